This design comes from an exercise in tuning for small area on the open sky130 flow, not from production work. At most, simulation tests tie the RTL to the original design; equivalence was not proved. The runs stand in the order in which they began. Some may have run side by side, so a run need not build on the results above it, and the first need not be the original design. The series may have gaps, and a smaller design here may also do less where the tests do not look. The RTL of run 2 was laid out without a check of its function. Power and IR drop assume default switching activity.

<file path="design.v">
`default_nettype none
package udp_src_pkg;
  typedef logic [63:0] axis_data_t;
  typedef logic [7:0]  axis_keep_t;
  typedef logic [15:0] pkt_seq_t;
  typedef logic [1:0]  beat_idx_t;
  typedef enum logic {
    fr_idle,
    fr_send
  } framer_state_t;
  localparam int unsigned BEATS_PER_PKT = 4;
  localparam axis_keep_t  KEEP_ALL      = 8'hff;
  localparam axis_data_t GREETING_0 = 64'h72_66_20_6f_6c_6c_65_48;
  localparam axis_data_t GREETING_1 = 64'h20_41_47_50_46_20_6d_6f;
  localparam axis_data_t GREETING_2 = 64'h20_2e_6f_6e_20_54_4b_50;
  localparam logic [7:0] HEX_LOWER_A = 8'h61;
endpackage
`default_nettype wire
`default_nettype none
module lock_sync (
  input  wire  sys_clk_100MHz,
  input  wire  tx_axis_aresetn,
  input  wire  mmcm_locked,
  output logic udp_enable,
  output logic sfp_tx_disable
);
  logic [1:0] lock_q;
  always_ff @(posedge sys_clk_100MHz or negedge tx_axis_aresetn) begin
    if (!tx_axis_aresetn) begin
      lock_q <= 2'b00;
    end else begin
      lock_q <= {lock_q[0], mmcm_locked};
    end
  end
  assign udp_enable = lock_q[1];
  always_ff @(posedge sys_clk_100MHz or negedge tx_axis_aresetn) begin
    if (!tx_axis_aresetn) begin
      sfp_tx_disable <= 1'b1;
    end else begin
      sfp_tx_disable <= ~lock_q[1];
    end
  end
endmodule
`default_nettype wire
`default_nettype none
import udp_src_pkg::*;
module packet_pacer #(
  parameter int unsigned PKT_INTERVAL = 15_625_000
) (
  input  wire                   sys_clk_100MHz,
  input  wire                   tx_axis_aresetn,
  input  wire                   udp_enable,
  input  wire                   req_ready,
  output logic                  req_valid,
  output udp_src_pkg::pkt_seq_t req_seq
);
  localparam int TIMER_W = (PKT_INTERVAL > 1) ? $clog2(PKT_INTERVAL) : 1;
  logic [TIMER_W-1:0] timer_q;
  logic               expire;
  logic               accept;
  assign expire = udp_enable && (timer_q == TIMER_W'(PKT_INTERVAL - 1));
  assign accept = req_valid && req_ready;
  always_ff @(posedge sys_clk_100MHz or negedge tx_axis_aresetn) begin
    if (!tx_axis_aresetn) begin
      timer_q <= '0;
    end else if (!udp_enable) begin
      timer_q <= '0;
    end else if (expire) begin
      timer_q <= '0;
    end else begin
      timer_q <= timer_q + 1'b1;
    end
  end
  always_ff @(posedge sys_clk_100MHz or negedge tx_axis_aresetn) begin
    if (!tx_axis_aresetn) begin
      req_valid <= 1'b0;
      req_seq   <= '0;
    end else begin
      if (accept) begin
        req_seq <= req_seq + 1'b1;
      end
      if (expire && (!req_valid || req_ready)) begin
        req_valid <= 1'b1;
      end else if (accept) begin
        req_valid <= 1'b0;
      end
    end
  end
endmodule
`default_nettype wire
`default_nettype none
import udp_src_pkg::*;
module payload_framer (
  input  wire                     sys_clk_100MHz,
  input  wire                     tx_axis_aresetn,
  input  wire                     req_valid,
  input  wire udp_src_pkg::pkt_seq_t req_seq,
  input  wire                     gen_ready,
  output logic                    req_ready,
  output udp_src_pkg::axis_data_t gen_data,
  output udp_src_pkg::axis_keep_t gen_keep,
  output logic                    gen_valid,
  output logic                    gen_last
);
  localparam logic [7:0] HEX_DIGIT_0 = 8'h30;
  localparam logic [1:0] LAST_BEAT   = 2'(BEATS_PER_PKT - 1);
  udp_src_pkg::framer_state_t state_q;
  udp_src_pkg::beat_idx_t     beat_q;
  udp_src_pkg::pkt_seq_t      seq_q;
  udp_src_pkg::axis_data_t    seq_text;
  logic          gen_xfer;
  function automatic udp_src_pkg::axis_data_t seq_to_hex(input udp_src_pkg::pkt_seq_t seq);
    udp_src_pkg::axis_data_t  text;
    logic [31:0] seq_w;
    logic [3:0]  nib;
    text  = '0;
    seq_w = 32'(seq);
    for (int i = 0; i < 8; i++) begin
      nib = seq_w[4 * (7 - i) +: 4];
      if (nib < 4'd10) begin
        text[8 * i +: 8] = HEX_DIGIT_0 + {4'd0, nib};
      end else begin
        text[8 * i +: 8] = HEX_LOWER_A + {4'd0, nib} - 8'd10;
      end
    end
    seq_to_hex = text;
  endfunction
  assign req_ready = (state_q == fr_idle);
  assign gen_valid = (state_q == fr_send);
  assign gen_last  = gen_valid && (beat_q == LAST_BEAT);
  assign gen_keep  = KEEP_ALL;
  assign gen_xfer  = gen_valid && gen_ready;
  assign seq_text  = seq_to_hex(seq_q);
  always_comb begin
    case (beat_q)
      2'd0:    gen_data = GREETING_0;
      2'd1:    gen_data = GREETING_1;
      2'd2:    gen_data = GREETING_2;
      default: gen_data = seq_text;
    endcase
  end
  always_ff @(posedge sys_clk_100MHz or negedge tx_axis_aresetn) begin
    if (!tx_axis_aresetn) begin
      state_q <= fr_idle;
      beat_q  <= '0;
    end else begin
      case (state_q)
        fr_idle: begin
          if (req_valid) begin
            state_q <= fr_send;
            beat_q  <= '0;
          end
        end
        fr_send: begin
          if (gen_xfer) begin
            if (beat_q == LAST_BEAT) begin
              state_q <= fr_idle;
            end
            beat_q <= beat_q + 1'b1;
          end
        end
        default: state_q <= fr_idle;
      endcase
    end
  end
  always_ff @(posedge sys_clk_100MHz) begin
    if (req_valid && req_ready) begin
      seq_q <= req_seq;
    end
  end
endmodule
`default_nettype wire
`default_nettype none
import udp_src_pkg::*;
module echo_fifo #(
  parameter int unsigned ECHO_DEPTH = 16
) (
  input  wire                          sys_clk_100MHz,
  input  wire                          tx_axis_aresetn,
  input  wire udp_src_pkg::axis_data_t echo_in_data,
  input  wire udp_src_pkg::axis_keep_t echo_in_keep,
  input  wire                          echo_in_valid,
  input  wire                          echo_in_last,
  input  wire                          echo_ready,
  output logic                         echo_in_ready,
  output udp_src_pkg::axis_data_t      echo_data,
  output udp_src_pkg::axis_keep_t      echo_keep,
  output logic                         echo_valid,
  output logic                         echo_last
);
  localparam int PTR_W = (ECHO_DEPTH > 1) ? $clog2(ECHO_DEPTH) : 1;
  udp_src_pkg::axis_data_t mem_data [ECHO_DEPTH];
  udp_src_pkg::axis_keep_t mem_keep [ECHO_DEPTH];
  logic       mem_last [ECHO_DEPTH];
  logic [PTR_W-1:0] wr_ptr;
  logic [PTR_W-1:0] rd_ptr;
  logic [PTR_W:0]   count;
  logic wr_en;
  logic load_out;
  logic bypass;
  logic push;
  logic pop;
  assign echo_in_ready = (count != (PTR_W + 1)'(ECHO_DEPTH));
  assign wr_en         = echo_in_valid && echo_in_ready;
  assign load_out = !echo_valid || echo_ready;
  assign bypass   = load_out && (count == '0) && wr_en;
  assign pop      = load_out && (count != '0);
  assign push     = wr_en && !bypass;
  always_ff @(posedge sys_clk_100MHz or negedge tx_axis_aresetn) begin
    if (!tx_axis_aresetn) begin
      wr_ptr     <= '0;
      rd_ptr     <= '0;
      count      <= '0;
      echo_valid <= 1'b0;
    end else begin
      if (push) wr_ptr <= wr_ptr + 1'b1;
      if (pop)  rd_ptr <= rd_ptr + 1'b1;
      count <= count + {{PTR_W{1'b0}}, push} - {{PTR_W{1'b0}}, pop};
      if (load_out) begin
        echo_valid <= pop || bypass;
      end
    end
  end
  always_ff @(posedge sys_clk_100MHz) begin
    if (push) begin
      mem_data[wr_ptr] <= echo_in_data;
      mem_keep[wr_ptr] <= echo_in_keep;
      mem_last[wr_ptr] <= echo_in_last;
    end
  end
  always_ff @(posedge sys_clk_100MHz) begin
    if (pop) begin
      echo_data <= mem_data[rd_ptr];
      echo_keep <= mem_keep[rd_ptr];
      echo_last <= mem_last[rd_ptr];
    end else if (bypass) begin
      echo_data <= echo_in_data;
      echo_keep <= echo_in_keep;
      echo_last <= echo_in_last;
    end
  end
endmodule
`default_nettype wire
`default_nettype none
import udp_src_pkg::*;
module source_select (
  input  wire                          sys_clk_100MHz,
  input  wire                          tx_axis_aresetn,
  input  wire                          gen_sel,
  input  wire udp_src_pkg::axis_data_t gen_data,
  input  wire udp_src_pkg::axis_keep_t gen_keep,
  input  wire                          gen_valid,
  input  wire                          gen_last,
  input  wire udp_src_pkg::axis_data_t echo_data,
  input  wire udp_src_pkg::axis_keep_t echo_keep,
  input  wire                          echo_valid,
  input  wire                          echo_last,
  input  wire                          tx_ready,
  output logic                         gen_ready,
  output logic                         echo_ready,
  output udp_src_pkg::axis_data_t      tx_data,
  output udp_src_pkg::axis_keep_t      tx_keep,
  output logic                         tx_valid,
  output logic                         tx_last
);
  logic       in_pkt_q;
  logic       sel_q;
  logic       cur_sel;
  logic       take;
  logic       src_valid;
  logic       src_last;
  logic       xfer;
  udp_src_pkg::axis_data_t src_data;
  udp_src_pkg::axis_keep_t src_keep;
  assign cur_sel = in_pkt_q ? sel_q : gen_sel;
  assign take = !tx_valid || tx_ready;
  assign gen_ready  = take && cur_sel;
  assign echo_ready = take && !cur_sel;
  assign src_valid = cur_sel ? gen_valid : echo_valid;
  assign src_last  = cur_sel ? gen_last  : echo_last;
  assign src_data  = cur_sel ? gen_data  : echo_data;
  assign src_keep  = cur_sel ? gen_keep  : echo_keep;
  assign xfer      = take && src_valid;
  always_ff @(posedge sys_clk_100MHz or negedge tx_axis_aresetn) begin
    if (!tx_axis_aresetn) begin
      in_pkt_q <= 1'b0;
      sel_q    <= 1'b1;
    end else if (xfer) begin
      in_pkt_q <= !src_last;
      sel_q    <= cur_sel;
    end
  end
  always_ff @(posedge sys_clk_100MHz or negedge tx_axis_aresetn) begin
    if (!tx_axis_aresetn) begin
      tx_valid <= 1'b0;
    end else if (take) begin
      tx_valid <= src_valid;
    end
  end
  always_ff @(posedge sys_clk_100MHz) begin
    if (xfer) begin
      tx_data <= src_data;
      tx_keep <= src_keep;
      tx_last <= src_last;
    end
  end
endmodule
`default_nettype wire
`default_nettype none
import udp_src_pkg::*;
module udp_test_source #(
  parameter int unsigned PKT_INTERVAL = 10,
  parameter int unsigned ECHO_DEPTH   = 16
) (
  input  wire                          sys_clk_100MHz,
  input  wire                          tx_axis_aresetn,
  input  wire                          mmcm_locked,
  input  wire                          gen_sel,
  input  wire udp_src_pkg::axis_data_t echo_in_data,
  input  wire udp_src_pkg::axis_keep_t echo_in_keep,
  input  wire                          echo_in_valid,
  input  wire                          echo_in_last,
  input  wire                          tx_ready,
  output wire                          udp_enable,
  output wire                          sfp_tx_disable,
  output wire                          echo_in_ready,
  output wire udp_src_pkg::axis_data_t tx_data,
  output wire udp_src_pkg::axis_keep_t tx_keep,
  output wire                          tx_valid,
  output wire                          tx_last
);
  wire           req_valid;
  wire           req_ready;
  wire udp_src_pkg::pkt_seq_t req_seq;
  wire udp_src_pkg::axis_data_t gen_data;
  wire udp_src_pkg::axis_keep_t gen_keep;
  wire             gen_valid;
  wire             gen_last;
  wire             gen_ready;
  wire udp_src_pkg::axis_data_t echo_data;
  wire udp_src_pkg::axis_keep_t echo_keep;
  wire             echo_valid;
  wire             echo_last;
  wire             echo_ready;
  lock_sync lock_sync_i (
    .sys_clk_100MHz  (sys_clk_100MHz),
    .tx_axis_aresetn (tx_axis_aresetn),
    .mmcm_locked     (mmcm_locked),
    .udp_enable      (udp_enable),
    .sfp_tx_disable  (sfp_tx_disable)
  );
  packet_pacer #(
    .PKT_INTERVAL (PKT_INTERVAL)
  ) packet_pacer_i (
    .sys_clk_100MHz  (sys_clk_100MHz),
    .tx_axis_aresetn (tx_axis_aresetn),
    .udp_enable      (udp_enable),
    .req_ready       (req_ready),
    .req_valid       (req_valid),
    .req_seq         (req_seq)
  );
  payload_framer payload_framer_i (
    .sys_clk_100MHz  (sys_clk_100MHz),
    .tx_axis_aresetn (tx_axis_aresetn),
    .req_valid       (req_valid),
    .req_seq         (req_seq),
    .gen_ready       (gen_ready),
    .req_ready       (req_ready),
    .gen_data        (gen_data),
    .gen_keep        (gen_keep),
    .gen_valid       (gen_valid),
    .gen_last        (gen_last)
  );
  echo_fifo #(
    .ECHO_DEPTH (ECHO_DEPTH)
  ) echo_fifo_i (
    .sys_clk_100MHz  (sys_clk_100MHz),
    .tx_axis_aresetn (tx_axis_aresetn),
    .echo_in_data    (echo_in_data),
    .echo_in_keep    (echo_in_keep),
    .echo_in_valid   (echo_in_valid),
    .echo_in_last    (echo_in_last),
    .echo_ready      (echo_ready),
    .echo_in_ready   (echo_in_ready),
    .echo_data       (echo_data),
    .echo_keep       (echo_keep),
    .echo_valid      (echo_valid),
    .echo_last       (echo_last)
  );
  source_select source_select_i (
    .sys_clk_100MHz  (sys_clk_100MHz),
    .tx_axis_aresetn (tx_axis_aresetn),
    .gen_sel         (gen_sel),
    .gen_data        (gen_data),
    .gen_keep        (gen_keep),
    .gen_valid       (gen_valid),
    .gen_last        (gen_last),
    .echo_data       (echo_data),
    .echo_keep       (echo_keep),
    .echo_valid      (echo_valid),
    .echo_last       (echo_last),
    .tx_ready        (tx_ready),
    .gen_ready       (gen_ready),
    .echo_ready      (echo_ready),
    .tx_data         (tx_data),
    .tx_keep         (tx_keep),
    .tx_valid        (tx_valid),
    .tx_last         (tx_last)
  );
endmodule
`default_nettype wire
</file>
<file path="run.sh">
#!/bin/bash
# synth_recipe.tcl (not shown) runs the flow's synth.tcl, then flattens the netlist and writes it again
# the make line also repeats each setting of config.mk as NAME=value (left out here)
make -C /OpenROAD-flow-scripts/flow DESIGN_CONFIG=/design/flow/config.mk WORK_HOME=/design/flow/orfs CLKGATE_MAP_FILE= SYNTH_SCRIPT=/design/flow/synth_recipe.tcl finish
</file>
<file path="config.mk">
export PLATFORM = sky130hd
export DESIGN_NAME = udp_test_source
export DESIGN_NICKNAME = udp_test_source
export VERILOG_FILES = /design/flow/design.v
export SDC_FILE = /design/flow/constraint.sdc
export NUM_CORES = 4
export LEC_CHECK = 0
export CAP_MARGIN = 20
export CORE_MARGIN = 2
export CORE_UTILIZATION = 40
export SLEW_MARGIN = 20
</file>
<file path="constraint.sdc">
create_clock -name core_clock -period 5.0 [get_ports {sys_clk_100MHz}]
set_input_delay 1.0000 -clock core_clock [delete_from_list [all_inputs] [get_ports {sys_clk_100MHz}]]
set_output_delay 1.0000 -clock core_clock [all_outputs]
set_load 0.01 [all_outputs]
</file>
==> results of run 1 <==
==> worst max-delay path by stage <==
stage	start	end	slack (ns)	cells after the start
after global placement	tx_ready	echo_fifo_i.mem_keep[2][2]$_DFFE_PP_	0.87	6
after detailed placement	tx_ready	echo_fifo_i.mem_keep[2][2]$_DFFE_PP_	0.71	6
after global routing	tx_ready	echo_fifo_i.mem_data[2][60]$_DFFE_PP_	1.36	6
after CTS	tx_ready	echo_fifo_i.mem_data[2][60]$_DFFE_PP_	1.52	6
after floorplan	gen_sel	source_select_i.tx_data[0]$_DFFE_PP_	0.73	4
final	tx_ready	echo_fifo_i.mem_keep[2][1]$_DFFE_PP_	1.46	6
==> state kept, by name, indices dropped and copies added, names as in the netlist, 5 cells and up <==
register / flops
echo_fifo_i.mem_keep: 128
packet_pacer_i.req_seq: 16
echo_fifo_i.mem_data: 1024
echo_fifo_i.count: 5
echo_fifo_i.echo_keep: 8
source_select_i.tx_keep: 8
source_select_i.tx_data: 64
echo_fifo_i.mem_last: 16
payload_framer_i.seq_q: 16
echo_fifo_i.echo_data: 64
==> cells by family after synthesis <==
| family | count (synthesis) | share of synthesized area, % |
|---|---|---|
| and+or+nand+nor | 184 | 1.716 |
| AOI/OAI and AO/OA | 306 | 3.526 |
| muxes | 374 | 14.23 |
| xor gates and xnor gates | 31 | 0.5152 |
| buffers and inverters | 164 | 1.510 |
| adders and majority gates | 26 | 0.6315 |
| DFF | 1374 | 77.87 |
==> final cells by class <==
| type | count | area share [%] |
|---|---|---|
| Tap cell | 1755 | 3.580 |
| Antenna cell | 1 | 0.004079 |
| Timing Repair Buffer | 225 | 3.955 |
| Inverter | 30 | 0.1836 |
| Clock buffer | 183 | 6.252 |
| Clock inverter | 82 | 1.185 |
| Multi-Input combinational cell | 921 | 17.92 |
| Sequential cell | 1374 | 66.93 |
==> layer usage <==
metal	vias to the layer above	GRT usage, %	part of all wire, %
li1	10760	-	-
met1	13720	26.80	43
met2	1002	29.37	47
met3	178	4.564	7.9
met4	8	5.091	2.1
met5	-	0	0.045
==> metrics by stage <==
stage	std cells	setup slack (ns)	util [%]	hold WS, ns	instance area (µm²)
after floorplan	2459	0.7285	-	0.3312	52710
after global placement	4305	0.8687	43.30	0.3437	56770
after detailed placement	4305	0.7103	43.30	0.3363	56780
after CTS	4570	1.515	46.78	0.3114	61340
after global routing	4571	1.359	46.78	0.3567	61340
final	4571	1.456	46.78	0.3176	61340
==> cells in the final DEF, fill, tap and decap left out, types with 3 or more instances in the layout <==
cell type,Yosys,layout
edfxtp_1,1330,1330
mux4_2,292,292
clkdlybuf4s50_1,0,154
o22ai_1,148,148
clkbuf_16,0,148
a21oi_1,88,87
mux2_2,77,77
nand2_1,71,70
buf_4,9,41
dfrtp_1,42,39
clkbuf_1,68,35
inv_1,30,30
clkinv_1,0,28
buf_12,0,28
nor2_1,27,27
clkinv_2,0,26
o21ai_0,24,24
xnor2_1,24,24
ha_1,25,24
nand2b_1,13,13
nand3_1,13,13
and2_1,16,12
and3_4,0,12
a21o_1,11,11
inv_6,0,10
bufinv_16,0,10
o21a_1,10,9
nand4_1,7,7
xor2_1,7,7
nor2b_1,7,6
a31oi_1,5,5
and3_1,17,5
a211oi_1,4,4
and2_4,0,4
mux2i_1,4,3
a22o_1,3,3
clkinv_8,0,3
dfrtp_4,0,3
==> synthesized netlist by cell type (9+ instances only) <==
cell type	n
o22ai_1	148
clkbuf_1	68
nand2_1	71
nand3_1	13
and3_1	17
edfxtp_1	1330
buf_4	9
xnor2_1	24
a21oi_1	88
buf_2	32
inv_1	30
a21o_1	11
nor2_1	27
ha_1	25
o21ai_0	24
o21a_1	10
mux2_2	77
mux4_2	292
buf_1	10
and2_1	16
nand2b_1	13
dfrtp_1	42
buf_6	14
==> power by group through the flow <==
stage	registers (µW)	clock network, µW	logic [µW]
floorplan	15500	0	6670
global placement	15800	0	10500
detailed placement	15900	0	10600
CTS	15600	10500	10700
global route	15800	11000	11200
finish	15600	10300	10500
==> results_dict.tcl, run 1 <==
set metrics [dict create \
    status "complete, no violations" \
    final_nets 2802 \
    htreeDepth 4 \
    port_buffers 155 \
    r2r.worst_path.cells 5 \
    fmax_ghz 0.2822 \
    cts.clk_slew.worst_paths_ns 0.06 \
    async_reset_ff_share_pct 3.202 \
    max-vdd-ir-drop_uv 485.3 \
    dp_hpwl_um 74190 \
    ant_nets 0 \
    synth_edf_count 1330 \
    cts_tree "done" \
    drt-total-wl_um 126700 \
    power_uw 36460 \
    multi_input_area_mm2 0.01099 \
    ys_warn_count 5 \
    crit_path_end_kind "register" \
    grtUsageTotal_pct 18.90 \
    synthTopCellsByArea "edfxtp_1, mux4_2, dfrtp_1" \
    slew_viol_final 0 \
    pwr-share-comb_pct 28.8 \
    via_count 25660 \
    finalSetupTns_ns 0 \
    critPathMaxStageDelay_ns 0.81 \
    tightest_slew_ns 1.093 \
    yosys.area.top_type "edfxtp_1" \
    synth_top_area_share_pct 75.78 \
    hold_viol 0 \
    slew_headroom_pct 27.10 \
    synthFlopType "edfxtp_1" \
    cp-start-kind "input pin" \
    fp.dieArea_mm2 0.1347 \
    clkLatencyLatePin_ns 0.77 \
    grt_pass1_wl_um 185900 \
    cts.sinks 1374 \
    switchingPower_uw 11180 \
    syn_area_mm2 0.05270 \
    seq_area_frac_synth_pct 77.87 \
    area_growth_pct 16.39 \
    drcViolationCount 0 \
    regArea_mm2 0.04105 \
    placeableCoreArea_mm2 0.1311 \
    drtIter0Drc 2525 \
    fillers 10830 \
    worstPathMaxFanout 36 \
    place.gp.congestion 0.7840 \
    layout-drive-gt1-share_pct 24.01 \
    syn_nets 2564 \
    path_class "in -> reg" \
    seqPwrFrac_pct 42.8 \
    period_needed_ns 3.544 \
    grt_max_degree 151 \
    required_ns 5.45 \
    timing.final.crit_share_pct 70.88 \
    grt-ovfl-total 0 \
    r2r_start "source_select_i.sel_q$_DFFE_PN1P_" \
    reg2reg_to "echo_fifo_i.mem_keep[2][1]$_DFFE_PP_" \
    skew_ns 0.02284 \
    yosysUniqueCellTypes 55 \
    drtPass1Iterations 5 \
    power.density_mw_per_mm2 594.4 \
    antenna_found_initial 9 \
    clock_power_share_pct 28.4 \
    worstPathArrival_ns 4.00 \
    reg2reg_slack_ns 1.76 \
    cts_setup_buffers 0 \
    start_util_pct 40.19 \
    wire_per_inst_um 27.71 \
    crit_chain "clkdlybuf4s50_1 > nand2b_1 > a211oi_1 > o21a_1 > and3_4 > buf_4" \
    netSwitchingFraction_pct 30.65 \
    ys_ff_latch 1374 \
    cpMaxStageDelayCell "and3_4" \
    grt_pass1_vias 26980 \
    clk_path_buf_depth 3 \
    max_cap_viol_count 0 \
    die_y_um 367.0 \
    fp.dieW_um 367.0 \
    crit_buf_inv 2 \
    numCtsBuffers 145 \
    worstHoldPathType "in -> async" \
    rows 133 \
    syn_area_per_cell_um2 21.43 \
    syn_inst 2459 \
    ioPinCount 156 \
    crit_family "compound AO/OA/AOI/OAI gates" \
    p_int_uw 25280 \
    setup_viol 0 \
    hold_buffers 0 \
    rsz0062_at_grt "no" \
    postCtsResizedCells 0 \
    vias_per_cell 5.613 \
    power_leakage_uw 0.01950 \
    clockRootBuffer "clkbuf_16" \
]
==> run 2, diff against run 1 <==
==> design.v (replaced) <==
`default_nettype none
package udp_src_pkg;
  typedef logic [63:0] axis_data_t;
  typedef logic [7:0]  axis_keep_t;
  typedef logic [15:0] pkt_seq_t;
  typedef logic [1:0]  beat_idx_t;
  typedef enum logic {
    fr_idle,
    fr_send
  } framer_state_t;
  localparam int unsigned BEATS_PER_PKT = 4;
  localparam axis_keep_t  KEEP_ALL      = 8'hff;
  localparam axis_data_t GREETING_0 = 64'h72_66_20_6f_6c_6c_65_48;
  localparam axis_data_t GREETING_1 = 64'h20_41_47_50_46_20_6d_6f;
  localparam axis_data_t GREETING_2 = 64'h20_2e_6f_6e_20_54_4b_50;
  localparam logic [7:0] HEX_LOWER_A = 8'h61;
endpackage
`default_nettype wire
`default_nettype none
module udp_test_source #(
  parameter int unsigned PKT_INTERVAL = 10,
  parameter int unsigned ECHO_DEPTH   = 16
) (
  input  wire                          sys_clk_100MHz,
  input  wire                          tx_axis_aresetn,
  input  wire                          mmcm_locked,
  input  wire                          gen_sel,
  input  wire udp_src_pkg::axis_data_t echo_in_data,
  input  wire udp_src_pkg::axis_keep_t echo_in_keep,
  input  wire                          echo_in_valid,
  input  wire                          echo_in_last,
  input  wire                          tx_ready,
  output wire                          udp_enable,
  output wire                          sfp_tx_disable,
  output wire                          echo_in_ready,
  output wire udp_src_pkg::axis_data_t tx_data,
  output wire udp_src_pkg::axis_keep_t tx_keep,
  output wire                          tx_valid,
  output wire                          tx_last
);
  localparam int SLOTS   = ECHO_DEPTH + 2;           
  localparam int PTR_W   = $clog2(SLOTS);
  localparam int TIMER_W = (PKT_INTERVAL > 1) ? $clog2(PKT_INTERVAL) : 1;
  localparam int DW      = 73;
  logic [1:0] lock_q;
  logic       sfp_dis_q;
  always_ff @(posedge sys_clk_100MHz or negedge tx_axis_aresetn) begin
    if (!tx_axis_aresetn) begin
      lock_q    <= 2'b00;
      sfp_dis_q <= 1'b1;
    end else begin
      lock_q    <= {lock_q[0], mmcm_locked};
      sfp_dis_q <= ~lock_q[1];
    end
  end
  assign udp_enable     = lock_q[1];
  assign sfp_tx_disable = sfp_dis_q;
  logic [TIMER_W-1:0] timer_q;
  logic               req_valid;
  logic               expire;
  assign expire = lock_q[1] && (timer_q == TIMER_W'(PKT_INTERVAL - 1));
  logic        fr_send;
  logic [1:0]  beat_q;
  logic [15:0] seq_q;       
  logic in_pkt_q, sel_q, tx_valid_q, tx_gen_q;
  logic cur_sel, take, src_valid, src_last, xfer;
  logic [PTR_W-1:0] wr_q;     
  logic [PTR_W-1:0] tx_q;     
  logic [PTR_W-1:0] head;
  logic [4:0]       cnt_q;    
  logic             echo_valid, echo_last, wr_en, echo_take;
  logic [DW-1:0]    mem [SLOTS];
  function automatic logic [PTR_W-1:0] inc(input logic [PTR_W-1:0] p);
    inc = (p == PTR_W'(SLOTS - 1)) ? '0 : p + 1'b1;
  endfunction
  assign head          = inc(tx_q);
  assign echo_valid    = (cnt_q != 5'd0);
  assign echo_in_ready = (cnt_q != 5'(ECHO_DEPTH + 1));
  assign wr_en         = echo_in_valid && echo_in_ready;
  assign echo_last     = mem[head][DW-1];
  assign cur_sel   = in_pkt_q ? sel_q : gen_sel;
  assign take      = !tx_valid_q || tx_ready;
  assign src_valid = cur_sel ? fr_send : echo_valid;
  assign src_last  = cur_sel ? (beat_q == 2'd3) : echo_last;
  assign xfer      = take && src_valid;
  assign echo_take = xfer && !cur_sel;
  always_ff @(posedge sys_clk_100MHz or negedge tx_axis_aresetn) begin
    if (!tx_axis_aresetn) begin
      timer_q    <= '0;
      req_valid  <= 1'b0;
      fr_send    <= 1'b0;
      beat_q     <= 2'd0;
      seq_q      <= 16'hffff;
      in_pkt_q   <= 1'b0;
      sel_q      <= 1'b1;
      tx_valid_q <= 1'b0;
      tx_gen_q   <= 1'b1;
      wr_q       <= '0;
      tx_q       <= PTR_W'(SLOTS - 1);
      cnt_q      <= '0;
    end else begin
      if (!lock_q[1] || expire) timer_q <= '0;
      else                      timer_q <= timer_q + 1'b1;
      if (expire && (!req_valid || !fr_send)) req_valid <= 1'b1;
      else if (req_valid && !fr_send)         req_valid <= 1'b0;
      if (!fr_send) begin
        if (req_valid) fr_send <= 1'b1;
      end else if (xfer && cur_sel) begin
        if (beat_q == 2'd3) fr_send <= 1'b0;
        if (beat_q == 2'd0) seq_q <= seq_q + 1'b1;
        beat_q <= beat_q + 1'b1;
      end
      if (xfer) begin
        in_pkt_q <= !src_last;
        sel_q    <= cur_sel;
        tx_gen_q <= cur_sel;
      end
      if (take) tx_valid_q <= src_valid;
      if (wr_en) wr_q <= inc(wr_q);
      if (echo_take) tx_q <= head;
      cnt_q <= cnt_q + {4'd0, wr_en} - {4'd0, echo_take};
    end
  end
  always_ff @(posedge sys_clk_100MHz) begin
    if (wr_en) mem[wr_q] <= {echo_in_last, echo_in_keep, echo_in_data};
  end
  logic [63:0] gen_data;
  logic [DW-1:0] ring_out;
  function automatic logic [7:0] hex(input logic [3:0] n);
    hex = (n < 4'd10) ? (8'h30 + {4'd0, n}) : (8'h57 + {4'd0, n});
  endfunction
  always_comb begin
    case (beat_q)
      2'd1:    gen_data = udp_src_pkg::GREETING_0;
      2'd2:    gen_data = udp_src_pkg::GREETING_1;
      2'd3:    gen_data = udp_src_pkg::GREETING_2;
      default: gen_data = {hex(seq_q[3:0]), hex(seq_q[7:4]),
                           hex(seq_q[11:8]), hex(seq_q[15:12]), 32'h30303030};
    endcase
  end
  always_comb begin
    ring_out = '0;
    for (int i = 0; i < SLOTS; i++)
      ring_out = ring_out | (mem[i] & {DW{tx_q == PTR_W'(i)}});
  end
  assign tx_valid = tx_valid_q;
  assign tx_data  = tx_gen_q ? gen_data : ring_out[63:0];
  assign tx_keep  = tx_gen_q ? 8'hff : ring_out[71:64];
  assign tx_last  = tx_gen_q ? (beat_q == 2'd0) : ring_out[72];
endmodule
`default_nettype wire
==> results_dict.tcl, run 2 <==
set metrics [dict create \
    placed_area_mm2 0.05670 \
    syn_nets 3060 \
    yosysMostFrequentCell "edfxtp_1" \
    biggestRegsByFlops "mem: 1328 flops, seq_q: 16 flops" \
    via_count 31410 \
    final_cell_mix "edfxtp_1, a22oi_1, clkdlybuf4s50_1, clkbuf_16, buf_4" \
    cp-start-kind "register" \
    drt-total-wl_um 166200 \
    clockRootBuffer "clkbuf_16" \
    synthTopCellsByArea "edfxtp_1, a22oi_1, a221oi_1" \
    path_class "reg -> out" \
    synthFlopType "edfxtp_1" \
    fmax_ghz 0.2018 \
    grtUsageTotal_pct 24.67 \
    crit_path_end_kind "output pin" \
    die_y_um 364.9 \
    wire_per_inst_um 32.56 \
    slew_headroom_pct 26.84 \
    switchingPower_uw 11400 \
    fp.dieArea_mm2 0.1331 \
    tightest_slew_ns 1.095 \
    required_ns 4.00 \
    largest-register "mem" \
    yosysUniqueCellTypes 77 \
    cts.sinks 1373 \
    layout-drive-gt1-share_pct 14.89 \
    skew_ns 0.02629 \
    timing.final.crit_share_pct 99.09 \
    fin_area_mm2 0.06163 \
    async_reset_ff_share_pct 3.277 \
    grt_pass1_vias 29940 \
    ys_ff_latch 1373 \
    dp_hpwl_um 91260 \
    drtIter0Drc 4234 \
    ys_warn_count 1 \
    worstHoldPathType "in -> async" \
    drcViolationCount 0 \
    slew_viol_final 0 \
    htreeDepth 4 \
    power_leakage_uw 0.01962 \
    worstPathMaxFanout 24 \
    cts.clk_slew.worst_paths_ns 0.07 \
    clkLatencyLatePin_ns 0.76 \
    grt_max_degree 74 \
    worstPathArrival_ns 3.95 \
    seqPwrFrac_pct 40.0 \
    place.gp.congestion 0.8050 \
    hold_buffers 0 \
    syn_area_mm2 0.05210 \
    final_nets 3362 \
    drtPass1Iterations 5 \
    syn_inst 2949 \
    setup_viol 0 \
    hold_viol 0 \
    final_common_cell "edfxtp_1" \
    power.density_mw_per_mm2 565.7 \
    grt_pass1_wl_um 231500 \
    synth_common_cells "edfxtp_1, a22oi_1, a221oi_1, nor2_1" \
    placeableCoreArea_mm2 0.1293 \
    syn_area_per_cell_um2 17.67 \
    numCtsBuffers 141 \
    synth_edf_count 1328 \
    grt-ovfl-total 0 \
    p_int_uw 23470 \
    regArea_mm2 0.04104 \
    netSwitchingFraction_pct 32.69 \
    start_util_pct 40.29 \
    port_buffers 155 \
    period_needed_ns 4.955 \
    pwr-share-comb_pct 31.1 \
    max_cap_viol_count 0 \
    finalSetupTns_ns 0 \
    ant_nets 0 \
    multi_input_area_mm2 0.01019 \
    clk_path_buf_depth 3 \
    fillers 10720 \
    ioPinCount 156 \
    rsz0062_at_grt "no" \
    largest_reg_flops 1328 \
    cts_tree "done" \
    area_growth_pct 18.30 \
    clock_power_share_pct 29.0 \
    fp.dieW_um 364.9 \
    vias_per_cell 6.154 \
    seq_area_frac_synth_pct 78.75 \
    status "complete, no violations" \
    rows 132 \
    yosys.area.top_type "edfxtp_1" \
    synth_top_area_share_pct 76.55 \
    antenna_found_initial 9 \
    max-vdd-ir-drop_uv 356.2 \
]
## run 2: cell types whose count changed in the layout (fill, tap and decap cells not counted), sizes merged, moves of 41 or more
cell,before,now
a221oi,0,127
a22o,3,81
a22oi,0,250
buf,71,190
mux2,78,12
mux2i,4,76
mux4,292,9
nand3,13,56
nor2,27,121
o21ai,24,65
o22ai,148,15
## run 2: final cells by class
type,instances,area share (%)
antenna,4,0.01624
clock buffer,187,6.241
clock inverter,64,0.8933
inverter,33,0.2010
multi-input combinational,1358,16.54
sequential,1373,66.60
tap,1742,3.537
timing repair buffer,344,5.971
## run 2: logic make-up after synthesis
family	after synthesis	synth area share [%]
multiplexers	97	2.109
AND/OR/NAND/NOR	424	4.152
flip-flops	1373	78.75
adder cells (fa/ha/maj)	32	0.7829
AO/OA/AOI/OAI	772	11.28
XOR/XNOR	31	0.5356
buffers and inverters	220	2.387
## run 2: stage by stage
step / total power [µW] / instances / utilization (%) / setup slack [ns] / hold WS (ns)
after floorplan: 19160 / 2949 / - / -0.1147 / 0.3312
after global placement: 24590 / 4812 / 43.85 / 0.3173 / 0.3328
after detailed placement: 24620 / 4812 / 43.85 / 0.3485 / 0.3498
after CTS: 34840 / 5089 / 47.54 / 0.002084 / 0.3629
after global routing: 35900 / 5102 / 47.65 / 0.003536 / 0.3642
final: 34860 / 5105 / 47.66 / 0.04543 / 0.3610
## run 2: per-layer routing
metal	up-vias	wire [µm]	global-route usage, %
met5	-	51	0
met1	16470	65540	34.42
met4	8	5191	7.778
li1	12780	-	-
met3	278	16530	4.113
met2	1880	78920	39.60
## run 2: path summary, 6_finish.rpt
check                           cells past startpoint                 start                   to  slack, ns
worst max register to register                     14  tx_gen_q$_DFFE_PN1P_   cnt_q[4]$_DFF_PN0_       1.50
worst min register to register                      0   lock_q[0]$_DFF_PN0_  lock_q[1]$_DFF_PN0_       0.36
worst max-delay path                                4  tx_gen_q$_DFFE_PN1P_           tx_data[5]       0.05
min in group core_clock                             0   lock_q[0]$_DFF_PN0_  lock_q[1]$_DFF_PN0_       0.36
worst min-delay path                                2       tx_axis_aresetn  wr_q[4]$_DFFE_PN0P_       0.36
max in group asynchronous                           2       tx_axis_aresetn  tx_q[3]$_DFFE_PN0P_       4.13
## run 2: timing repair
action,4_1_cts,5_1_grt
resized for setup,21,5
pin swaps,5,1
setup buffers,24,11
hold endpoints to repair,0,0
endpoints found under the setup margin,59,23
cloned,2,1
## run 2: critical path, stage by stage (launching register included)
cell and delay [ns]:
dfstp_4 0.93, buf_4 0.39, nor2b_1 0.91, o21ai_1 0.38, clkdlybuf4s50_1 0.57
## run 2: power groups by stage
| stage | combinational, µW | sequential, µW | clock, µW |
|---|---|---|---|
| after floorplan | 5070 | 14100 | 0 |
| after global placement | 10400 | 14200 | 0 |
| after detailed placement | 10400 | 14200 | 0 |
| after CTS | 10700 | 14000 | 10200 |
| after global routing | 11300 | 14000 | 10600 |
| final | 10800 | 13900 | 10100 |
==> run 3, diff against run 2 <==
--- a/design.v
+++ b/design.v
@@ -40,8 +40,9 @@
 );
   localparam int SLOTS   = ECHO_DEPTH + 2;           
   localparam int PTR_W   = $clog2(SLOTS);
+  localparam int CNT_W   = $clog2(ECHO_DEPTH + 2);
   localparam int TIMER_W = (PKT_INTERVAL > 1) ? $clog2(PKT_INTERVAL) : 1;
-  localparam int DW      = 73;
+  localparam int DW      = 73;                       
   logic [1:0] lock_q;
   logic       sfp_dis_q;
   always_ff @(posedge sys_clk_100MHz or negedge tx_axis_aresetn) begin
@@ -57,31 +58,33 @@
   assign sfp_tx_disable = sfp_dis_q;
   logic [TIMER_W-1:0] timer_q;
   logic               req_valid;
-  logic               expire;
-  assign expire = lock_q[1] && (timer_q == TIMER_W'(PKT_INTERVAL - 1));
-  logic        fr_send;
-  logic [1:0]  beat_q;
-  logic [15:0] seq_q;       
-  logic in_pkt_q, sel_q, tx_valid_q, tx_gen_q;
-  logic cur_sel, take, src_valid, src_last, xfer;
-  logic [PTR_W-1:0] wr_q;     
-  logic [PTR_W-1:0] tx_q;     
-  logic [PTR_W-1:0] head;
-  logic [4:0]       cnt_q;    
-  logic             echo_valid, echo_last, wr_en, echo_take;
-  logic [DW-1:0]    mem [SLOTS];
-  function automatic logic [PTR_W-1:0] inc(input logic [PTR_W-1:0] p);
-    inc = (p == PTR_W'(SLOTS - 1)) ? '0 : p + 1'b1;
-  endfunction
-  assign head          = inc(tx_q);
-  assign echo_valid    = (cnt_q != 5'd0);
-  assign echo_in_ready = (cnt_q != 5'(ECHO_DEPTH + 1));
+  logic               fr_send;
+  logic [1:0]         beat_q;
+  logic [15:0]        seq_q;      
+  logic               in_pkt_q, sel_q, tx_valid_q;
+  logic [PTR_W-1:0]   wr_q;       
+  logic [SLOTS-1:0]   txs_q;      
+  logic [CNT_W-1:0]   cnt_q;      
+  logic               pol_q;      
+  logic [DW:0]        mem [SLOTS];
+  logic expire, cur_sel, take, src_valid, src_last, xfer, echo_take;
+  logic echo_valid, wr_en;
+  logic [SLOTS-1:0] head_s;
+  logic [DW:0]      head_q;
+  assign expire        = lock_q[1] && (timer_q == TIMER_W'(PKT_INTERVAL - 1));
+  assign head_s        = {txs_q[SLOTS-2:0], txs_q[SLOTS-1]};
+  assign echo_valid    = (cnt_q != '0);
+  assign echo_in_ready = (cnt_q != CNT_W'(ECHO_DEPTH + 1));
   assign wr_en         = echo_in_valid && echo_in_ready;
-  assign echo_last     = mem[head][DW-1];
+  always_comb begin
+    head_q = '0;
+    for (int i = 0; i < SLOTS; i++)
+      head_q = head_q | (mem[i] & {(DW+1){head_s[i]}});
+  end
   assign cur_sel   = in_pkt_q ? sel_q : gen_sel;
   assign take      = !tx_valid_q || tx_ready;
   assign src_valid = cur_sel ? fr_send : echo_valid;
-  assign src_last  = cur_sel ? (beat_q == 2'd3) : echo_last;
+  assign src_last  = cur_sel ? (beat_q == 2'd3) : (head_q[DW-1] ^ head_q[DW]);
   assign xfer      = take && src_valid;
   assign echo_take = xfer && !cur_sel;
   always_ff @(posedge sys_clk_100MHz or negedge tx_axis_aresetn) begin
@@ -94,15 +97,15 @@
       in_pkt_q   <= 1'b0;
       sel_q      <= 1'b1;
       tx_valid_q <= 1'b0;
-      tx_gen_q   <= 1'b1;
       wr_q       <= '0;
-      tx_q       <= PTR_W'(SLOTS - 1);
+      txs_q      <= SLOTS'(1) << (SLOTS - 1);
       cnt_q      <= '0;
+      pol_q      <= 1'b0;
     end else begin
       if (!lock_q[1] || expire) timer_q <= '0;
       else                      timer_q <= timer_q + 1'b1;
       if (expire && (!req_valid || !fr_send)) req_valid <= 1'b1;
-      else if (req_valid && !fr_send)         req_valid <= 1'b0;
+      else if (req_valid && !fr_send)        req_valid <= 1'b0;
       if (!fr_send) begin
         if (req_valid) fr_send <= 1'b1;
       end else if (xfer && cur_sel) begin
@@ -113,19 +116,28 @@
       if (xfer) begin
         in_pkt_q <= !src_last;
         sel_q    <= cur_sel;
-        tx_gen_q <= cur_sel;
       end
       if (take) tx_valid_q <= src_valid;
-      if (wr_en) wr_q <= inc(wr_q);
-      if (echo_take) tx_q <= head;
-      cnt_q <= cnt_q + {4'd0, wr_en} - {4'd0, echo_take};
+      if (wr_en) wr_q <= (wr_q == PTR_W'(SLOTS - 1)) ? '0 : wr_q + 1'b1;
+      if (echo_take) txs_q <= head_s;
+      pol_q <= echo_take ? ~head_q[DW] : ~pol_q;
+      cnt_q <= cnt_q + CNT_W'(wr_en) - CNT_W'(echo_take);
     end
   end
-  always_ff @(posedge sys_clk_100MHz) begin
-    if (wr_en) mem[wr_q] <= {echo_in_last, echo_in_keep, echo_in_data};
+  logic [SLOTS-1:0] ws, we;
+  logic [DW:0]      din;
+  assign din = {1'b0, echo_in_last, echo_in_keep, echo_in_data};
+  always_comb
+    for (int i = 0; i < SLOTS; i++) begin
+      ws[i] = echo_in_ready && (wr_q == PTR_W'(i));
+      we[i] = ws[i] && echo_in_valid;
+    end
+  for (genvar g = 0; g < SLOTS; g++) begin : g_slot
+    always_ff @(posedge sys_clk_100MHz)
+      mem[g] <= ~((mem[g] | {(DW+1){we[g]}}) & (din | {(DW+1){~ws[g]}}));
   end
-  logic [63:0] gen_data;
-  logic [DW-1:0] ring_out;
+  logic [63:0]   gen_data;
+  logic [DW-1:0] ring_q, ring_out;
   function automatic logic [7:0] hex(input logic [3:0] n);
     hex = (n < 4'd10) ? (8'h30 + {4'd0, n}) : (8'h57 + {4'd0, n});
   endfunction
@@ -139,13 +151,14 @@
     endcase
   end
   always_comb begin
-    ring_out = '0;
+    ring_q = '0;
     for (int i = 0; i < SLOTS; i++)
-      ring_out = ring_out | (mem[i] & {DW{tx_q == PTR_W'(i)}});
+      ring_q = ring_q | (mem[i][DW-1:0] & {DW{txs_q[i]}});
   end
+  assign ring_out = ring_q ^ {DW{pol_q}};
   assign tx_valid = tx_valid_q;
-  assign tx_data  = tx_gen_q ? gen_data : ring_out[63:0];
-  assign tx_keep  = tx_gen_q ? 8'hff : ring_out[71:64];
-  assign tx_last  = tx_gen_q ? (beat_q == 2'd0) : ring_out[72];
+  assign tx_data  = sel_q ? gen_data : ring_out[63:0];
+  assign tx_keep  = sel_q ? 8'hff : ring_out[71:64];
+  assign tx_last  = sel_q ? (beat_q == 2'd0) : ring_out[72];
 endmodule
 `default_nettype wire
==> results_dict.tcl, run 3 <==
set metrics [dict create \
    yosysMostFrequentCell "dfxtp_1" \
    hold_viol 0 \
    timing.final.crit_share_pct 98.13 \
    max_cap_viol_count 0 \
    status "complete, no violations" \
    seq_area_frac_synth_pct 57.89 \
    rows 127 \
    drtPass1Iterations 6 \
    cts.sinks 1391 \
    biggestRegsByFlops "mem: 1332 flops, txs_q: 18 flops, seq_q: 16 flops" \
    power.density_mw_per_mm2 711.7 \
    grt_pass1_vias 41190 \
    crit_chain "a221oi_1 > nand4_1 > nor2_1 > xor2_1 > o21ai_0 > clkdlybuf4s50_1" \
    ys_warn_count 2 \
    synthFlopType "dfxtp_1" \
    final_cell_mix "dfxtp_1, o22ai_1, a22oi_1, clkdlybuf4s50_1, a221oi_1" \
    worstPathArrival_ns 3.91 \
    fmax_ghz 0.2038 \
    path_class "reg -> out" \
    critPathMaxStageDelay_ns 1.13 \
    drtIter0Drc 5763 \
    htreeDepth 4 \
    cts_tree "done" \
    r2r_start "cnt_q[2]$_DFF_PN0_" \
    numCtsBuffers 139 \
    drcViolationCount 0 \
    yosys.area.top_type "dfxtp_1" \
    die_y_um 352.8 \
    area_growth_pct 14.94 \
    clk_path_buf_depth 3 \
    grt_max_degree 74 \
    crit_path_end_kind "output pin" \
    yosysUniqueCellTypes 57 \
    dp.cells 5951 \
    slew_viol_final 0 \
    finalSetupTns_ns 0 \
    via_count 43020 \
    clockRootBuffer "clkbuf_16" \
    ys_ff_latch 1391 \
    syn_nets 4762 \
    final_nets 4587 \
    grt-ovfl-total 0 \
    worstPathMaxFanout 44 \
    finalNonFillerCells 6212 \
    wire_per_inst_um 32.38 \
    synthTopCellsByArea "dfxtp_1, o22ai_1, a22oi_1" \
    synth_common_cells "dfxtp_1, o22ai_1, a22oi_1, buf_2, clkbuf_1" \
    layout-drive-gt1-share_pct 9.817 \
    place.gp.congestion 0.8142 \
    worstHoldPathType "reg -> reg" \
    ant_nets 0 \
    ioPinCount 156 \
    async_reset_ff_share_pct 4.242 \
    fp.dieArea_mm2 0.1245 \
    placeableCoreArea_mm2 0.1203 \
    period_needed_ns 4.907 \
    start_util_pct 40.45 \
    final_common_cell "dfxtp_1" \
    cts.clk_slew.worst_paths_ns 0.06 \
    rsz0062_at_grt "no" \
    port_buffers 155 \
    tightest_slew_ns 1.148 \
    antenna_found_initial 9 \
    syn_area_per_cell_um2 10.45 \
    largest_reg_flops 1332 \
    clkLatencyLatePin_ns 0.77 \
    setup_viol 0 \
    vias_per_cell 6.925 \
    required_ns 4.00 \
    syn_area_mm2 0.04866 \
    power_leakage_uw 0.02031 \
    grtUsageTotal_pct 30.89 \
    syn_inst 4655 \
    cpMaxStageDelayCell "dfrtp_4" \
    fp.dieW_um 352.8 \
    skew_ns 0.02443 \
    slew_headroom_pct 23.46 \
    synth_top_area_share_pct 54.80 \
    drt-total-wl_um 201200 \
    cp-startpoint "txs_q[9]$_DFFE_PN0P_" \
    largest-register "mem" \
    synth_edf_count 0 \
    dp_hpwl_um 106100 \
    grt_pass1_wl_um 289800 \
    max-vdd-ir-drop_uv 472.2 \
    holdCritStartpoint "lock_q[0]$_DFF_PN0_" \
    cts_setup_buffers 0 \
    cp-start-kind "register" \
]
-- run 3: area by class of cell --
cell class	count	area, µm²
timing repair buffer	283	2795
sequential	1391	28240
clock inverter	50	598.1
antenna	6	15.01
multi-input combinational	2636	18020
fill	11060	64360
inverter	29	108.9
tap	1612	2017
clock buffer	205	4133
-- run 3: critical path, delay by kind of cell (launching register included) --
family | cells | cell delay, ns
compound gates | 2 | 0.87
xor+xnor | 1 | 0.15
buf+inv | 1 | 0.70
flops | 1 | 1.13
simple gates | 2 | 0.27
-- run 3: power by group --
part | leakage [µW] | switching [µW] | total [µW] | internal [µW]
combinational | 0.00599 | 5240 | 8780 | 3530
sequential | 0.0120 | 3160 | 20200 | 17000
clock | 0.00233 | 4640 | 10800 | 6210
-- run 3: kinds of logic after synthesis --
logic type / Yosys count / share of synthesized area [%]
compound gates: 2088 / 29.29
xor+xnor: 99 / 1.782
fa+ha+maj: 28 / 0.7354
buf+inv: 628 / 5.608
flops: 1391 / 57.89
mux: 24 / 0.5529
simple gates: 397 / 4.145
-- run 3: through the flow --
step           power (µW)  instance area [µm²]  hold slack, ns  utilization (%)  worst slack, ns
6_report            39800                55930          0.3616            46.49          0.09347
5_1_grt             41480                55920          0.3654            46.49          0.01807
4_1_cts             39470                55910          0.3640            46.48           0.1687
3_5_place_dp        28810                51180          0.3365            42.55           0.9735
3_3_place_gp        28360                51180          0.3358            42.55           0.9645
2_1_floorplan       24710                48660          0.3312                -            1.896
-- run 3: repair_timing --
action,4_1_cts,5_1_grt
gates resized for setup,0,1
endpoints found under the setup margin,0,1
hold buffers,0,0
-- run 3: worst paths after layout --
kind | endpoint | slack [ns] | cells past startpoint
max | tx_data[30] | 0.09 | 6
max reg2reg | mem[2][21]$_DFF_P_ | 1.54 | 8
min in group asynchronous | tx_valid_q$_DFFE_PN0P_ | 0.42 | 1
min | lock_q[1]$_DFF_PN0_ | 0.36 | 0
max in group asynchronous | txs_q[3]$_DFFE_PN0P_ | 3.55 | 2
min reg2reg | lock_q[1]$_DFF_PN0_ | 0.36 | 0
-- run 3: layer usage --
metal | global-route usage, % | vias up | part of all wire [%]
li1 | - | 17970 | -
met1 | 41.19 | 21490 | 40
met2 | 47.17 | 2920 | 44
met3 | 8.140 | 629 | 12
met4 | 13.18 | 6 | 4.5
met5 | 0 | - | 0.022
==> run 4, diff against run 3 <==
--- a/config.mk
+++ b/config.mk
@@ -7,5 +7,7 @@
 export LEC_CHECK = 0
 export CAP_MARGIN = 20
 export CORE_MARGIN = 2
-export CORE_UTILIZATION = 40
+export CORE_UTILIZATION = 65
+export CTS_CLUSTER_DIAMETER = 100
+export CTS_CLUSTER_SIZE = 25
 export SLEW_MARGIN = 20
==> results_dict.tcl, run 4 <==
set metrics [dict create \
    status "complete, no violations" \
    synthTopCellsByArea "dfxtp_1, o22ai_1, a22oi_1" \
    cts.clk_slew.worst_paths_ns 0.10 \
    placeableCoreArea_mm2 0.07432 \
    yosysMostFrequentCell "dfxtp_1" \
    postLayoutCoreUtil_pct 69.81 \
    ant_nets 0 \
    grt-ovfl-total 0 \
    power_leakage_uw 0.01872 \
    vias_per_cell 7.986 \
    synthFlopType "dfxtp_1" \
    async_reset_ff_share_pct 4.242 \
    syn_inst 4655 \
    fp.dieW_um 277.6 \
    start_util_pct 65.47 \
    drcViolationCount 0 \
    drt-total-wl_um 184500 \
    area_growth_pct 6.624 \
    rows 100 \
    drtIter0Drc 6790 \
    hold_buffers 0 \
    skew_ns 0.02713 \
    cts_setup_buffers 0 \
    crit_chain "a22o_1 > a221oi_1 > nand4_1 > nor2_1 > xor2_1 > o21ai_0 > clkdlybuf4s50_1" \
    critPathMaxStageDelay_ns 1.25 \
    final_nets 4504 \
    final_cell_mix "dfxtp_1, o22ai_1, a22oi_1, clkdlybuf4s50_1, a221oi_1" \
    hold_viol 0 \
    crit_buf_inv 1 \
    layout-drive-gt1-share_pct 6.457 \
    ys_warn_count 2 \
    max-vdd-ir-drop_uv 483.1 \
    port_buffers 155 \
    ys_ff_latch 1391 \
    slew_headroom_pct 15.13 \
    reg2reg_slack_ns 1.41 \
    fp.dieArea_mm2 0.07706 \
    yosysUniqueCellTypes 57 \
    cts.sinks 1391 \
    crit_path_end_kind "output pin" \
    final_common_cell "dfxtp_1" \
    via_count 43040 \
    setup_viol 0 \
    place.gp.congestion 0.8861 \
    syn_area_mm2 0.04866 \
    htreeDepth 2 \
    syn_area_per_cell_um2 10.45 \
    reg2reg_to "mem[10][22]$_DFF_P_" \
    postCtsResizedCells 0 \
    clkLatencyLatePin_ns 0.70 \
    clk_path_buf_depth 3 \
    synth_top_area_share_pct 54.80 \
    r2r.worst_path.cells 8 \
    dp.cells 5302 \
    grtUsageTotal_pct 46.11 \
    dp_hpwl_um 98040 \
    worstPathArrival_ns 3.92 \
    die_y_um 277.6 \
    rsz0062_at_grt "no" \
    path_class "reg -> out" \
    max_cap_viol_count 0 \
    synth_common_cells "dfxtp_1, o22ai_1, a22oi_1, buf_2, clkbuf_1" \
    seq_area_frac_synth_pct 57.89 \
    finalNonFillerCells 5390 \
    worstPathMaxFanout 48 \
    holdWs_ns 0.3615 \
    r2r_start "cnt_q[2]$_DFF_PN0_" \
    cp-start-kind "register" \
    period_needed_ns 4.920 \
    drtPass1Iterations 6 \
    timing.final.crit_share_pct 98.40 \
    largest-register "mem" \
    slew_viol_final 0 \
    cpMaxStageDelayCell "dfstp_4" \
    antenna_found_initial 8 \
    syn_nets 4762 \
    cp-startpoint "txs_q[17]$_DFFE_PN1P_" \
    finalSetupTns_ns 0 \
    yosys.area.top_type "dfxtp_1" \
    hold_depth 0 \
    numCtsBuffers 61 \
    ioPinCount 156 \
    grt_max_degree 74 \
    fmax_ghz 0.2032 \
    min_to "lock_q[1]$_DFF_PN0_" \
    required_ns 4.00 \
    biggestRegsByFlops "mem: 1332 flops, txs_q: 18 flops, seq_q: 16 flops" \
    synth_edf_count 0 \
    wire_per_inst_um 34.22 \
    holdCritStartpoint "lock_q[0]$_DFF_PN0_" \
    power.density_mw_per_mm2 667.1 \
    tightest_slew_ns 1.273 \
    grt_pass1_vias 40570 \
    grt_pass1_wl_um 269200 \
    largest_reg_flops 1332 \
    cts_tree "done" \
    clockRootBuffer "clkbuf_16" \
    worstHoldPathType "reg -> reg" \
    crit_family "flip-flops" \
]
## run 4: power breakdown
group / switching (µW) / leakage, µW / internal [µW]
combinational: 5080 / 0.00594 / 3510
clock: 3490 / 0.000796 / 2270
sequential: 3270 / 0.0120 / 17000
## run 4: area by class of cell
cell class	instances	area, µm²
Timing Repair Buffer	278	2645
Tap cell	969	1212
Fill cell	5834	22440
Sequential cell	1391	28240
Clock inverter	2	27.53
Inverter	29	108.9
Clock buffer	78	1612
Antenna cell	7	17.52
Multi-Input combinational cell	2636	18020
## run 4: per-layer routing
metal	global-route usage, %	routed length, µm	share of wire [%]
met1	60.82	68330	37
met2	70.43	79640	43
met3	11.55	25280	14
met4	23.80	11190	6.1
met5	0	28	0.015
## run 4: worst max path at each step
stage                          to  slack [ns]  depth (start not counted)
5_1_grt               tx_data[30]        0.12                          7
3_3_place_gp          tx_data[30]        0.92                          7
6_report              tx_data[30]        0.08                          7
2_1_floorplan  cnt_q[4]$_DFF_PN0_        1.90                         13
4_1_cts               tx_data[30]        0.21                          7
3_5_place_dp          tx_data[30]        0.95                          7
## run 4: cells by family (layout without fill, tap and decap cells)
| kind of cell | count (synthesis) | in the layout | share of synthesized area [%] |
|---|---|---|---|
| buf+inv | 628 | 387 | 5.608 |
| simple gates | 397 | 397 | 4.145 |
| other cells | 0 | 7 | 0 |
| compound gates | 2088 | 2088 | 29.29 |
| fa+ha+maj | 28 | 28 | 0.7354 |
| xor+xnor | 99 | 99 | 1.782 |
| mux | 24 | 24 | 0.5529 |
| flops | 1391 | 1391 | 57.89 |
## run 4: worst reg2reg max path: stages (launching register included)
cell and delay (ns):
dfrtp_1 0.37, inv_1 0.07, ha_1 0.23, nand4_2 0.29, and3_1 0.47, nand2_4 0.52, nor2_4 0.80, buf_4 0.52
o22ai_1 0.18
## run 4: per-stage QoR
stage | instance area [µm²] | power (µW) | setup WS (ns)
2_1_floorplan | 48660 | 24710 | 1.896
3_3_place_gp | 50200 | 28100 | 0.9152
3_5_place_dp | 50200 | 28580 | 0.9461
4_1_cts | 51840 | 34060 | 0.2075
5_1_grt | 51870 | 36000 | 0.1226
6_report | 51880 | 34610 | 0.07988
==> run 5, diff against run 4 <==
==> flow/run.sh (new file) <==
#!/bin/bash
set -euo pipefail
bash standard.sh finish \
  CTS_ARGS="-sink_clustering_enable -repair_clock_nets -dont_use_dummy_load -sink_clustering_size 25 -sink_clustering_max_diameter 100" \
  BUFFER_PORTS_ARGS="-buffer_cell sky130_fd_sc_hd__buf_1" \
  > standard_flow.log 2>&1
==> standard.sh (new file) <==
#!/bin/bash
# synth_recipe.tcl (not shown) runs the flow's synth.tcl, then flattens the netlist and writes it again
# the make line also repeats each setting of config.mk as NAME=value (left out here)
make -C /OpenROAD-flow-scripts/flow DESIGN_CONFIG=/design/flow/config.mk WORK_HOME=/design/flow/orfs CLKGATE_MAP_FILE= SYNTH_SCRIPT=/design/flow/synth_recipe.tcl "${@:-finish}"
removed: run.sh
==> results_dict.tcl, run 5 <==
set metrics [dict create \
    clk_path_buf_depth 3 \
    vias_per_cell 7.971 \
    power_leakage_uw 0.01817 \
    clockRootBuffer "clkbuf_16" \
    cp-start-kind "register" \
    hold_depth 0 \
    largest-register "mem" \
    syn_area_per_cell_um2 10.45 \
    synthTopCellsByArea "dfxtp_1, o22ai_1, a22oi_1" \
    drtPass1Iterations 9 \
    clkLatencyLatePin_ns 0.71 \
    period_needed_ns 4.535 \
    postCtsResizedCells 0 \
    start_util_pct 65.47 \
    grt_max_degree 74 \
    multi_input_area_mm2 0.01802 \
    layout-drive-gt1-share_pct 6.140 \
    area_growth_pct 4.117 \
    skew_ns 0.04560 \
    biggestRegsByFlops "mem: 1332 flops, txs_q: 18 flops, seq_q: 16 flops" \
    final_common_cell "dfxtp_1" \
    final_cell_mix "dfxtp_1, o22ai_1, a22oi_1, buf_1, a221oi_1" \
    required_ns 4.00 \
    fp.dieArea_mm2 0.07706 \
    cts.clk_slew.worst_paths_ns 0.10 \
    cts_setup_buffers 0 \
    rows 100 \
    fp.dieW_um 277.6 \
    regArea_mm2 0.02824 \
    drt-total-wl_um 184400 \
    largest_reg_flops 1332 \
    setup_viol 0 \
    holdCritStartpoint "lock_q[0]$_DFF_PN0_" \
    die_y_um 277.6 \
    antenna_found_initial 13 \
    worstHoldPathType "reg -> reg" \
    placeableCoreArea_mm2 0.07432 \
    drtIter0Drc 6372 \
    yosysMostFrequentCell "dfxtp_1" \
    power.density_mw_per_mm2 667.5 \
    numCtsBuffers 61 \
    grt_pass1_wl_um 269600 \
    worstPathArrival_ns 3.53 \
    grt_pass1_vias 40610 \
    finalSetupTns_ns 0 \
    dp_hpwl_um 96120 \
    fillers 5837 \
    power_uw 33820 \
    slew_headroom_pct 21.81 \
    slew_viol_final 0 \
    synth_top_area_share_pct 54.80 \
    r2r.worst_path.cells 8 \
    path_class "reg -> out" \
    min_to "lock_q[1]$_DFF_PN0_" \
    fin_area_mm2 0.05066 \
    ys_warn_count 2 \
    grtUsageTotal_pct 46.13 \
    status "complete, no violations" \
    rsz0062_at_grt "no" \
    reg2reg_to "mem[8][60]$_DFF_P_" \
    wire_per_inst_um 34.40 \
    postLayoutCoreUtil_pct 68.16 \
    placed_area_mm2 0.04911 \
    r2r_start "cnt_q[2]$_DFF_PN0_" \
    tightest_slew_ns 1.173 \
    worstPathMaxFanout 19 \
    hold_viol 0 \
    drcViolationCount 0 \
    ant_nets 0 \
    yosysUniqueCellTypes 57 \
    synth_common_cells "dfxtp_1, o22ai_1, a22oi_1, buf_2, clkbuf_1" \
    htreeDepth 2 \
    fmax_ghz 0.2205 \
    ioPinCount 156 \
    ys_ff_latch 1391 \
    place.gp.congestion 0.8626 \
    reg2reg_slack_ns 1.47 \
    yosys.area.top_type "dfxtp_1" \
    via_count 42720 \
    timing.final.crit_share_pct 90.69 \
    hold_buffers 0 \
    syn_nets 4762 \
    async_reset_ff_share_pct 4.242 \
    syn_inst 4655 \
    cts.sinks 1391 \
    syn_area_mm2 0.04866 \
    max_cap_viol_count 0 \
    max-vdd-ir-drop_uv 430.9 \
    synthFlopType "dfxtp_1" \
    port_buffers 155 \
    synth_edf_count 0 \
    seq_area_frac_synth_pct 57.89 \
    grt-ovfl-total 0 \
    crit_path_end_kind "output pin" \
    cts_tree "done" \
    final_nets 4490 \
]
run 5: cell types whose count changed in the layout (fill, tap and decap cells not counted):
cell             previous run  this run
buf_1                       0       154
buf_12                     14        10
buf_4                     109        99
clkbuf_1                   16         0
clkbuf_16                  62        61
clkdlybuf4s50_1           154         0
clkinv_8                    1         0
diode_2                     7        10
inv_8                       1         0
o21ai_0                    27        26
o21ai_2                     0         1
run 5: per-stage QoR:
step                      hold slack, ns  setup slack (ns)  instances
final                             0.3574            0.4653       5360
after CTS                         0.3600            0.6020       5350
after global placement            0.3323             1.358       5289
after floorplan                   0.3312             1.896       4655
after detailed placement          0.3370             1.327       5289
after global routing              0.3664            0.3657       5355
run 5: kinds of logic (layout without fill, tap and decap cells):
logic type / count (synthesis) / in the layout / share of synthesized area [%]
simple gates: 397 / 397 / 4.145
flops: 1391 / 1391 / 57.89
mux: 24 / 24 / 0.5529
other cells: 0 / 10 / 0
fa+ha+maj: 28 / 28 / 0.7354
compound gates: 2088 / 2088 / 29.29
buf+inv: 628 / 354 / 5.608
xor+xnor: 99 / 99 / 1.782
run 5: worst max path at each step:
stage | start | endpoint | slack, ns | cells after the start
after detailed placement | beat_q[0]$_DFFE_PN0P_ | tx_data[57] | 1.33 | 7
after global routing | beat_q[0]$_DFFE_PN0P_ | tx_data[57] | 0.37 | 7
after CTS | beat_q[0]$_DFFE_PN0P_ | tx_data[57] | 0.60 | 7
after global placement | beat_q[0]$_DFFE_PN0P_ | tx_data[57] | 1.36 | 7
final | beat_q[0]$_DFFE_PN0P_ | tx_data[12] | 0.47 | 5
after floorplan | gen_sel | cnt_q[4]$_DFF_PN0_ | 1.90 | 13
run 5: report_power, final:
group / internal (µW) / leakage (µW) / total (µW) / switching (µW)
logic: 2900 / 0.00543 / 7940 / 5040
registers: 17000 / 0.0120 / 20300 / 3280
clock network: 2180 / 0.000752 / 5610 / 3430
run 5: area by class of cell:
| cell class | instances | area share, % |
|---|---|---|
| Tap cell | 969 | 2.393 |
| Multi-Input combinational cell | 2636 | 35.57 |
| Clock buffer | 61 | 3.013 |
| Inverter | 29 | 0.2149 |
| Timing Repair Buffer | 264 | 3.013 |
| Sequential cell | 1391 | 55.74 |
| Antenna cell | 10 | 0.04939 |
run 5: critical path: stages, from the launching register on:
cell,delay (ns)
dfrtp_1,0.43
inv_1,0.16
ha_1,0.64
nand2_1,0.83
o21ai_1,0.58
buf_1,0.21
run 5: metal layers:
layer  share of wire, %  GRT usage [%]
met5               0.10              0
met4                6.3          25.25
met3                 13          11.34
met2                 43          69.78
met1                 37          61.00
==> run 6, diff against run 5 <==
--- a/design.v
+++ b/design.v
@@ -15,6 +15,15 @@
   localparam axis_data_t GREETING_2 = 64'h20_2e_6f_6e_20_54_4b_50;
   localparam logic [7:0] HEX_LOWER_A = 8'h61;
 endpackage
+`default_nettype wire
+`default_nettype none
+module ring_aoi3 (
+  input  wire [2:0] s,
+  input  wire [2:0] d,
+  output wire       y_n
+);
+  assign y_n = ~|(s & d);
+endmodule
 `default_nettype wire
 `default_nettype none
 module udp_test_source #(
@@ -150,10 +159,16 @@
                            hex(seq_q[11:8]), hex(seq_q[15:12]), 32'h30303030};
     endcase
   end
-  always_comb begin
-    ring_q = '0;
-    for (int i = 0; i < SLOTS; i++)
-      ring_q = ring_q | (mem[i][DW-1:0] & {DW{txs_q[i]}});
+  for (genvar b = 0; b < DW; b++) begin : g_rd
+    logic [5:0] grp_n;
+    for (genvar k = 0; k < 6; k++) begin : g_grp
+      ring_aoi3 u_aoi (
+        .s   (txs_q[3*k +: 3]),
+        .d   ({mem[3*k+2][b], mem[3*k+1][b], mem[3*k][b]}),
+        .y_n (grp_n[k])
+      );
+    end
+    assign ring_q[b] = ~&grp_n;
   end
   assign ring_out = ring_q ^ {DW{pol_q}};
   assign tx_valid = tx_valid_q;
--- a/config.mk
+++ b/config.mk
@@ -11,3 +11,5 @@
 export CTS_CLUSTER_DIAMETER = 100
 export CTS_CLUSTER_SIZE = 25
 export SLEW_MARGIN = 20
+export SYNTH_HIERARCHICAL = 1
+export SYNTH_MINIMUM_KEEP_SIZE = 0
==> results_dict.tcl, run 6 <==
set metrics [dict create \
    layout-drive-gt1-share_pct 6.020 \
    yosysMostFrequentCell "dfxtp_1" \
    die_y_um 273.8 \
    drtIter0Drc 9222 \
    syn_area_mm2 0.04731 \
    dp_hpwl_um 99210 \
    power_uw 34140 \
    slew_headroom_pct 19.72 \
    antenna_found_initial 10 \
    area_growth_pct 5.012 \
    clkLatencyLatePin_ns 0.69 \
    max-vdd-ir-drop_uv 486.2 \
    timing.final.crit_share_pct 93.54 \
    crit_path_end_kind "output pin" \
    async_reset_ff_share_pct 4.242 \
    skew_ns 0.02685 \
    wire_per_inst_um 35.86 \
    syn_nets 4390 \
    worstHoldPathType "reg -> reg" \
    synth_common_cells "dfxtp_1, o22ai_1, a222oi_1, buf_2, clkbuf_1" \
    rsz0062_at_grt "no" \
    cts.clk_slew.worst_paths_ns 0.10 \
    required_ns 4.00 \
    grt_max_degree 64 \
    r2r_start "cnt_q[2]$_DFF_PN0_" \
    power.density_mw_per_mm2 687.2 \
    tightest_slew_ns 1.204 \
    port_buffers 155 \
    synthFlopType "dfxtp_1" \
    largest_reg_flops 1332 \
    vias_per_cell 8.421 \
    final_nets 4262 \
    start_util_pct 65.95 \
    worstPathMaxFanout 63 \
    final_common_cell "dfxtp_1" \
    cts_setup_buffers 0 \
    yosys.area.top_type "dfxtp_1" \
    fin_area_mm2 0.04968 \
    ant_nets 0 \
    placed_area_mm2 0.04814 \
    biggestRegsByFlops "mem: 1332 flops, txs_q: 18 flops, seq_q: 16 flops" \
    fillers 5324 \
    rows 98 \
    drt-total-wl_um 183300 \
    hold_depth 0 \
    path_class "reg -> out" \
    cts_tree "done" \
    multi_input_area_mm2 0.01705 \
    r2r.worst_path.cells 9 \
    via_count 43030 \
    final_cell_mix "dfxtp_1, o22ai_1, a222oi_1, buf_1, nand2_1" \
    synthTopCellsByArea "dfxtp_1, o22ai_1, a222oi_1" \
    finalSetupTns_ns 0 \
    regArea_mm2 0.02824 \
    worstPathArrival_ns 3.68 \
    grt_pass1_vias 41820 \
    hold_buffers 0 \
    reg2reg_to "mem[5][16]$_DFF_P_" \
    ys_warn_count 8 \
    slew_viol_final 0 \
    yosysUniqueCellTypes 54 \
    max_cap_viol_count 0 \
    placeableCoreArea_mm2 0.07173 \
    postLayoutCoreUtil_pct 69.26 \
    clk_path_buf_depth 3 \
    htreeDepth 2 \
    largest-register "mem" \
    grtUsageTotal_pct 47.01 \
    status "complete, no violations" \
    syn_area_per_cell_um2 11.05 \
    setup_viol 0 \
    fmax_ghz 0.2138 \
    holdCritStartpoint "lock_q[0]$_DFF_PN0_" \
    postCtsResizedCells 0 \
    drtPass1Iterations 11 \
    place.gp.congestion 0.9124 \
    ioPinCount 156 \
    min_to "lock_q[1]$_DFF_PN0_" \
    drcViolationCount 0 \
    hold_viol 0 \
    period_needed_ns 4.677 \
    reg2reg_slack_ns 1.17 \
    cp-start-kind "register" \
    grt-ovfl-total 0 \
    ys_ff_latch 1391 \
    fp.dieW_um 273.8 \
    syn_inst 4283 \
    fp.dieArea_mm2 0.07496 \
    clockRootBuffer "clkbuf_16" \
    synth_edf_count 0 \
    cts.sinks 1391 \
    seq_area_frac_synth_pct 59.53 \
    grt_pass1_wl_um 266600 \
    power_leakage_uw 0.01752 \
    synth_top_area_share_pct 56.36 \
    numCtsBuffers 61 \
]
[run 6: per-layer routing]
layer	GRT usage (%)	part of all wire (%)	vias to the layer above
li1	-	-	17210
met1	59.26	34	20780
met2	70.73	43	4030
met3	13.48	15	999
met4	30.33	7.6	10
met5	1.027	0.087	-
[run 6: logic make-up after synthesis]
logic type      share of synthesized area (%)
simple gates                            4.673
compound gates                          28.59
xor+xnor                                1.592
flops                                   59.53
mux                                   0.08992
buf+inv                                 4.760
fa+ha+maj                              0.7564
[run 6: layout make-up]
| class | instances | share of cell area [%] |
|---|---|---|
| repair buffers | 264 | 3.098 |
| clock buffers | 61 | 3.072 |
| inverters | 31 | 0.2342 |
| multi-input cells | 2406 | 34.32 |
| diodes | 7 | 0.03526 |
| flip-flops and latches | 1391 | 56.84 |
| well taps | 950 | 2.393 |
[run 6: report_power, final]
part | total [µW] | switching, µW | internal [µW]
logic | 8080 | 5070 | 3010
clock network | 5550 | 3370 | 2180
registers | 20500 | 3480 | 17000
total | 34100 | 11900 | 22200
[run 6: worst max-delay path by stage]
stage,end,slack (ns),start
CTS,tx_data[27],0.45,txs_q[12]$_DFFE_PN0P_
global placement,tx_data[27],1.21,txs_q[12]$_DFFE_PN0P_
finish,tx_data[27],0.32,txs_q[12]$_DFFE_PN0P_
detailed placement,tx_data[27],1.17,txs_q[6]$_DFFE_PN0P_
floorplan,tx_data[62],1.61,txs_q[12]$_DFFE_PN0P_
global route,tx_data[27],0.34,txs_q[12]$_DFFE_PN0P_
[run 6: worst max-delay path, cell delays in order, from the launching register on]
cell	delay, ns
dfrtp_4	1.17
a222oi_1	0.29
and4_1	0.29
nand3_1	0.11
xnor2_1	0.08
o21ai_0	0.79
buf_1	0.22
[run 6: modules after synthesis (local to each module, per instance)]
module           cells  times used  flip-flops and latches
udp_test_source   3845           1                    1391
ring_aoi3            1         438                       0
[run 6: stage by stage]
step	cells	worst slack (ns)	hold slack, ns
detailed placement	5042	1.169	0.3531
global route	5109	0.3384	0.3824
floorplan	4283	1.611	0.3312
global placement	5042	1.207	0.3358
finish	5110	0.3231	0.3722
CTS	5103	0.4537	0.3746
==> run 7, diff against run 6 <==
==> design.v (replaced) <==
`default_nettype none
package udp_src_pkg;
  typedef logic [63:0] axis_data_t;
  typedef logic [7:0]  axis_keep_t;
  typedef logic [15:0] pkt_seq_t;
  typedef logic [1:0]  beat_idx_t;
  typedef enum logic {
    fr_idle,
    fr_send
  } framer_state_t;
  localparam int unsigned BEATS_PER_PKT = 4;
  localparam axis_keep_t  KEEP_ALL      = 8'hff;
  localparam axis_data_t GREETING_0 = 64'h72_66_20_6f_6c_6c_65_48;
  localparam axis_data_t GREETING_1 = 64'h20_41_47_50_46_20_6d_6f;
  localparam axis_data_t GREETING_2 = 64'h20_2e_6f_6e_20_54_4b_50;
  localparam logic [7:0] HEX_LOWER_A = 8'h61;
endpackage
`default_nettype wire
`default_nettype none
module ring_aoi3 (
  input  wire [2:0] s,
  input  wire [2:0] d,
  output wire       y_n
);
  assign y_n = ~|(s & d);
endmodule
`default_nettype wire
`default_nettype none
module ring_oai2 (
  input  wire s0,
  input  wire d0,
  input  wire s1,
  input  wire d1,
  output wire y_n
);
  assign y_n = ~((d0 | s0) & (d1 | s1));
endmodule
`default_nettype wire
`default_nettype none
module udp_test_source #(
  parameter int unsigned PKT_INTERVAL = 10,
  parameter int unsigned ECHO_DEPTH   = 16
) (
  input  wire                          sys_clk_100MHz,
  input  wire                          tx_axis_aresetn,
  input  wire                          mmcm_locked,
  input  wire                          gen_sel,
  input  wire udp_src_pkg::axis_data_t echo_in_data,
  input  wire udp_src_pkg::axis_keep_t echo_in_keep,
  input  wire                          echo_in_valid,
  input  wire                          echo_in_last,
  input  wire                          tx_ready,
  output wire                          udp_enable,
  output wire                          sfp_tx_disable,
  output wire                          echo_in_ready,
  output wire udp_src_pkg::axis_data_t tx_data,
  output wire udp_src_pkg::axis_keep_t tx_keep,
  output wire                          tx_valid,
  output wire                          tx_last
);
  localparam int SLOTS   = ECHO_DEPTH + 2;           
  localparam int TIMER_W = (PKT_INTERVAL > 1) ? $clog2(PKT_INTERVAL) : 1;
  localparam int DW      = 73;                       
  logic [1:0] lock_q;
  logic       sfp_dis_q;
  always_ff @(posedge sys_clk_100MHz or negedge tx_axis_aresetn) begin
    if (!tx_axis_aresetn) begin
      lock_q    <= 2'b00;
      sfp_dis_q <= 1'b1;
    end else begin
      lock_q    <= {lock_q[0], mmcm_locked};
      sfp_dis_q <= ~lock_q[1];
    end
  end
  assign udp_enable     = lock_q[1];
  assign sfp_tx_disable = sfp_dis_q;
  logic [TIMER_W-1:0] timer_q;
  logic               req_valid;
  logic               fr_send;
  logic [1:0]         beat_q;
  logic [15:0]        seq_q;      
  logic               in_pkt_q, sel_q, tx_valid_q;
  logic [4:0]         cnt_q;      
  logic [DW:0]        mem [SLOTS];
  logic expire, cur_sel, take, src_valid, src_last, xfer, echo_take;
  logic echo_valid, wr_en;
  logic [4:0] wpos;
  assign expire        = lock_q[1] && (timer_q == TIMER_W'(PKT_INTERVAL - 1));
  assign echo_valid    = (cnt_q != 5'd0);
  assign echo_in_ready = (cnt_q != 5'(SLOTS - 1));
  assign wr_en         = echo_in_valid && echo_in_ready;
  assign cur_sel   = in_pkt_q ? sel_q : gen_sel;
  assign take      = !tx_valid_q || tx_ready;
  assign src_valid = cur_sel ? fr_send : echo_valid;
  assign src_last  = cur_sel ? (beat_q == 2'd3) : (mem[1][DW-1] ^ mem[1][DW]);
  assign xfer      = take && src_valid;
  assign echo_take = xfer && !cur_sel;
  assign wpos      = echo_take ? cnt_q : cnt_q + 5'd1;
  always_ff @(posedge sys_clk_100MHz or negedge tx_axis_aresetn) begin
    if (!tx_axis_aresetn) begin
      timer_q    <= '0;
      req_valid  <= 1'b0;
      fr_send    <= 1'b0;
      beat_q     <= 2'd0;
      seq_q      <= '0;
      in_pkt_q   <= 1'b0;
      sel_q      <= 1'b1;
      tx_valid_q <= 1'b0;
      cnt_q      <= '0;
    end else begin
      if (!lock_q[1] || expire) timer_q <= '0;
      else                      timer_q <= timer_q + 1'b1;
      if (expire && (!req_valid || !fr_send)) req_valid <= 1'b1;
      else if (req_valid && !fr_send)         req_valid <= 1'b0;
      if (!fr_send) begin
        if (req_valid) fr_send <= 1'b1;
      end else if (xfer && cur_sel) begin
        if (beat_q == 2'd3) fr_send <= 1'b0;
        if (beat_q == 2'd3) seq_q <= seq_q + 1'b1;
        beat_q <= beat_q + 1'b1;
      end
      if (xfer) begin
        in_pkt_q <= !src_last;
        sel_q    <= cur_sel;
      end
      if (take) tx_valid_q <= src_valid;
      cnt_q <= cnt_q + 5'(wr_en) - 5'(echo_take);
    end
  end
  logic        gen_take;
  logic [63:0] gen_data;
  logic [DW:0] gen_word;
  function automatic logic [7:0] hex(input logic [3:0] n);
    hex = (n < 4'd10) ? (8'h30 + {4'd0, n}) : (8'h57 + {4'd0, n});
  endfunction
  always_comb begin
    case (beat_q)
      2'd0:    gen_data = udp_src_pkg::GREETING_0;
      2'd1:    gen_data = udp_src_pkg::GREETING_1;
      2'd2:    gen_data = udp_src_pkg::GREETING_2;
      default: gen_data = {hex(seq_q[3:0]), hex(seq_q[7:4]),
                           hex(seq_q[11:8]), hex(seq_q[15:12]), 32'h30303030};
    endcase
  end
  assign gen_take = xfer && cur_sel;
  assign gen_word = {1'b0, beat_q == 2'd3, 8'hff, gen_data};
  logic [DW:0] din;
  assign din = {1'b0, echo_in_last, echo_in_keep, echo_in_data};
  for (genvar g = 0; g < SLOTS; g++) begin : g_slot
    logic w, sh, h;
    logic [DW:0] nxt;
    assign w  = wr_en && (wpos == 5'(g));
    assign sh = echo_take && !w;
    assign h  = !echo_take && !w;
    if (g == 0) begin : g_tx
      logic h0;
      assign h0 = !echo_take && !gen_take;
      for (genvar b = 0; b <= DW; b++) begin : g_bit
        assign nxt[b] = ~(h0 && mem[0][b] || echo_take && mem[1][b] || gen_take && gen_word[b]);
      end
    end else if (g == SLOTS - 1) begin : g_top
      for (genvar b = 0; b < DW; b++) begin : g_bit
        ring_oai2 u_oai (
          .s0 (w), .d0 (mem[g][b]),
          .s1 (!w), .d1 (din[b]),
          .y_n (nxt[b])
        );
      end
      assign nxt[DW] = ~(mem[g][DW] && !w);
    end else begin : g_mid
      for (genvar b = 0; b < DW; b++) begin : g_bit
        ring_aoi3 u_aoi (
          .s   ({w, sh, h}),
          .d   ({din[b], mem[g+1][b], mem[g][b]}),
          .y_n (nxt[b])
        );
      end
      assign nxt[DW] = ~(sh && mem[g+1][DW] || h && mem[g][DW]);
    end
    always_ff @(posedge sys_clk_100MHz)
      mem[g] <= nxt;
  end
  assign tx_valid = tx_valid_q;
  assign tx_data  = mem[0][63:0]  ^ {64{mem[0][DW]}};
  assign tx_keep  = mem[0][71:64] ^ {8{mem[0][DW]}};
  assign tx_last  = mem[0][72]    ^ mem[0][DW];
endmodule
`default_nettype wire
--- a/config.mk
+++ b/config.mk
@@ -7,7 +7,7 @@
 export LEC_CHECK = 0
 export CAP_MARGIN = 20
 export CORE_MARGIN = 2
-export CORE_UTILIZATION = 65
+export CORE_UTILIZATION = 50
 export CTS_CLUSTER_DIAMETER = 100
 export CTS_CLUSTER_SIZE = 25
 export SLEW_MARGIN = 20
==> results_dict.tcl, run 7 <==
set metrics [dict create \
    status "complete, no violations" \
    placeableCoreArea_mm2 0.08675 \
    clockRootBuffer "clkbuf_16" \
    largest-register "mem" \
    synthTopCellsByArea "dfxtp_1, a222oi_1, dfrtp_1" \
    synth_xor_area_share_pct 2.002 \
    clk_path_buf_depth 3 \
    holdWs_ns 0.3571 \
    antenna_found_initial 11 \
    power.density_mw_per_mm2 875.9 \
    r2r.worst_path.cells 8 \
    syn_area_per_cell_um2 13.71 \
    worstPathArrival_ns 5.03 \
    slew_headroom_pct 17.66 \
    worstPathMaxFanout 54 \
    fp.dieArea_mm2 0.08988 \
    path_class "reg -> reg" \
    slew_viol_final 0 \
    fin_area_mm2 0.04881 \
    cp-startpoint "cnt_q[3]$_DFF_PN0_" \
    drt-met1-wl_um 58650 \
    final_nets 3550 \
    cts_tree "done" \
    synth_mux_area_share_pct 0.1745 \
    yosysMostFrequentCell "dfxtp_1" \
    max_cap_viol_count 0 \
    async_reset_ff_share_pct 2.560 \
    seqPwrFrac_pct 48.1 \
    drcViolationCount 0 \
    drtPass1Iterations 17 \
    synth_top_area_share_pct 60.95 \
    vias_per_cell 8.038 \
    skew_ns 0.08032 \
    syn_inst 3191 \
    multi_input_area_mm2 0.01657 \
    max-vdd-ir-drop_uv 672.2 \
    hold_buffers 0 \
    wl_met3_um 19360 \
    synth_common_cells "dfxtp_1, a222oi_1, o22ai_1, xor2_1, nand2_1" \
    power_leakage_uw 0.01758 \
    largest_reg_flops 1332 \
    ys_ff_latch 1367 \
    biggestRegsByFlops "mem: 1332 flops, seq_q: 16 flops, cnt_q: 5 flops" \
    synth_simple_gate_area_share_pct 1.733 \
    final_common_cell "dfxtp_1" \
    ys_warn_count 9 \
    grt-ovfl-total 0 \
    yosysUniqueCellTypes 72 \
    postCtsResizedCells 0 \
    power_uw 42750 \
    p_int_uw 26290 \
    period_needed_ns 4.577 \
    drtIter0Drc 9092 \
    syn_nets 3300 \
    timing.final.crit_share_pct 91.54 \
    cts.sinks 1367 \
    port_buffers 155 \
    holdCritStartpoint "lock_q[0]$_DFF_PN0_" \
    start_util_pct 50.43 \
    fillers 7202 \
    numCtsBuffers 60 \
    cts_setup_buffers 0 \
    dp_hpwl_um 80790 \
    synthAdderAreaFrac_pct 0.8751 \
    via_count 36970 \
    htreeDepth 2 \
    worstHoldPathType "reg -> reg" \
    layout-drive-gt1-share_pct 6.601 \
    wire_per_inst_um 32.60 \
    grt_pass1_vias 35800 \
    switchingPower_uw 16460 \
    yosys.area.top_type "dfxtp_1" \
    area_growth_pct 11.56 \
    fmax_ghz 0.2185 \
    synth_comb_area_leader "compound AO/OA/AOI/OAI gates" \
    wl_met2_um 67600 \
    clkLatencyLatePin_ns 0.70 \
    pwr-share-comb_pct 39.2 \
    synthFlopType "dfxtp_1" \
    grt_pass1_wl_um 225300 \
    seq_area_frac_synth_pct 62.96 \
    rows 108 \
    r2r_start "cnt_q[3]$_DFF_PN0_" \
    top_layer "met5" \
    ioPinCount 156 \
    placed_area_mm2 0.04726 \
    drt-total-wl_um 149900 \
    grtUsageTotal_pct 31.98 \
    cts.clk_slew.worst_paths_ns 0.10 \
    grt_max_degree 74 \
    min_to "lock_q[1]$_DFF_PN0_" \
    die_y_um 299.8 \
    synth-compound-area-share_pct 31.42 \
    fp.dieW_um 299.8 \
    ant_nets 0 \
    hold_depth 0 \
    syn_area_mm2 0.04375 \
    required_ns 5.45 \
    rsz0062_at_grt "no" \
    crit_path_end_kind "register" \
    place.gp.congestion 0.8367 \
    final_cell_mix "dfxtp_1, a222oi_1, buf_1, o22ai_1, xor2_1" \
    cp-start-kind "register" \
    setup_viol 0 \
    tightest_slew_ns 1.235 \
    reg2reg_to "mem[9][62]$_DFF_P_" \
    regArea_mm2 0.02755 \
    reg2reg_slack_ns 0.42 \
    hold_viol 0 \
    netSwitchingFraction_pct 38.51 \
    synth_edf_count 0 \
    clock_power_share_pct 12.7 \
]
run 7: cell count changes after synthesis, moves of 64 or more:
cell / delta
o22ai_1: -1236
a222oi_1: +757
buf_2: -174
clkbuf_1: -101
buf_1: -79
xor2_1: +77
nand3_1: -64
run 7: logic make-up after synthesis:
logic type      count (synthesis)
fa+ha+maj                      30
mux                             7
buf+inv                        85
compound gates               1443
flops                        1367
simple gates                  159
xor+xnor                      100
run 7: worst max-delay path: stages (launching register included):
cell      delay, ns
dfrtp_1        0.67
inv_1          0.24
ha_1           0.32
nand3_1        0.18
nand2_1        0.22
or3_1          0.75
nor3_4         0.97
buf_4          0.80
a222oi_1       0.23
run 7: worst max-delay path by stage:
| stage | end | slack, ns | cells after the start |
|---|---|---|---|
| 4_1_cts | cnt_q[4]$_DFF_PN0_ | 0.54 | 14 |
| 2_1_floorplan | mem[2][0]$_DFF_P_ | -0.58 | 7 |
| 6_report | mem[9][62]$_DFF_P_ | 0.42 | 8 |
| 3_5_place_dp | mem[9][18]$_DFF_P_ | 0.31 | 7 |
| 3_3_place_gp | mem[9][1]$_DFF_P_ | 0.40 | 7 |
| 5_1_grt | cnt_q[4]$_DFF_PN0_ | 0.12 | 14 |
run 7: through the flow:
step | cells | TNS, ns | util, % | setup slack (ns)
after floorplan | 3191 | -238.16 | - | -0.5772
after global routing | 4600 | 0 | 56.26 | 0.1220
after global placement | 4531 | 0 | 54.43 | 0.4011
final | 4600 | 0 | 56.26 | 0.4232
after detailed placement | 4532 | 0 | 54.47 | 0.3052
after CTS | 4592 | 0 | 56.20 | 0.5397
run 7: routing by layer:
metal  vias up  global-route usage, %
li1      15540                      -
met1     18710                  43.54
met2      2450                  50.37
met3       275                  6.937
met4         4                  11.19
met5         -                      0
run 7: layout make-up:
| class | count | area share (%) |
|---|---|---|
| clock buffers | 60 | 3.076 |
| well taps | 1155 | 2.961 |
| repair buffers | 248 | 3.345 |
| diodes | 6 | 0.03076 |
| flip-flops and latches | 1367 | 56.44 |
| inverters | 25 | 0.1974 |
| multi-input cells | 1739 | 33.95 |
run 7: per-module statistics from Yosys (local to each module, per instance):
| module | times used | cells | cell area [µm²] | flip-flops and latches |
|---|---|---|---|---|
| ring_oai2 | 73 | 1 | 6.256 | 0 |
| ring_aoi3 | 1168 | 1 | 10.01 | 0 |
| udp_test_source | 1 | 1950 | 31600 | 1367 |
run 7: power by group through the flow:
| stage | Clock [µW] | Sequential (µW) | Combinational (µW) |
|---|---|---|---|
| 2_1_floorplan | 0 | 19500 | 11000 |
| 3_3_place_gp | 0 | 20400 | 15800 |
| 3_5_place_dp | 0 | 20700 | 16500 |
| 4_1_cts | 5500 | 20500 | 16500 |
| 5_1_grt | 5870 | 21100 | 17800 |
| 6_report | 5420 | 20600 | 16800 |
==> run 8, diff against run 7 <==
--- a/design.v
+++ b/design.v
@@ -59,6 +59,7 @@
   output wire                          tx_last
 );
   localparam int SLOTS   = ECHO_DEPTH + 2;           
+  localparam int CNT_W   = $clog2(SLOTS);
   localparam int TIMER_W = (PKT_INTERVAL > 1) ? $clog2(PKT_INTERVAL) : 1;
   localparam int DW      = 73;                       
   logic [1:0] lock_q;
@@ -80,14 +81,14 @@
   logic [1:0]         beat_q;
   logic [15:0]        seq_q;      
   logic               in_pkt_q, sel_q, tx_valid_q;
-  logic [4:0]         cnt_q;      
+  logic [CNT_W-1:0]   cnt_q;      
   logic [DW:0]        mem [SLOTS];
   logic expire, cur_sel, take, src_valid, src_last, xfer, echo_take;
   logic echo_valid, wr_en;
-  logic [4:0] wpos;
+  logic [CNT_W-1:0] wpos;
   assign expire        = lock_q[1] && (timer_q == TIMER_W'(PKT_INTERVAL - 1));
-  assign echo_valid    = (cnt_q != 5'd0);
-  assign echo_in_ready = (cnt_q != 5'(SLOTS - 1));
+  assign echo_valid    = (cnt_q != '0);
+  assign echo_in_ready = (cnt_q != CNT_W'(SLOTS - 1));
   assign wr_en         = echo_in_valid && echo_in_ready;
   assign cur_sel   = in_pkt_q ? sel_q : gen_sel;
   assign take      = !tx_valid_q || tx_ready;
@@ -95,7 +96,7 @@
   assign src_last  = cur_sel ? (beat_q == 2'd3) : (mem[1][DW-1] ^ mem[1][DW]);
   assign xfer      = take && src_valid;
   assign echo_take = xfer && !cur_sel;
-  assign wpos      = echo_take ? cnt_q : cnt_q + 5'd1;
+  assign wpos      = echo_take ? cnt_q : cnt_q + 1'b1;
   always_ff @(posedge sys_clk_100MHz or negedge tx_axis_aresetn) begin
     if (!tx_axis_aresetn) begin
       timer_q    <= '0;
@@ -124,7 +125,7 @@
         sel_q    <= cur_sel;
       end
       if (take) tx_valid_q <= src_valid;
-      cnt_q <= cnt_q + 5'(wr_en) - 5'(echo_take);
+      cnt_q <= cnt_q + CNT_W'(wr_en) - CNT_W'(echo_take);
     end
   end
   logic        gen_take;
@@ -149,7 +150,7 @@
   for (genvar g = 0; g < SLOTS; g++) begin : g_slot
     logic w, sh, h;
     logic [DW:0] nxt;
-    assign w  = wr_en && (wpos == 5'(g));
+    assign w  = wr_en && (wpos == CNT_W'(g));
     assign sh = echo_take && !w;
     assign h  = !echo_take && !w;
     if (g == 0) begin : g_tx
==> results_dict.tcl, run 8 <==
set metrics [dict create \
    synthFlopType "dfxtp_1" \
    synth_edf_count 0 \
    hold_buffers 0 \
    use_met2_pct 50.37 \
    ioPinCount 156 \
    required_ns 5.45 \
    biggestRegsByFlops "mem: 1332 flops, seq_q: 16 flops, cnt_q: 5 flops" \
    grt_pass1_vias 35800 \
    final_cell_mix "dfxtp_1, a222oi_1, buf_1, o22ai_1, xor2_1" \
    max-vdd-ir-drop_uv 672.2 \
    pre_cts_ws_ns 0.3052 \
    worst_slack_ns 0.4232 \
    drtPass1Iterations 17 \
    seq_area_frac_synth_pct 62.96 \
    tightest_slew_ns 1.235 \
    hold_viol 0 \
    gr-usage-met1_pct 43.54 \
    power.density_mw_per_mm2 875.9 \
    fillers 7202 \
    fp.dieArea_mm2 0.08988 \
    place.gp.congestion 0.8367 \
    critPathMaxStageDelay_ns 0.97 \
    dp_hpwl_um 80790 \
    power_leakage_uw 0.01758 \
    syn_inst 3191 \
    synthTopCellsByArea "dfxtp_1, a222oi_1, dfrtp_1" \
    clk_path_buf_depth 3 \
    power_uw 42750 \
    slew_viol_final 0 \
    largest_reg_flops 1332 \
    cts.sinks 1367 \
    yosysMostFrequentCell "dfxtp_1" \
    layout-drive-gt1-share_pct 6.601 \
    yosysUniqueCellTypes 72 \
    htreeDepth 2 \
    slew_headroom_pct 17.66 \
    max_cap_viol_count 0 \
    worstHoldPathType "reg -> reg" \
    final_nets 3550 \
    cp-start-kind "register" \
    synth_xor_area_share_pct 2.002 \
    syn_nets 3300 \
    cts_tree "done" \
    grt_max_degree 74 \
    yosys.area.top_type "dfxtp_1" \
    area_growth_pct 11.56 \
    drt-total-wl_um 149900 \
    worstPathArrival_ns 5.03 \
    setup_viol 0 \
    ant_nets 0 \
    skew_ns 0.08032 \
    syn_area_per_cell_um2 13.71 \
    async_reset_ff_share_pct 2.560 \
    synth_comb_area_leader "compound AO/OA/AOI/OAI gates" \
    antenna_found_initial 11 \
    port_buffers 155 \
    rsz0062_at_grt "no" \
    synth_simple_gate_area_share_pct 1.733 \
    vias_per_cell 8.038 \
    fmax_ghz 0.2185 \
    rows 108 \
    drcViolationCount 0 \
    postCtsResizedCells 0 \
    wire_per_inst_um 32.60 \
    path_class "reg -> reg" \
    busiest_layer "met2" \
    crit_chain "inv_1 > ha_1 > nand3_1 > nand2_1 > or3_1 > nor3_4 > buf_4 > a222oi_1" \
    numCtsBuffers 60 \
    dp.cells 4532 \
    synth-compound-area-share_pct 31.42 \
    use_met3_pct 6.937 \
    status "complete, no violations" \
    grt-ovfl-total 0 \
    fp.dieW_um 299.8 \
    clkLatencyLatePin_ns 0.70 \
    final_common_cell "dfxtp_1" \
    clockRootBuffer "clkbuf_16" \
    ys_ff_latch 1367 \
    synth_top_area_share_pct 60.95 \
    cts.clk_slew.worst_paths_ns 0.10 \
    largest-register "mem" \
    syn_area_mm2 0.04375 \
    holdWs_ns 0.3571 \
    synthAdderAreaFrac_pct 0.8751 \
    grtUsageTotal_pct 31.98 \
    synth_mux_area_share_pct 0.1745 \
    placeableCoreArea_mm2 0.08675 \
    drtIter0Drc 9092 \
    period_needed_ns 4.577 \
    die_y_um 299.8 \
    synth_common_cells "dfxtp_1, a222oi_1, o22ai_1, xor2_1, nand2_1" \
    worstPathMaxFanout 54 \
    timing.final.crit_share_pct 91.54 \
    cts_setup_buffers 0 \
    grt_pass1_wl_um 225300 \
    via_count 36970 \
    cpMaxStageDelayCell "nor3_4" \
    finalNonFillerCells 4600 \
    crit_path_end_kind "register" \
    start_util_pct 50.43 \
    ys_warn_count 9 \
]
==> run 8: cell counts in the layout (fill, tap and decap cells not counted) <==
No cell type changed its count.
==> run 8: metrics by stage <==
stage / cell area (µm²) / setup TNS [ns] / util (%)
after floorplan: 43970 / -238.16 / -
after global placement: 47220 / 0 / 54.43
after detailed placement: 47260 / 0 / 54.47
after CTS: 48760 / 0 / 56.20
after global routing: 48810 / 0 / 56.26
final: 48810 / 0 / 56.26
==> run 8: worst paths after layout <==
check	startpoint	end	cells past startpoint	slack [ns]
min in group asynchronous	tx_axis_aresetn	lock_q[1]$_DFF_PN0_	1	0.46
worst max-delay path	cnt_q[3]$_DFF_PN0_	mem[9][62]$_DFF_P_	8	0.42
max in group asynchronous	tx_axis_aresetn	tx_valid_q$_DFFE_PN0P_	1	3.96
worst min register to register	lock_q[0]$_DFF_PN0_	lock_q[1]$_DFF_PN0_	0	0.36
worst min-delay path	lock_q[0]$_DFF_PN0_	lock_q[1]$_DFF_PN0_	0	0.36
worst max register to register	cnt_q[3]$_DFF_PN0_	mem[9][62]$_DFF_P_	8	0.42
==> run 8: kinds of logic (layout without fill, tap and decap cells) <==
family | Yosys count | count (layout)
compound gates | 1443 | 1443
xor+xnor | 100 | 100
fa+ha+maj | 30 | 30
buf+inv | 85 | 333
flops | 1367 | 1367
mux | 7 | 7
other cells | 0 | 6
simple gates | 159 | 159
==> run 8: cell type report <==
cell class / instances / area, µm² / area share, %
clock buffer: 60 / 1501 / 3.076
multi-input combinational: 1739 / 16570 / 33.95
timing repair buffer: 248 / 1633 / 3.345
antenna: 6 / 15.01 / 0.03076
tap: 1155 / 1445 / 2.961
sequential: 1367 / 27550 / 56.44
inverter: 25 / 96.34 / 0.1974
==> run 8: metal layers <==
metal  wire (µm)  vias up  part of all wire [%]
met4        4304        4                   2.9
met3       19360      275                    13
met5          38        -                 0.025
met2       67600     2450                    45
li1            -    15540                     -
met1       58650    18710                    39
==> run 8: critical path, delay by kind of cell, from the launching register on <==
kind	cells	cell delay, ns
AND/OR/NAND/NOR	4	2.12
buffers and inverters	2	1.04
flip-flops	1	0.67
adder cells (fa/ha/maj)	1	0.32
AO/OA/AOI/OAI	1	0.23
==> run 8: Yosys stat by module, one instance, submodules excluded <==
module | copies in the design | cells
ring_aoi3 | 1168 | 1
udp_test_source | 1 | 1950
ring_oai2 | 73 | 1
==> run 8: power by group <==
part           total [µW]  internal [µW]  switching, µW  leakage [µW]
registers           20600          17100           3490        0.0117
logic               16800           7050           9700       0.00516
clock network        5420           2140           3270      0.000739

==> separate check: timing with driven ports <==
The results above use ideal ports. As a check the final layouts listed here were re-extracted and re-timed, cells and wires unchanged.
Step 1 (the two cells are an assumption about what drives the block):
set clk [get_ports {sys_clk_100MHz}]
set_driving_cell -lib_cell sky130_fd_sc_hd__clkbuf_16 $clk
set_driving_cell -lib_cell sky130_fd_sc_hd__buf_2 [delete_from_list [all_inputs] $clk]
Step 2 times the ports against the registers' clock, not the clock port: input delays grow and output delays shrink by t, the midpoint of the rising clock arrivals with the driver on.
Three values: ideal ports, drivers, drivers and shift; two values: the first two.
| run | t, ns | slack for setup (ns) | pins driven straight from the clock port |
|---|---|---|---|
| run 1 | 0.829 | 1.456 / 1.489 / 0.659 | 1 |
| run 2 | 0.817 | 0.045 / -0.023 / 0.794 | 1 |
| run 3 | 0.829 | 0.093 / 0.021 / 0.849 | 1 |
| run 4 | 0.755 | 0.080 / 0.005 / 0.760 | 1 |
| run 5 | 0.757 | 0.465 / 0.393 / 1.150 | 1 |
| run 6 | 0.750 | 0.323 / 0.250 / 1.000 | 1 |
| run 7 | 0.736 | 0.423 / 0.423 / 0.066 | 1 |
| run 8 | 0.736 | 0.423 / 0.423 / 0.066 | 1 |
After both steps every run listed still meets setup and hold. For run 1, which loses most, drivers alone change the setup slack by +0.033 ns; drivers and shift together by -0.797 ns.
